Context: an optimization exercise on an open-source flow, tuned for small area, a short achievable clock period and few clock cycles per item. The choices shown serve that exercise and are no tape-out recipe.
At most, simulation tests tie the RTL to the original design; equivalence was not proved.
Order is by start time. A run may have started before the one above it ended, and the first run may already hold edits.
Some runs may be left out. An edit can pass the tests and still lose a function that they never use.
Only the layout flow was run in runs 2, 4, 5, 10 and 11; the RTL was not checked for function there.

### flow/design.v
package bba_pkg;
  localparam int BlockIdW = 11;
  localparam int GrantW   = 10;
  localparam int WordW    = 32;
  localparam int BitIdxW  = 5;
  localparam logic FUNC_ALLOC = 1'b0;
  localparam logic FUNC_FREE  = 1'b1;
  localparam logic [1:0] ST_OK      = 2'd0;
  localparam logic [1:0] ST_NO_FREE = 2'd1;
  localparam logic [1:0] ST_RANGE   = 2'd2;
  typedef enum logic [1:0] {
    CMD_ALLOC  = 2'd0,
    CMD_FREE   = 2'd1,
    CMD_REJECT = 2'd2
  } cmd_kind_e;
  typedef struct packed {
    logic                func;
    logic [BlockIdW-1:0] block_id;
  } in_t;
  typedef struct packed {
    logic [GrantW-1:0] granted_block;
    logic [1:0]        status;
  } out_t;
  typedef struct packed {
    cmd_kind_e           kind;
    logic [BlockIdW-1:0] offset;
  } cmd_t;
endpackage
module bba_front #(
  parameter int TOTAL_BLOCKS = 1024
) (
  input  logic [bba_pkg::BlockIdW-1:0] data_start_i,
  input  bba_pkg::in_t                 in_data_i,
  output bba_pkg::cmd_t                cmd_o
);
  localparam int BlockIdW = bba_pkg::BlockIdW;
  localparam int LimW = $clog2(TOTAL_BLOCKS + 1);
  localparam int CmpW = (LimW > BlockIdW) ? LimW : BlockIdW;
  logic in_range;
  assign in_range = (in_data_i.block_id >= data_start_i) &&
                    (CmpW'(in_data_i.block_id) < CmpW'(TOTAL_BLOCKS));
  always_comb begin
    cmd_o.offset = in_data_i.block_id - data_start_i;
    if (in_data_i.func == bba_pkg::FUNC_ALLOC) begin
      cmd_o.kind = bba_pkg::CMD_ALLOC;
    end else if (in_range) begin
      cmd_o.kind = bba_pkg::CMD_FREE;
    end else begin
      cmd_o.kind = bba_pkg::CMD_REJECT;
    end
  end
endmodule
module bba_cmd_fifo (
  input  logic clk_i,
  input  logic rst_ni,
  input  logic push_valid_i,
  output logic push_ready_o,
  input  bba_pkg::cmd_t push_data_i,
  output logic pop_valid_o,
  input  logic pop_ready_i,
  output bba_pkg::cmd_t pop_data_o
);
  logic [bba_pkg::BlockIdW+1:0] ent_q [2];   
  logic       wr_ptr_q, wr_ptr_d;
  logic       rd_ptr_q, rd_ptr_d;
  logic [1:0] cnt_q, cnt_d;
  logic       push, pop;
  assign push_ready_o = (cnt_q != 2'd2);
  assign pop_valid_o  = (cnt_q != 2'd0);
  assign pop_data_o   = ent_q[rd_ptr_q];
  assign push         = push_valid_i && push_ready_o;
  assign pop          = pop_ready_i && pop_valid_o;
  always_comb begin
    wr_ptr_d = push ? ~wr_ptr_q : wr_ptr_q;
    rd_ptr_d = pop ? ~rd_ptr_q : rd_ptr_q;
    cnt_d    = cnt_q;
    if (push && !pop) begin
      cnt_d = cnt_q + 2'd1;
    end else if (pop && !push) begin
      cnt_d = cnt_q - 2'd1;
    end
  end
  always_ff @(posedge clk_i or negedge rst_ni) begin
    if (!rst_ni) begin
      wr_ptr_q <= 1'b0;
      rd_ptr_q <= 1'b0;
      cnt_q    <= 2'd0;
    end else begin
      wr_ptr_q <= wr_ptr_d;
      rd_ptr_q <= rd_ptr_d;
      cnt_q    <= cnt_d;
    end
  end
  always_ff @(posedge clk_i) begin
    if (push) begin
      ent_q[wr_ptr_q] <= push_data_i;
    end
  end
endmodule
module bba_back #(
  parameter int TOTAL_BLOCKS = 1024
) (
  input  logic                clk_i,
  input  logic                rst_ni,
  input  logic [bba_pkg::BlockIdW-1:0] data_start_i,
  input  logic                cmd_valid_i,
  output logic                cmd_ready_o,
  input  bba_pkg::cmd_t                cmd_i,
  output logic                clr_busy_o,
  output logic                out_valid_o,
  input  logic                out_ready_i,
  output bba_pkg::out_t                out_data_o
);
  localparam int BlockIdW = bba_pkg::BlockIdW;
  localparam int GrantW = bba_pkg::GrantW;
  localparam int WordW = bba_pkg::WordW;
  localparam int BitIdxW = bba_pkg::BitIdxW;
  localparam int NWords = (TOTAL_BLOCKS + WordW - 1) / WordW;
  localparam int WW     = (NWords > 1) ? $clog2(NWords) : 1;
  localparam int LimW   = $clog2(TOTAL_BLOCKS + 1);
  localparam int CmpW   = (LimW > BlockIdW) ? LimW : BlockIdW;
  localparam int OffW   = (WW + BitIdxW > BlockIdW) ? WW + BitIdxW : BlockIdW;
  localparam int XW     = ((LimW > WW + BitIdxW) ? LimW : WW + BitIdxW) + 1;
  localparam int SumW   = OffW + 1;
  typedef enum logic [4:0] {
    S_CLEAR = 5'b00001,
    S_IDLE  = 5'b00010,
    S_SCAN  = 5'b00100,
    S_FREE  = 5'b01000,
    S_RESP  = 5'b10000
  } state_e;
  function automatic logic [BitIdxW-1:0] lowest_zero(input logic [WordW-1:0] w);
    logic [BitIdxW-1:0] pos;
    pos = '0;
    for (int i = WordW - 1; i >= 0; i = i - 1) begin
      if (!w[i]) begin
        pos = BitIdxW'(i);
      end
    end
    lowest_zero = pos;
  endfunction
  logic [WordW-1:0]   mem [NWords];
  logic [WordW-1:0]   rdata_q;
  logic               mem_we;
  logic [WW-1:0]      mem_waddr, mem_raddr;
  logic [WordW-1:0]   mem_wdata;
  state_e             state_q, state_d;
  logic [WW-1:0]      clr_q, clr_d;
  logic [WW-1:0]      chk_w_q, chk_w_d;
  logic [BitIdxW-1:0] bit_q, bit_d;
  logic [LimW-1:0]    limit_q, limit_d;
  bba_pkg::out_t               res_q, res_d;
  logic               out_valid_q, out_valid_d;
  bba_pkg::out_t               out_data_q, out_data_d;
  logic [OffW-1:0]    free_off;
  logic [XW-1:0]      lim_x, base_x;
  logic [WordW-1:0]   vmask, masked;
  logic               all_valid, none_valid, last_word, hit;
  logic [BitIdxW-1:0] hit_pos;
  logic [SumW-1:0]    grant_sum;
  assign limit_d = (CmpW'(data_start_i) < CmpW'(TOTAL_BLOCKS)) ?
                   LimW'(CmpW'(TOTAL_BLOCKS) - CmpW'(data_start_i)) : '0;
  assign free_off   = OffW'(cmd_i.offset);
  assign lim_x      = XW'(limit_q);
  assign base_x     = XW'({chk_w_q, {BitIdxW{1'b0}}});
  assign all_valid  = (base_x + XW'(WordW)) <= lim_x;
  assign none_valid = base_x >= lim_x;
  assign last_word  = (chk_w_q == WW'(NWords - 1)) || ((base_x + XW'(WordW)) >= lim_x);
  always_comb begin
    if (all_valid) begin
      vmask = '1;
    end else if (none_valid) begin
      vmask = '0;
    end else begin
      vmask = (WordW'(1) << lim_x[BitIdxW-1:0]) - WordW'(1);
    end
  end
  assign masked    = rdata_q | ~vmask;
  assign hit       = ~&masked;
  assign hit_pos   = lowest_zero(masked);
  assign grant_sum = SumW'(data_start_i) + SumW'({chk_w_q, hit_pos});
  always_comb begin
    state_d     = state_q;
    clr_d       = clr_q;
    chk_w_d     = chk_w_q;
    bit_d       = bit_q;
    res_d       = res_q;
    out_data_d  = out_data_q;
    out_valid_d = out_valid_q && !out_ready_i;
    cmd_ready_o = 1'b0;
    mem_we      = 1'b0;
    mem_waddr   = chk_w_q;
    mem_wdata   = rdata_q;
    mem_raddr   = WW'(chk_w_q + WW'(1));
    case (state_q)
      S_CLEAR: begin
        mem_we    = 1'b1;
        mem_waddr = clr_q;
        mem_wdata = '0;
        clr_d     = WW'(clr_q + WW'(1));
        if (clr_q == WW'(NWords - 1)) begin
          state_d = S_IDLE;
        end
      end
      S_IDLE: begin
        cmd_ready_o = cmd_valid_i;
        mem_raddr   = '0;
        chk_w_d     = '0;
        if (cmd_valid_i) begin
          case (cmd_i.kind)
            bba_pkg::CMD_ALLOC: begin
              state_d = S_SCAN;
            end
            bba_pkg::CMD_FREE: begin
              mem_raddr = free_off[WW+BitIdxW-1:BitIdxW];
              chk_w_d   = free_off[WW+BitIdxW-1:BitIdxW];
              bit_d     = free_off[BitIdxW-1:0];
              state_d   = S_FREE;
            end
            default: begin
              res_d   = {GrantW'('0), bba_pkg::ST_RANGE};
              state_d = S_RESP;
            end
          endcase
        end
      end
      S_SCAN: begin
        chk_w_d = WW'(chk_w_q + WW'(1));
        if (hit) begin
          mem_we    = 1'b1;
          mem_wdata = rdata_q | (WordW'(1) << hit_pos);
          res_d     = {GrantW'(grant_sum[GrantW-1:0]), bba_pkg::ST_OK};
          state_d   = S_RESP;
        end else if (last_word) begin
          res_d   = {GrantW'('0), bba_pkg::ST_NO_FREE};
          state_d = S_RESP;
        end
      end
      S_FREE: begin
        mem_we    = 1'b1;
        mem_wdata = rdata_q & ~(WordW'(1) << bit_q);
        res_d     = {GrantW'('0), bba_pkg::ST_OK};
        state_d   = S_RESP;
      end
      S_RESP: begin
        if (!out_valid_q || out_ready_i) begin
          out_valid_d = 1'b1;
          out_data_d  = res_q;
          state_d     = S_IDLE;
        end
      end
      default: begin
        state_d = S_IDLE;
      end
    endcase
  end
  always_ff @(posedge clk_i or negedge rst_ni) begin
    if (!rst_ni) begin
      state_q     <= S_CLEAR;
      clr_q       <= '0;
      chk_w_q     <= '0;
      limit_q     <= '0;
      out_valid_q <= 1'b0;
    end else begin
      state_q     <= state_d;
      clr_q       <= clr_d;
      chk_w_q     <= chk_w_d;
      limit_q     <= limit_d;
      out_valid_q <= out_valid_d;
    end
  end
  always_ff @(posedge clk_i) begin
    bit_q      <= bit_d;
    res_q      <= res_d;
    out_data_q <= out_data_d;
  end
  always_ff @(posedge clk_i) begin
    if (mem_we) begin
      mem[mem_waddr] <= mem_wdata;
    end
    rdata_q <= mem[mem_raddr];
  end
  assign clr_busy_o  = (state_q == S_CLEAR);
  assign out_valid_o = out_valid_q;
  assign out_data_o  = out_data_q;
endmodule
module bitmap_block_allocator_top #(
  parameter int TOTAL_BLOCKS = 1024
) (
  input  logic                clk_i,
  input  logic                rst_ni,
  input  logic                cfg_we_i,
  input  logic [bba_pkg::BlockIdW-1:0] cfg_wdata_i,
  input  logic                in_valid_i,
  output logic                in_ready_o,
  input  logic [bba_pkg::BlockIdW:0]   in_data_i,
  output logic                out_valid_o,
  input  logic                out_ready_i,
  output logic [bba_pkg::GrantW+1:0]   out_data_o
);
  localparam int BlockIdW = bba_pkg::BlockIdW;
  logic [BlockIdW-1:0] data_start_q;
  bba_pkg::cmd_t                front_cmd;
  bba_pkg::cmd_t                q_cmd;
  logic                push_ready, q_valid, q_ready, clr_busy;
  always_ff @(posedge clk_i or negedge rst_ni) begin
    if (!rst_ni) begin
      data_start_q <= '0;
    end else if (cfg_we_i) begin
      data_start_q <= cfg_wdata_i;
    end
  end
  assign in_ready_o = push_ready && !clr_busy;
  bba_front #(
    .TOTAL_BLOCKS(TOTAL_BLOCKS)
  ) u_front (
    .data_start_i(data_start_q),
    .in_data_i   (in_data_i),
    .cmd_o       (front_cmd)
  );
  bba_cmd_fifo u_fifo (
    .clk_i       (clk_i),
    .rst_ni      (rst_ni),
    .push_valid_i(in_valid_i && !clr_busy),
    .push_ready_o(push_ready),
    .push_data_i (front_cmd),
    .pop_valid_o (q_valid),
    .pop_ready_i (q_ready),
    .pop_data_o  (q_cmd)
  );
  bba_back #(
    .TOTAL_BLOCKS(TOTAL_BLOCKS)
  ) u_back (
    .clk_i       (clk_i),
    .rst_ni      (rst_ni),
    .data_start_i(data_start_q),
    .cmd_valid_i (q_valid),
    .cmd_ready_o (q_ready),
    .cmd_i       (q_cmd),
    .clr_busy_o  (clr_busy),
    .out_valid_o (out_valid_o),
    .out_ready_i (out_ready_i),
    .out_data_o  (out_data_o)
  );
endmodule
### flow/run.sh
#!/bin/bash
# synth_recipe.tcl (not shown) runs the flow's synth.tcl, then flattens the netlist and writes it again
# the make line also repeats each setting of config.mk as NAME=value (left out here)
make -C /OpenROAD-flow-scripts/flow DESIGN_CONFIG=/design/flow/config.mk WORK_HOME=/design/flow/orfs CLKGATE_MAP_FILE= SYNTH_SCRIPT=/design/flow/synth_recipe.tcl finish
### flow/config.mk
export PLATFORM = sky130hd
export DESIGN_NAME = bitmap_block_allocator_top
export DESIGN_NICKNAME = bitmap_block_allocator_top
export VERILOG_FILES = /design/flow/design.v
export SDC_FILE = /design/flow/constraint.sdc
export NUM_CORES = 4
export LEC_CHECK = 0
export CAP_MARGIN = 20
export CORE_MARGIN = 2
export CORE_UTILIZATION = 40
export PLACE_DENSITY = 0.6
export SLEW_MARGIN = 20
### flow/constraint.sdc
create_clock -name core_clock -period 8.5 [get_ports {clk_i}]
set_input_delay 1.7000 -clock core_clock [delete_from_list [all_inputs] [get_ports {clk_i}]]
set_output_delay 1.7000 -clock core_clock [all_outputs]
set_load 0.01 [all_outputs]
==> reports/qor.txt, run 1 <==
RSZ-0062 raised after global routing = false
Crit path arrival time = 6.89 ns
number of global-route vias before repair = 29.5k
outcome = finished clean
antenna fix cells = 0
R2R setup slack = 2.03 ns
Post-synth EDFFs = 1077
Reg2Reg Depth = 24
WS Path Type = register to register
hold buffer count at CTS = 0
worst hold path depth = 0
DIE AREA = 124000 um2
Clock Tree Buf Depth = 3
final std cells w/o fill = 5342
#FFs+latches synth = 1151
Reg-to-Reg Start = u_back.limit_q[2]
Final Cell Area = 55100 um2
worst slew margin relative to its limit = 29.9%
Worst Clk Skew = 0.0373 ns
GP Congestion = 0.904
Final HPWL DP = 72400 um
Synth Instances = 3650
DRT iter0 DRCs = 3267
pin count of the biggest net entering global routing = 184
fill count = 10.6k
CTS tree = done
chip width = 353 um
ys async rst share = 3.65%
TritonCTS Sinks = 1151
startpoint types = register
leading area contributor after synthesis = edfxtp_1
Placed Area = 51300 um2
Slew Limit Fails = 0
Mapped Nets = 3718
worst-margin pin slew = 1.05 ns
Num CTS Buffers = 115
nets@finish = 3701
hold_sp = u_back.res_q[10]
first-pass GRT wire length = 196000 um
Final Cycle Share = 76.2%
final wirelength = 134000 um
max_cap viols = 0
reg-to-reg endpoint = u_back.res_q[10]
Post-Syn Area = 48700 um2
GRT Util Overall = 20.9%
Worst Hold End = u_back.out_data_q[10]
synth warn = 4
die extent in y = 353 um
minimum clock period = 6.47 ns
# setup viols final = 0
Worst setup EP type = register
Mapped Avg Cell Area = 13.3 um2
via/cell ratio = 5.77
Post-CTS Resized = 0
clock latency (worst-skew pair) = 0.72 ns
drt first pass iters = 5
most frequent cell after synthesis = edfxtp_1
core area = 120000 um2
Netlist cell types = 94
CP max FO = 31
Ports = 42
CTS Root Cell = clkbuf_16
worst min-delay path class = register to register
Vias = 30.8k
post-CTS setup buffers = 0
H-tree depth = 3
Area contributors post-synth = edfxtp_1, a211oi_1, nand2_1
post-synthesis sequential area ratio = 69.9%
share of layout cells above drive strength 1 = 10.2%
Initial Util = 40.5%
Final ANT Viol Nets = 0
storage element area = 34000 um2
Row Count = 127
Cells after DPL = 5128
Setup TNS = 0 ns
Routed WL per cell = 25.0 um
P&R area growth vs syn = 13.2%
GRT overflow = 0
FMAX = 154 MHz
area taken by multi-input logic gates = 13900 um2
DRC viols = 0
Required @ worst endpoint = 8.92 ns
Final Hold Vio Count = 0
synth cell count leaders = edfxtp_1, nand2_1, a211oi_1, and2_1, clkbuf_1
top cell type's share of synthesized area = 66.5%
initial antenna violation count = 2
IO Port Bufs = 41
Clk pin slew, worst setup/hold paths = 0.06 ns
Synth Flop Type = edfxtp_1
[cells in the final DEF (no fill, tap or decap), drive strengths merged, types with 13 or more instances in the layout]
cell,netlist,layout
dfxtp,32,32
nor3,23,23
a311oi,131,131
clkdlybuf4s50,0,40
o21ai,74,74
clkbuf,230,153
a21o,41,41
a21oi,153,153
dfrtp,41,41
nand3,19,19
ha,38,38
a31oi,146,146
nor2,109,109
and2,268,268
edfxtp,1077,1077
buf,28,84
a211oi,363,363
nand2,578,578
xnor2,18,18
nor4,14,14
inv,43,50
nor2b,15,15
clkinv,1,39
nand2b,13,13
[flip-flops by register name, summed over array words and instances, names as in the netlist, 11 cells and up]
name / cells
u_back.out_data_q: 12
u_back.limit_q: 11
u_back.mem: 1024
data_start_q: 11
u_back.rdata_q: 32
u_fifo.ent_q: 24
u_back.res_q: 12
[through the flow]
stage / util, % / hold slack, ns / setup WS, ns
floorplan: - / 0.400 / 2.96
global route: 45.8 / 0.423 / 1.48
detailed placement: 42.6 / 0.405 / 2.09
finish: 45.8 / 0.418 / 2.03
global placement: 42.6 / 0.404 / 2.06
CTS: 45.8 / 0.420 / 2.08
[cells by family after synthesis]
logic type      count (synthesis)  share of synthesized area [%]
mux                            13                          0.283
flops                        1151                           69.9
xor+xnor                       27                          0.486
compound gates               1022                           15.0
fa+ha+maj                      40                           1.06
simple gates                 1095                           10.8
buf+inv                       302                           2.43
[critical path, stage by stage, from the launching register on]
cell and delay, ns:
dfrtp_1 0.72, nor3_4 0.50, nand2_1 0.17, ha_1 0.51, or3b_2 0.57, o32ai_1 0.15
a22oi_1 0.15, o22ai_1 0.35, a21oi_1 0.12, o211ai_1 0.20, and3_1 0.19, o21a_1 0.41
inv_1 0.38, ha_1 0.32, inv_1 0.09, fa_1 0.19, nor2b_1 0.06, o21ai_0 0.15
nand2b_1 0.11, a21oi_1 0.15, o21bai_1 0.10, a21o_1 0.19, a21oi_1 0.16, xor2_1 0.16
nor2_1 0.06
[routing by layer]
metal	track usage [%]	wire length, um
met3	3.11	8980
met5	0	0
met4	6.92	3880
met2	32.9	62100
met1	29.9	58700
[area by class of cell]
class                           count  area share, %
Timing Repair Buffer              124           2.07
Clock buffer                      153           5.74
Clock inverter                     61           1.18
Multi-Input combinational cell   2197           25.3
Tap cell                         1612           3.66
Inverter                           44          0.300
Sequential cell                  1151           61.8
[worst max path at each step]
stage,from,to,slack (ns),cells past startpoint
after global routing,u_back.limit_q[2],u_back.res_q[10],1.48,24
after global placement,u_back.limit_q[2],u_back.res_q[10],2.06,24
after detailed placement,u_back.chk_w_q[0],u_back.res_q[10],2.09,26
after floorplan,u_back.chk_w_q[0],u_back.mem[0][8],2.96,16
after CTS,u_back.chk_w_q[0],u_back.res_q[10],2.08,26
final,u_back.limit_q[2],u_back.res_q[10],2.03,24
Testbench counts, summed over its fixed seeds: cycles 84,386, items 11,200.
Power of run 1 is not shown: the default activity estimate is doubtful for this run.
==> run 2, diff against run 1 <==
==> flow/design.v (replaced) <==
package bba_pkg;
  localparam int BlockIdW = 11;
  localparam int GrantW   = 10;
  localparam int WordW    = 32;
  localparam int BitIdxW  = 5;
  localparam logic FUNC_ALLOC = 1'b0;
  localparam logic FUNC_FREE  = 1'b1;
  localparam logic [1:0] ST_OK      = 2'd0;
  localparam logic [1:0] ST_NO_FREE = 2'd1;
  localparam logic [1:0] ST_RANGE   = 2'd2;
  typedef enum logic [1:0] {
    CMD_ALLOC  = 2'd0,
    CMD_FREE   = 2'd1,
    CMD_REJECT = 2'd2
  } cmd_kind_e;
  typedef struct packed {
    logic                func;
    logic [BlockIdW-1:0] block_id;
  } in_t;
  typedef struct packed {
    logic [GrantW-1:0] granted_block;
    logic [1:0]        status;
  } out_t;
  typedef struct packed {
    cmd_kind_e           kind;
    logic [31:0]         word_oh;
    logic [BitIdxW-1:0]  bit_idx;
  } cmd_t;
endpackage
module bba_front #(
  parameter int TOTAL_BLOCKS = 1024
) (
  input  logic [bba_pkg::BlockIdW-1:0] data_start_i,
  input  bba_pkg::in_t                 in_data_i,
  output bba_pkg::cmd_t                cmd_o
);
  localparam int BlockIdW = bba_pkg::BlockIdW;
  localparam int LimW = $clog2(TOTAL_BLOCKS + 1);
  localparam int CmpW = (LimW > BlockIdW) ? LimW : BlockIdW;
  logic                in_range;
  logic [BlockIdW-1:0] offset;
  assign in_range = (in_data_i.block_id >= data_start_i) &&
                    (CmpW'(in_data_i.block_id) < CmpW'(TOTAL_BLOCKS));
  assign offset   = in_data_i.block_id - data_start_i;
  always_comb begin
    for (int i = 0; i < 32; i++) begin
      cmd_o.word_oh[i] = (offset[9:5] == 5'(i));
    end
    cmd_o.bit_idx = offset[4:0];
    if (in_data_i.func == bba_pkg::FUNC_ALLOC) begin
      cmd_o.kind = bba_pkg::CMD_ALLOC;
    end else if (in_range) begin
      cmd_o.kind = bba_pkg::CMD_FREE;
    end else begin
      cmd_o.kind = bba_pkg::CMD_REJECT;
    end
  end
endmodule
module bba_cmd_fifo (
  input  logic clk_i,
  input  logic rst_ni,
  input  logic hold_i,         
  input  logic room_i,         
  input  logic push_valid_i,
  output logic push_ready_o,
  input  bba_pkg::cmd_t push_data_i,
  output logic pop_valid_o,
  output bba_pkg::cmd_t pop_data_o
);
  bba_pkg::cmd_t                ent_q;
  logic                         vld_q;
  logic                         push;
  assign push_ready_o = !hold_i && (!vld_q || room_i);
  assign push         = push_valid_i && push_ready_o;
  assign pop_valid_o  = vld_q;
  assign pop_data_o   = ent_q;
  always_ff @(posedge clk_i or negedge rst_ni) begin
    if (!rst_ni) begin
      vld_q <= 1'b0;
    end else if (push) begin
      vld_q <= 1'b1;
    end else if (room_i) begin
      vld_q <= 1'b0;
    end
  end
  always_ff @(posedge clk_i) begin
    if (push) begin
      ent_q <= push_data_i;
    end
  end
endmodule
module bba_back (
  input  logic                         clk_i,
  input  logic                         rst_ni,
  input  logic [bba_pkg::BlockIdW-1:0] data_start_i,
  input  logic                         cmd_valid_i,
  input  bba_pkg::cmd_t                cmd_i,
  output logic                         room_o,
  output logic                         clr_busy_o,
  output logic                         out_valid_o,
  input  logic                         out_ready_i,
  output logic [bba_pkg::GrantW+1:0]   out_data_o
);
  localparam int GrantW  = bba_pkg::GrantW;
  localparam int WordW   = bba_pkg::WordW;
  localparam int BitIdxW = bba_pkg::BitIdxW;
  localparam int NWords  = 32;
  localparam int WW      = 5;
  localparam int RespW   = GrantW + 2;
  function automatic logic [NWords-1:0] lowest_one(input logic [NWords-1:0] v);
    logic [NWords-1:0] below;
    below = '0;
    for (int i = 1; i < NWords; i++) begin
      below[i] = below[i-1] | v[i-1];
    end
    lowest_one = v & ~below;
  endfunction
  function automatic logic [WW-1:0] enc32(input logic [31:0] oh);
    logic [WW-1:0] r;
    r = '0;
    for (int i = 0; i < 32; i++) begin
      if (oh[i]) r = r | WW'(i);
    end
    enc32 = r;
  endfunction
  logic [NWords*WordW-1:0] mem_q;
  logic [NWords-1:0]       full_q, full_d;
  logic [NWords-1:0]       first_q, first_d;
  logic                    clr_q;
  logic [NWords-1:0]  wvalid, lastw;
  logic [WordW-1:0]   bmask;
  logic [WW-1:0]      lw_idx;
  logic [BitIdxW-1:0] lb_idx;
  assign lw_idx = ~data_start_i[9:5];
  assign lb_idx = ~data_start_i[4:0];
  always_comb begin
    for (int i = 0; i < NWords; i++) begin
      wvalid[i] = !data_start_i[10] && (WW'(i) <= lw_idx);
      lastw[i]  = !data_start_i[10] && (WW'(i) == lw_idx);
    end
    for (int i = 0; i < WordW; i++) begin
      bmask[i] = (BitIdxW'(i) <= lb_idx);
    end
  end
  logic                 go, is_alloc, is_free;
  logic [NWords-1:0]    sel, we;
  logic [WordW-1:0]     fb_oh;
  logic [WordW-1:0]     rdata, rmask, zero_oh, wdata, wdata_op;
  logic                 any_first, is_last, hit, word_full;
  logic [NWords-1:0]    avail, second;
  assign is_alloc = (cmd_i.kind == bba_pkg::CMD_ALLOC);
  assign is_free  = (cmd_i.kind == bba_pkg::CMD_FREE);
  always_comb begin
    for (int i = 0; i < WordW; i++) begin
      fb_oh[i] = (cmd_i.bit_idx == BitIdxW'(i));
    end
  end
  assign sel = is_alloc ? first_q : cmd_i.word_oh;
  always_comb begin
    rdata = '0;
    for (int i = 0; i < NWords; i++) begin
      rdata = rdata | (mem_q[i*WordW +: WordW] & {WordW{sel[i]}});
    end
  end
  assign any_first = |first_q;
  assign is_last   = |(first_q & lastw);
  assign rmask     = rdata | (is_last ? ~bmask : '0);
  assign zero_oh   = lowest_one(~rmask);
  assign hit       = any_first && !(&rmask);
  assign wdata_op  = is_alloc ? (rdata | zero_oh) : (rdata & ~fb_oh);
  assign word_full = &(rdata | zero_oh);
  always_comb begin
    for (int i = 0; i < NWords; i++) begin
      we[i] = clr_q ||
              (go && is_alloc && hit && first_q[i]) ||
              (go && is_free && cmd_i.word_oh[i]);
    end
  end
  assign wdata = clr_q ? '0 : wdata_op;
  always_comb begin
    for (int i = 0; i < NWords; i++) begin
      full_d[i] = we[i] ? (!clr_q && is_alloc && word_full) : full_q[i];
    end
  end
  assign avail  = ~full_q & wvalid;
  assign second = lowest_one(avail & ~first_q);
  always_comb begin
    first_d = first_q;
    if (!go) begin
      first_d = lowest_one(avail);
    end else if (is_alloc) begin
      if (hit && word_full) first_d = second;
    end else if (is_free) begin
      first_d = lowest_one(first_q | cmd_i.word_oh);
    end
  end
  always_ff @(posedge clk_i) begin
    for (int i = 0; i < NWords; i++) begin
      if (we[i]) mem_q[i*WordW +: WordW] <= wdata;
    end
    full_q  <= full_d;
    first_q <= first_d;
  end
  always_ff @(posedge clk_i or negedge rst_ni) begin
    if (!rst_ni) begin
      clr_q <= 1'b1;
    end else begin
      clr_q <= 1'b0;
    end
  end
  assign clr_busy_o = clr_q;
  logic             res_v_q;
  logic             res_g_q;
  logic [1:0]       res_st_q;
  logic [WW-1:0]    res_w_q;
  logic [BitIdxW-1:0] res_b_q;
  logic [RespW-1:0] resp;
  logic [GrantW-1:0] grant;
  logic [1:0]       cnt_q, cnt_d;
  logic [RespW-1:0] head_q, tail_q;
  logic             push, pop;
  assign push   = res_v_q && (cnt_q != 2'd2);
  assign pop    = (cnt_q != 2'd0) && out_ready_i;
  assign room_o = !clr_q && (!res_v_q || (cnt_q != 2'd2));
  assign go     = cmd_valid_i && room_o;
  always_ff @(posedge clk_i or negedge rst_ni) begin
    if (!rst_ni) begin
      res_v_q <= 1'b0;
    end else if (go) begin
      res_v_q <= 1'b1;
    end else if (push) begin
      res_v_q <= 1'b0;
    end
  end
  always_ff @(posedge clk_i) begin
    if (go) begin
      res_w_q <= enc32(first_q);
      res_b_q <= enc32(zero_oh);
      res_g_q <= is_alloc && hit;
      if (is_alloc) begin
        res_st_q <= hit ? bba_pkg::ST_OK : bba_pkg::ST_NO_FREE;
      end else if (is_free) begin
        res_st_q <= bba_pkg::ST_OK;
      end else begin
        res_st_q <= bba_pkg::ST_RANGE;
      end
    end
  end
  assign grant = res_g_q ?
                 GrantW'(data_start_i[9:0] + {res_w_q, res_b_q}) : '0;
  assign resp  = {grant, res_st_q};
  always_comb begin
    cnt_d = cnt_q;
    if (push && !pop) cnt_d = cnt_q + 2'd1;
    else if (pop && !push) cnt_d = cnt_q - 2'd1;
  end
  always_ff @(posedge clk_i or negedge rst_ni) begin
    if (!rst_ni) begin
      cnt_q <= 2'd0;
    end else begin
      cnt_q <= cnt_d;
    end
  end
  always_ff @(posedge clk_i) begin
    if (pop) begin
      head_q <= (cnt_q == 2'd2) ? tail_q : resp;
    end else if (push && cnt_q == 2'd0) begin
      head_q <= resp;
    end
    if (push && (cnt_q - 2'(pop)) == 2'd1) begin
      tail_q <= resp;
    end
  end
  assign out_valid_o = (cnt_q != 2'd0);
  assign out_data_o  = head_q;
endmodule
module bitmap_block_allocator_top #(
  parameter int TOTAL_BLOCKS = 1024
) (
  input  logic                clk_i,
  input  logic                rst_ni,
  input  logic                cfg_we_i,
  input  logic [bba_pkg::BlockIdW-1:0] cfg_wdata_i,
  input  logic                in_valid_i,
  output logic                in_ready_o,
  input  logic [bba_pkg::BlockIdW:0]   in_data_i,
  output logic                out_valid_o,
  input  logic                out_ready_i,
  output logic [bba_pkg::GrantW+1:0]   out_data_o
);
  localparam int BlockIdW = bba_pkg::BlockIdW;
  logic [BlockIdW-1:0] data_start_q;
  bba_pkg::cmd_t       front_cmd;
  bba_pkg::cmd_t       q_cmd;
  logic                q_valid, room, clr_busy;
  always_ff @(posedge clk_i or negedge rst_ni) begin
    if (!rst_ni) begin
      data_start_q <= '0;
    end else if (cfg_we_i) begin
      data_start_q <= cfg_wdata_i;
    end
  end
  bba_front #(
    .TOTAL_BLOCKS(TOTAL_BLOCKS)
  ) u_front (
    .data_start_i(data_start_q),
    .in_data_i   (in_data_i),
    .cmd_o       (front_cmd)
  );
  bba_cmd_fifo u_fifo (
    .clk_i       (clk_i),
    .rst_ni      (rst_ni),
    .hold_i      (clr_busy),
    .room_i      (room),
    .push_valid_i(in_valid_i),
    .push_ready_o(in_ready_o),
    .push_data_i (front_cmd),
    .pop_valid_o (q_valid),
    .pop_data_o  (q_cmd)
  );
  bba_back u_back (
    .clk_i       (clk_i),
    .rst_ni      (rst_ni),
    .data_start_i(data_start_q),
    .cmd_valid_i (q_valid),
    .cmd_i       (q_cmd),
    .room_o      (room),
    .clr_busy_o  (clr_busy),
    .out_valid_o (out_valid_o),
    .out_ready_i (out_ready_i),
    .out_data_o  (out_data_o)
  );
endmodule
==> reports/qor.txt, run 2 <==
hold buffer count at CTS = 0
Post-synth EDFFs = 1164
share of layout cells above drive strength 1 = 14.3%
DRT iter0 DRCs = 7030
CTS Root Cell = clkbuf_16
ys async rst share = 1.36%
post-CTS setup buffers = 0
final wirelength = 209000 um
CP Buf/Inv Count = 5
IO Port Bufs = 41
first-pass GRT wire length = 284000 um
clock latency (worst-skew pair) = 0.79 ns
DIE AREA = 128000 um2
Worst path slowest cell = nor4_1
Ports = 42
post-synthesis compound-gate area fraction = 15.8%
Synth Flop Type = edfxtp_1
Biggest register = u_back.mem_q
initial antenna violation count = 6
Initial Util = 40.4%
Post-CTS Resized = 0
Area contributors post-synth = edfxtp_1, o21ai_0, a22oi_1
Final Hold Vio Count = 0
outcome = finished clean
worst-margin pin slew = 1.28 ns
Worst setup EP type = register
Mapped Avg Cell Area = 13.7 um2
FMAX = 131 MHz
Slew Limit Fails = 0
core area = 124000 um2
Final Cycle Share = 89.7%
Final HPWL DP = 133000 um
Routed WL per cell = 37.9 um
GRT overflow = 0
leading area contributor after synthesis = edfxtp_1
nets@finish = 3829
max reg flops = 1024
H-tree depth = 3
worst slew margin relative to its limit = 13.8%
top cell type's share of synthesized area = 69.7%
Mapped Nets = 3709
number of global-route vias before repair = 34.6k
most frequent cell after synthesis = edfxtp_1
pin count of the biggest net entering global routing = 45
Clock Tree Buf Depth = 3
CP max FO = 32
Crit path top cell by count = buf_4
Required @ worst endpoint = 8.93 ns
WS Path Type = register to register
drt first pass iters = 6
RSZ-0062 raised after global routing = false
P&R area growth vs syn = 15.3%
storage element area = 35400 um2
TritonCTS Sinks = 1180
Final ANT Viol Nets = 0
xor/xnor share of the synthesized area = 0.349%
# setup viols final = 0
post-synthesis simple-gate area fraction = 9.89%
commonest non-fill, non-tap cell in the layout = edfxtp_1
synth warn = 4
fill count = 10.8k
Post-Syn Area = 50100 um2
Worst Clk Skew = 0.0626 ns
Num CTS Buffers = 116
#FFs+latches synth = 1180
worst stage delay on the critical path = 1.07 ns
chip width = 358 um
via/cell ratio = 6.89
Crit path arrival time = 8.05 ns
GP Congestion = 0.986
Vias = 38.0k
Synth Instances = 3657
worst min-delay path class = register to register
CTS tree = done
Netlist cell types = 94
area taken by multi-input logic gates = 14200 um2
GRT Util Overall = 32.1%
biggest regs = u_back.mem_q: 1024 flops, u_fifo.ent_q: 39 flops
Setup TNS = 0 ns
Row Count = 129
CP delay by family, top = compound AO/OA/AOI/OAI gates
most frequent cells in the layout = edfxtp_1, o21ai_0, a22oi_1
post-synthesis adder-cell area fraction = 0.629%
minimum clock period = 7.62 ns
mux contribution to synthesized area = 0.524%
CP Cell Sequence = buf_4 -> o21a_1 -> o21ai_0 -> nand4_1 -> nor4_1 -> o211ai_1 -> o2111a_1 -> nand4_1 -> buf_4 -> nor2_1 -> nand3_1 -> o41ai_2 -> buf_4 -> nor3_4 -> buf_4 -> a221o_2 -> buf_4
largest family of logic cells by synthesized area = compound AO/OA/AOI/OAI gates
max_cap viols = 0
startpoint types = register
post-synthesis sequential area ratio = 70.5%
DRC viols = 0
die extent in y = 358 um
Clk pin slew, worst setup/hold paths = 0.06 ns
synth cell count leaders = edfxtp_1, o21ai_0, a22oi_1, nor2_1, clkbuf_1
-- run 2: changes by cell type in the layout (fill, tap and decap cells not counted), sizes merged, moves of 128 or more --
cell	delta
a311oi	-128
o21ai	+491
a211oi	-353
nand2	-447
nand4	+135
a31oi	-131
a22oi	+178
and2	-245
o21a	+160
-- run 2: layout make-up --
class / count / area share [%]
inverter: 48 / 0.312
multi-input combinational: 2198 / 24.6
timing repair buffer: 233 / 3.68
antenna: 8 / 0.0346
clock buffer: 141 / 5.20
clock inverter: 73 / 1.46
sequential: 1180 / 61.2
tap: 1637 / 3.54
-- run 2: logic make-up (layout without fill, tap and decap cells) --
group,Yosys count,count (layout)
xor+xnor,20,20
buf+inv,279,495
simple gates,892,892
other cells,1,9
flops,1180,1180
fa+ha+maj,24,24
mux,23,23
compound gates,1238,1238
-- run 2: worst reg2reg max path, cell delays in order, from the launching register on --
cell	delay, ns
edfxtp_1	0.76
buf_4	0.34
o21a_1	0.60
o21ai_0	0.80
nand4_1	0.20
nor4_1	1.07
o211ai_1	0.50
o2111a_1	0.35
nand4_1	0.10
buf_4	0.23
nor2_1	0.10
nand3_1	0.16
o41ai_2	0.09
buf_4	0.19
nor3_4	0.11
buf_4	0.36
a221o_2	0.94
buf_4	0.39
-- run 2: path summary, 6_finish.rpt --
check                                   start                end  slack, ns  cells past startpoint
max in group asynchronous              rst_ni    u_back.cnt_q[1]       6.63                      1
setup / recovery             u_fifo.ent_q[37]  u_back.mem_q[317]       0.88                     17
hold reg to reg            u_back.res_st_q[0]   u_back.tail_q[0]       0.45                      0
min in group asynchronous              rst_ni    data_start_q[4]       1.38                      1
hold / removal             u_back.res_st_q[0]   u_back.tail_q[0]       0.45                      0
setup reg to reg             u_fifo.ent_q[37]  u_back.mem_q[317]       0.88                     17
-- run 2: stage by stage --
step / worst slack, ns / hold WS (ns) / cells / utilization, % / cell area, um2
floorplan: 2.04 / 0.422 / 3657 / - / 50100
global placement: 1.23 / 0.439 / 5292 / 43.4 / 53800
detailed placement: 1.32 / 0.435 / 5293 / 43.4 / 53900
CTS: 1.30 / 0.448 / 5507 / 46.5 / 57700
global route: 1.02 / 0.453 / 5510 / 46.6 / 57800
finish: 0.879 / 0.450 / 5518 / 46.6 / 57800
-- run 2: layer usage --
| layer | part of all wire (%) | track usage, % | vias up |
|---|---|---|---|
| met5 | 0.016 | 0 | - |
| met4 | 5.9 | 16.4 | 4 |
| met3 | 15 | 10.3 | 646 |
| met2 | 42 | 46.4 | 3469 |
| met1 | 37 | 43.3 | 18983 |
| li1 | - | - | 14903 |
Power of run 2 is not shown: the default activity estimate is doubtful for this run.
==> run 3, diff against run 2 <==
--- a/flow/design.v
+++ b/flow/design.v
@@ -147,7 +147,7 @@
   logic [WordW-1:0]     fb_oh;
   logic [WordW-1:0]     rdata, rmask, zero_oh, wdata, wdata_op;
   logic                 any_first, is_last, hit, word_full;
-  logic [NWords-1:0]    avail, second;
+  logic [NWords-1:0]    avail, pe_keep, pe_next;
   assign is_alloc = (cmd_i.kind == bba_pkg::CMD_ALLOC);
   assign is_free  = (cmd_i.kind == bba_pkg::CMD_FREE);
   always_comb begin
@@ -176,24 +176,16 @@
               (go && is_free && cmd_i.word_oh[i]);
     end
   end
-  assign wdata = clr_q ? '0 : wdata_op;
+  assign wdata = wdata_op & {WordW{!clr_q}};
   always_comb begin
     for (int i = 0; i < NWords; i++) begin
       full_d[i] = we[i] ? (!clr_q && is_alloc && word_full) : full_q[i];
     end
   end
-  assign avail  = ~full_q & wvalid;
-  assign second = lowest_one(avail & ~first_q);
-  always_comb begin
-    first_d = first_q;
-    if (!go) begin
-      first_d = lowest_one(avail);
-    end else if (is_alloc) begin
-      if (hit && word_full) first_d = second;
-    end else if (is_free) begin
-      first_d = lowest_one(first_q | cmd_i.word_oh);
-    end
-  end
+  assign avail   = ~full_q & wvalid;
+  assign pe_keep = lowest_one(avail | ((go && is_free) ? cmd_i.word_oh : '0));
+  assign pe_next = lowest_one(avail & ~first_q);
+  assign first_d = (go && is_alloc && hit && word_full) ? pe_next : pe_keep;
   always_ff @(posedge clk_i) begin
     for (int i = 0; i < NWords; i++) begin
       if (we[i]) mem_q[i*WordW +: WordW] <= wdata;
==> reports/qor.txt, run 3 <==
synth cell count leaders = edfxtp_1, o21ai_0, a22oi_1, o21a_1, nand2_1
Worst path slowest cell = nor4_2
Area contributors post-synth = edfxtp_1, o21ai_0, a22oi_1
die extent in y = 358 um
RSZ-0062 raised after global routing = false
Final Cell Area = 57700 um2
CP Cell Sequence = buf_12 -> o21a_1 -> or2_1 -> a2111oi_0 -> nand4_1 -> nor4_2 -> a222oi_1 -> nand3_2 -> nor4_4 -> and2_1 -> a21oi_4 -> buf_4 -> a221o_2 -> buf_4
top cell type's share of synthesized area = 67.8%
Post-CTS Resized = 0
Num CTS Buffers = 118
worst min-delay path class = register to register
post-synthesis sequential area ratio = 69.9%
# setup viols final = 0
Required @ worst endpoint = 8.87 ns
Routed WL per cell = 37.9 um
core area = 124000 um2
nets@finish = 3789
#FFs+latches synth = 1180
Worst setup EP type = register
Slew Limit Fails = 0
Final HPWL DP = 133000 um
Synth Flop Type = edfxtp_1
GP Congestion = 0.980
most frequent cell after synthesis = edfxtp_1
Clk pin slew, worst setup/hold paths = 0.06 ns
worst stage delay on the critical path = 1.13 ns
Worst Clk Skew = 0.0556 ns
WS Path Type = register to register
Clock Tree Buf Depth = 3
GRT overflow = 0
Row Count = 129
Ports = 42
drt first pass iters = 8
Vias = 37.2k
GRT Util Overall = 31.9%
ys async rst share = 1.36%
FMAX = 137 MHz
CP max FO = 67
DRT iter0 DRCs = 6871
first-pass GRT wire length = 283000 um
IO Port Bufs = 41
P&R area growth vs syn = 15.2%
max reg flops = 1024
clock latency (worst-skew pair) = 0.77 ns
biggest regs = u_back.mem_q: 1024 flops, u_fifo.ent_q: 39 flops
Synth Instances = 3560
CTS Root Cell = clkbuf_16
Biggest register = u_back.mem_q
Final ANT Viol Nets = 0
max_cap viols = 0
commonest non-fill, non-tap cell in the layout = edfxtp_1
H-tree depth = 3
Placed Area = 53700 um2
most frequent cells in the layout = edfxtp_1, o21ai_0, a22oi_1
Mapped Nets = 3612
chip width = 358 um
CTS tree = done
minimum clock period = 7.32 ns
outcome = finished clean
via/cell ratio = 6.78
DIE AREA = 128000 um2
Crit path top cell by count = buf_4
share of layout cells above drive strength 1 = 15.3%
worst slew margin relative to its limit = 16.4%
Post-synth EDFFs = 1132
number of global-route vias before repair = 34.3k
Initial Util = 40.4%
Setup TNS = 0 ns
initial antenna violation count = 8
Final Hold Vio Count = 0
pin count of the biggest net entering global routing = 68
Netlist cell types = 102
synth warn = 4
Post-Syn Area = 50100 um2
Mapped Avg Cell Area = 14.1 um2
Crit path arrival time = 7.70 ns
post-CTS setup buffers = 0
final wirelength = 208000 um
leading area contributor after synthesis = edfxtp_1
Final Cycle Share = 86.2%
startpoint types = register
fin util = 46.6%
TritonCTS Sinks = 1180
worst-margin pin slew = 1.24 ns
DRC viols = 0
hold buffer count at CTS = 0
## run 3: cell types whose count changed after synthesis, sizes merged, moves of 19 or more
cell | previous run | this run
nand4 | 141 | 99
dfxtp | 0 | 32
o21a | 167 | 229
nand2 | 131 | 159
buf | 54 | 122
edfxtp | 1164 | 1132
o21ai | 565 | 394
clkbuf | 177 | 95
nand3 | 71 | 90
a22oi | 181 | 228
a2111oi | 46 | 66
mux2i | 6 | 27
nor2 | 179 | 155
## run 3: logic make-up (layout without fill, tap and decap cells)
group                      Yosys count  after routing  share of synthesized area (%)
and+or+nand+nor                    848            848                           9.62
AOI/OAI and AO/OA                 1181           1181                           15.9
other                                1              5                        0.00748
buffers and inverters              256            536                           2.50
muxes                               46             46                          0.974
DFF                               1180           1180                           69.9
xor gates and xnor gates            24             24                          0.419
adders and majority gates           24             24                          0.629
## run 3: final timing paths
check,start,end,slack (ns),cells past startpoint
worst max-delay path,u_fifo.ent_q[37],u_back.full_q[2],1.18,14
worst min-delay path,u_back.res_st_q[0],u_back.tail_q[0],0.49,0
worst max register to register,u_fifo.ent_q[37],u_back.full_q[2],1.18,14
worst min register to register,u_back.res_st_q[0],u_back.tail_q[0],0.49,0
max in group asynchronous,rst_ni,u_back.cnt_q[0],6.60,1
min in group asynchronous,rst_ni,data_start_q[1],1.40,1
## run 3: metal layers
| metal | up-vias | global-route usage, % | share of wire (%) |
|---|---|---|---|
| met5 | - | 0 | 0.016 |
| met1 | 18689 | 42.4 | 36 |
| met3 | 618 | 10.0 | 14 |
| met2 | 3284 | 47.4 | 43 |
| li1 | 14583 | - | - |
| met4 | 4 | 15.8 | 5.8 |
## run 3: area by class of cell
cell class	instances	area (um2)
fillers	10909	66200
flip-flops and latches	1180	35000
multi-input cells	2124	14200
clock buffers	140	3060
repair buffers	274	2250
well taps	1637	2050
clock inverters	83	963
inverters	39	146
diodes	4	10.0
## run 3: metrics by stage
step                instances  worst slack, ns  hold slack (ns)
floorplan                3560             3.18            0.422
global placement         5252             1.36            0.472
detailed placement       5254             1.50            0.474
CTS                      5477             1.51            0.483
global route             5477             1.19            0.493
finish                   5481             1.18            0.491
## run 3: worst max-delay path: cells and delay by family (launching register included)
kind / cells / cell delay (ns)
AOI/OAI and AO/OA: 5 / 2.72
DFF: 1 / 0.41
buffers and inverters: 3 / 1.11
and+or+nand+nor: 6 / 2.52
Testbench counts for the RTL of run 3, summed over its fixed seeds: cycles 11,232, items 11,200.
Power of run 3 is not shown: the default activity estimate is doubtful for this run.
==> run 4, diff against run 3 <==
--- a/flow/design.v
+++ b/flow/design.v
@@ -60,17 +60,17 @@
   input  logic clk_i,
   input  logic rst_ni,
   input  logic hold_i,         
-  input  logic room_i,         
+  input  logic pop_ready_i,    
   input  logic push_valid_i,
   output logic push_ready_o,
-  input  bba_pkg::cmd_t push_data_i,
+  input  bba_pkg::in_t  push_data_i,
   output logic pop_valid_o,
-  output bba_pkg::cmd_t pop_data_o
+  output bba_pkg::in_t  pop_data_o
 );
-  bba_pkg::cmd_t                ent_q;
-  logic                         vld_q;
-  logic                         push;
-  assign push_ready_o = !hold_i && (!vld_q || room_i);
+  bba_pkg::in_t ent_q;
+  logic         vld_q;
+  logic         push;
+  assign push_ready_o = !hold_i && (!vld_q || pop_ready_i);
   assign push         = push_valid_i && push_ready_o;
   assign pop_valid_o  = vld_q;
   assign pop_data_o   = ent_q;
@@ -79,7 +79,7 @@
       vld_q <= 1'b0;
     end else if (push) begin
       vld_q <= 1'b1;
-    end else if (room_i) begin
+    end else if (pop_ready_i) begin
       vld_q <= 1'b0;
     end
   end
@@ -93,9 +93,9 @@
   input  logic                         clk_i,
   input  logic                         rst_ni,
   input  logic [bba_pkg::BlockIdW-1:0] data_start_i,
-  input  logic                         cmd_valid_i,
-  input  bba_pkg::cmd_t                cmd_i,
-  output logic                         room_o,
+  input  logic                         new_valid_i,
+  input  bba_pkg::cmd_t                new_cmd_i,
+  output logic                         take_o,
   output logic                         clr_busy_o,
   output logic                         out_valid_o,
   input  logic                         out_ready_i,
@@ -142,24 +142,58 @@
       bmask[i] = (BitIdxW'(i) <= lb_idx);
     end
   end
-  logic                 go, is_alloc, is_free;
-  logic [NWords-1:0]    sel, we;
+  logic                 go, room, load, is_alloc, is_free;
+  logic                 cmd_v_q;
+  bba_pkg::cmd_kind_e   kind_q;
+  logic [BitIdxW-1:0]   fb_q;
+  logic [NWords-1:0]    sel_q, sel_d, we;
   logic [WordW-1:0]     fb_oh;
   logic [WordW-1:0]     rdata, rmask, zero_oh, wdata, wdata_op;
   logic                 any_first, is_last, hit, word_full;
   logic [NWords-1:0]    avail, pe_keep, pe_next;
-  assign is_alloc = (cmd_i.kind == bba_pkg::CMD_ALLOC);
-  assign is_free  = (cmd_i.kind == bba_pkg::CMD_FREE);
+  assign is_alloc = (kind_q == bba_pkg::CMD_ALLOC);
+  assign is_free  = (kind_q == bba_pkg::CMD_FREE);
+  assign go       = cmd_v_q && room;
+  assign take_o   = !clr_q && (!cmd_v_q || room);
+  assign load     = new_valid_i && take_o;
   always_comb begin
     for (int i = 0; i < WordW; i++) begin
-      fb_oh[i] = (cmd_i.bit_idx == BitIdxW'(i));
+      fb_oh[i] = (fb_q == BitIdxW'(i));
     end
   end
-  assign sel = is_alloc ? first_q : cmd_i.word_oh;
+  always_comb begin
+    if (load) begin
+      if (new_cmd_i.kind == bba_pkg::CMD_ALLOC) begin
+        sel_d = first_d;
+      end else if (new_cmd_i.kind == bba_pkg::CMD_FREE) begin
+        sel_d = new_cmd_i.word_oh;
+      end else begin
+        sel_d = '0;
+      end
+    end else begin
+      sel_d = is_alloc ? first_d : sel_q;
+    end
+  end
+  always_ff @(posedge clk_i or negedge rst_ni) begin
+    if (!rst_ni) begin
+      cmd_v_q <= 1'b0;
+    end else if (load) begin
+      cmd_v_q <= 1'b1;
+    end else if (go) begin
+      cmd_v_q <= 1'b0;
+    end
+  end
+  always_ff @(posedge clk_i) begin
+    if (load) begin
+      kind_q <= new_cmd_i.kind;
+      fb_q   <= new_cmd_i.bit_idx;
+    end
+    sel_q <= sel_d;
+  end
   always_comb begin
     rdata = '0;
     for (int i = 0; i < NWords; i++) begin
-      rdata = rdata | (mem_q[i*WordW +: WordW] & {WordW{sel[i]}});
+      rdata = rdata | (mem_q[i*WordW +: WordW] & {WordW{sel_q[i]}});
     end
   end
   assign any_first = |first_q;
@@ -171,9 +205,7 @@
   assign word_full = &(rdata | zero_oh);
   always_comb begin
     for (int i = 0; i < NWords; i++) begin
-      we[i] = clr_q ||
-              (go && is_alloc && hit && first_q[i]) ||
-              (go && is_free && cmd_i.word_oh[i]);
+      we[i] = clr_q || (go && sel_q[i]);
     end
   end
   assign wdata = wdata_op & {WordW{!clr_q}};
@@ -183,9 +215,9 @@
     end
   end
   assign avail   = ~full_q & wvalid;
-  assign pe_keep = lowest_one(avail | ((go && is_free) ? cmd_i.word_oh : '0));
+  assign pe_keep = lowest_one(avail | ((go && is_free) ? sel_q : '0));
   assign pe_next = lowest_one(avail & ~first_q);
-  assign first_d = (go && is_alloc && hit && word_full) ? pe_next : pe_keep;
+  assign first_d = (go && is_alloc && word_full) ? pe_next : pe_keep;
   always_ff @(posedge clk_i) begin
     for (int i = 0; i < NWords; i++) begin
       if (we[i]) mem_q[i*WordW +: WordW] <= wdata;
@@ -213,8 +245,7 @@
   logic             push, pop;
   assign push   = res_v_q && (cnt_q != 2'd2);
   assign pop    = (cnt_q != 2'd0) && out_ready_i;
-  assign room_o = !clr_q && (!res_v_q || (cnt_q != 2'd2));
-  assign go     = cmd_valid_i && room_o;
+  assign room   = !clr_q && (!res_v_q || (cnt_q != 2'd2));
   always_ff @(posedge clk_i or negedge rst_ni) begin
     if (!rst_ni) begin
       res_v_q <= 1'b0;
@@ -282,9 +313,9 @@
 );
   localparam int BlockIdW = bba_pkg::BlockIdW;
   logic [BlockIdW-1:0] data_start_q;
+  bba_pkg::in_t        q_req;
   bba_pkg::cmd_t       front_cmd;
-  bba_pkg::cmd_t       q_cmd;
-  logic                q_valid, room, clr_busy;
+  logic                q_valid, take, clr_busy;
   always_ff @(posedge clk_i or negedge rst_ni) begin
     if (!rst_ni) begin
       data_start_q <= '0;
@@ -292,31 +323,31 @@
       data_start_q <= cfg_wdata_i;
     end
   end
-  bba_front #(
-    .TOTAL_BLOCKS(TOTAL_BLOCKS)
-  ) u_front (
-    .data_start_i(data_start_q),
-    .in_data_i   (in_data_i),
-    .cmd_o       (front_cmd)
-  );
   bba_cmd_fifo u_fifo (
     .clk_i       (clk_i),
     .rst_ni      (rst_ni),
     .hold_i      (clr_busy),
-    .room_i      (room),
+    .pop_ready_i (take),
     .push_valid_i(in_valid_i),
     .push_ready_o(in_ready_o),
-    .push_data_i (front_cmd),
+    .push_data_i (in_data_i),
     .pop_valid_o (q_valid),
-    .pop_data_o  (q_cmd)
+    .pop_data_o  (q_req)
+  );
+  bba_front #(
+    .TOTAL_BLOCKS(TOTAL_BLOCKS)
+  ) u_front (
+    .data_start_i(data_start_q),
+    .in_data_i   (q_req),
+    .cmd_o       (front_cmd)
   );
   bba_back u_back (
     .clk_i       (clk_i),
     .rst_ni      (rst_ni),
     .data_start_i(data_start_q),
-    .cmd_valid_i (q_valid),
-    .cmd_i       (q_cmd),
-    .room_o      (room),
+    .new_valid_i (q_valid),
+    .new_cmd_i   (front_cmd),
+    .take_o      (take),
     .clr_busy_o  (clr_busy),
     .out_valid_o (out_valid_o),
     .out_ready_i (out_ready_i),
--- a/flow/config.mk
+++ b/flow/config.mk
@@ -7,6 +7,8 @@
 export LEC_CHECK = 0
 export CAP_MARGIN = 20
 export CORE_MARGIN = 2
-export CORE_UTILIZATION = 40
-export PLACE_DENSITY = 0.6
+export CORE_UTILIZATION = 30
+export CTS_BUF_LIST = sky130_fd_sc_hd__clkbuf_4 sky130_fd_sc_hd__clkbuf_8
+export PLACE_DENSITY = 0.55
+export SETUP_SLACK_MARGIN = 4.0
 export SLEW_MARGIN = 20
==> reports/qor.txt, run 4 <==
Crit path arrival time = 5.77 ns
most frequent cell after synthesis = edfxtp_1
synth warn = 4
initial antenna violation count = 4
synth cell count leaders = edfxtp_1, a22oi_1, nor2_1, nand4_1, nand2_1
clock latency (worst-skew pair) = 0.96 ns
Netlist cell types = 100
die extent in y = 403 um
Biggest register = u_back.mem_q
Routed WL per cell = 33.6 um
worst min-delay path class = register to register
first-pass GRT wire length = 256000 um
DRC viols = 0
IO Port Bufs = 41
post-synthesis sequential area ratio = 74.0%
WS Path Type = register to register
Required @ worst endpoint = 9.14 ns
Area contributors post-synth = edfxtp_1, a22oi_1, nand4_1
Setup TNS = 0 ns
startpoint types = register
Clock Tree Buf Depth = 3
Initial Util = 30.2%
Final HPWL DP = 108000 um
Num CTS Buffers = 189
number of global-route vias before repair = 31.5k
RSZ-0062 raised after global routing = true
max reg flops = 1024
CTS tree = done
most frequent cells in the layout = edfxtp_1, a22oi_1, clkbuf_8
Ports = 42
Post-synth EDFFs = 1144
Clk pin slew, worst setup/hold paths = 0.07 ns
TritonCTS Sinks = 1193
Slew Limit Fails = 0
CTS Root Cell = clkbuf_8
Worst Clk Skew = 0.0846 ns
DRT iter0 DRCs = 4952
max_cap viols = 0
GRT overflow = 0
leading area contributor after synthesis = edfxtp_1
Final ANT Viol Nets = 0
pin count of the biggest net entering global routing = 43
hold buffer count at CTS = 0
commonest non-fill, non-tap cell in the layout = edfxtp_1
ys async rst share = 1.42%
core area = 158000 um2
Synth Instances = 3115
worst-margin pin slew = 1.08 ns
GP Congestion = 0.970
Synth Flop Type = edfxtp_1
Worst setup EP type = register
Post-Syn Area = 47800 um2
DIE AREA = 163000 um2
minimum clock period = 5.13 ns
FMAX = 195 MHz
Final Cycle Share = 60.4%
Vias = 33.3k
chip width = 403 um
worst slew margin relative to its limit = 27.5%
H-tree depth = 4
GRT Util Overall = 22.4%
CP max FO = 13
share of layout cells above drive strength 1 = 20.8%
#FFs+latches synth = 1193
top cell type's share of synthesized area = 71.8%
# setup viols final = 0
via/cell ratio = 5.95
Final Hold Vio Count = 0
nets@finish = 3428
Mapped Nets = 3167
drt first pass iters = 8
final wirelength = 188000 um
P&R area growth vs syn = 18.4%
Mapped Avg Cell Area = 15.4 um2
Row Count = 146
outcome = finished clean
-- run 4: changes by cell type after synthesis, sizes merged, moves of 35 or more --
cell / before / now
o21ai: 394 / 63
a22oi: 228 / 496
o21a: 229 / 6
a2111oi: 66 / 9
nand3: 90 / 48
nand4: 99 / 134
-- run 4: path summary, 6_finish.rpt --
kind | startpoint | end | slack, ns | depth (start not counted)
worst max-delay path | u_back.sel_q[23] | u_back.sel_q[27] | 3.37 | 17
worst min-delay path | u_back.res_st_q[1] | u_back.tail_q[1] | 0.47 | 0
worst max register to register | u_back.sel_q[23] | u_back.sel_q[27] | 3.37 | 17
worst min register to register | u_back.res_st_q[1] | u_back.tail_q[1] | 0.47 | 0
max in group asynchronous | rst_ni | data_start_q[6] | 6.55 | 1
min in group asynchronous | rst_ni | u_fifo.vld_q | 1.29 | 1
-- run 4: critical path: stages, from the launching register on --
cell	delay, ns
edfxtp_1	0.45
buf_16	0.19
buf_4	0.26
buf_6	0.25
a22oi_1	0.11
nand4_1	0.17
nor2_1	0.14
nand2_1	0.27
nand3_1	0.24
a2111oi_4	0.46
nand3_1	0.23
nor2_2	0.26
a21oi_1	0.11
or4_4	0.62
or3_4	0.39
buf_12	0.18
mux2_4	0.31
o2bb2ai_1	0.15
-- run 4: what timing repair did --
action                     CTS  global route
pin swaps                   14             9
setup endpoints to repair  837           395
setup buffers               55            14
gates cloned                 4             3
resized for setup          120            53
-- run 4: metrics by stage --
step	hold WS [ns]	cell area (um2)	utilization, %	std cells	setup WS, ns
final	0.467	56700	35.8	5600	3.37
after floorplan	0.422	47900	-	3115	4.02
after CTS	0.464	56200	35.5	5582	3.48
after global placement	0.436	51300	32.4	5180	2.32
after detailed placement	0.447	51300	32.4	5181	2.31
after global routing	0.474	56700	35.8	5600	3.30
-- run 4: layout make-up --
type	instances	area [um2]
Timing Repair Buffer	264	2610
Fill cell	14933	102000
Multi-Input combinational cell	1680	12000
Antenna cell	1	2.50
Clock inverter	72	591
Clock buffer	270	3220
Tap cell	2072	2590
Inverter	48	188
Sequential cell	1193	35400
-- run 4: logic make-up after synthesis --
kind of cell	Yosys count	synth area share, %
other cells	1	0.00784
buf+inv	243	2.33
xor+xnor	18	0.329
mux	48	1.12
fa+ha+maj	24	0.659
simple gates	716	8.09
flops	1193	74.0
compound gates	872	13.4
-- run 4: routing by layer --
metal | share of wire (%) | track usage, % | vias to the layer above
met3 | 12 | 5.16 | 396
met4 | 3.9 | 8.10 | 2
met5 | 0.011 | 0 | -
met2 | 45 | 34.7 | 2405
li1 | - | - | 13253
met1 | 40 | 30.7 | 17244
Power of run 4 is not shown: the default activity estimate is doubtful for this run.
==> run 5, diff against run 4 <==
--- a/flow/design.v
+++ b/flow/design.v
@@ -23,36 +23,55 @@
   } out_t;
   typedef struct packed {
     cmd_kind_e           kind;
-    logic [31:0]         word_oh;
-    logic [BitIdxW-1:0]  bit_idx;
+    logic [BlockIdW-2:0] offset;
   } cmd_t;
 endpackage
 module bba_front #(
   parameter int TOTAL_BLOCKS = 1024
 ) (
+  input  logic                         clk_i,
+  input  logic                         rst_ni,
   input  logic [bba_pkg::BlockIdW-1:0] data_start_i,
+  input  logic                         in_valid_i,
+  output logic                         in_ready_o,
   input  bba_pkg::in_t                 in_data_i,
+  output logic                         cmd_valid_o,
+  input  logic                         cmd_ready_i,
   output bba_pkg::cmd_t                cmd_o
 );
   localparam int BlockIdW = bba_pkg::BlockIdW;
   localparam int LimW = $clog2(TOTAL_BLOCKS + 1);
   localparam int CmpW = (LimW > BlockIdW) ? LimW : BlockIdW;
-  logic                in_range;
+  logic          in_range;
   logic [BlockIdW-1:0] offset;
+  bba_pkg::cmd_t cmd_d, cmd_q;
+  logic          vld_q;
   assign in_range = (in_data_i.block_id >= data_start_i) &&
                     (CmpW'(in_data_i.block_id) < CmpW'(TOTAL_BLOCKS));
   assign offset   = in_data_i.block_id - data_start_i;
   always_comb begin
-    for (int i = 0; i < 32; i++) begin
-      cmd_o.word_oh[i] = (offset[9:5] == 5'(i));
-    end
-    cmd_o.bit_idx = offset[4:0];
+    cmd_d.offset = offset[BlockIdW-2:0];
     if (in_data_i.func == bba_pkg::FUNC_ALLOC) begin
-      cmd_o.kind = bba_pkg::CMD_ALLOC;
+      cmd_d.kind = bba_pkg::CMD_ALLOC;
     end else if (in_range) begin
-      cmd_o.kind = bba_pkg::CMD_FREE;
+      cmd_d.kind = bba_pkg::CMD_FREE;
     end else begin
-      cmd_o.kind = bba_pkg::CMD_REJECT;
+      cmd_d.kind = bba_pkg::CMD_REJECT;
+    end
+  end
+  assign in_ready_o  = !vld_q || cmd_ready_i;
+  assign cmd_valid_o = vld_q;
+  assign cmd_o       = cmd_q;
+  always_ff @(posedge clk_i or negedge rst_ni) begin
+    if (!rst_ni) begin
+      vld_q <= 1'b0;
+    end else if (in_ready_o) begin
+      vld_q <= in_valid_i;
+    end
+  end
+  always_ff @(posedge clk_i) begin
+    if (in_valid_i && in_ready_o) begin
+      cmd_q <= cmd_d;
     end
   end
 endmodule
@@ -125,7 +144,7 @@
   endfunction
   logic [NWords*WordW-1:0] mem_q;
   logic [NWords-1:0]       full_q, full_d;
-  logic [NWords-1:0]       first_q, first_d;
+  logic [NWords-1:0]       first_d;
   logic                    clr_q;
   logic [NWords-1:0]  wvalid, lastw;
   logic [WordW-1:0]   bmask;
@@ -146,7 +165,7 @@
   logic                 cmd_v_q;
   bba_pkg::cmd_kind_e   kind_q;
   logic [BitIdxW-1:0]   fb_q;
-  logic [NWords-1:0]    sel_q, sel_d, we;
+  logic [NWords-1:0]    sel_q, sel_d, we, new_fw_oh;
   logic [WordW-1:0]     fb_oh;
   logic [WordW-1:0]     rdata, rmask, zero_oh, wdata, wdata_op;
   logic                 any_first, is_last, hit, word_full;
@@ -160,13 +179,16 @@
     for (int i = 0; i < WordW; i++) begin
       fb_oh[i] = (fb_q == BitIdxW'(i));
     end
+    for (int i = 0; i < NWords; i++) begin
+      new_fw_oh[i] = (new_cmd_i.offset[9:5] == WW'(i));
+    end
   end
   always_comb begin
     if (load) begin
       if (new_cmd_i.kind == bba_pkg::CMD_ALLOC) begin
         sel_d = first_d;
       end else if (new_cmd_i.kind == bba_pkg::CMD_FREE) begin
-        sel_d = new_cmd_i.word_oh;
+        sel_d = new_fw_oh;
       end else begin
         sel_d = '0;
       end
@@ -186,7 +208,7 @@
   always_ff @(posedge clk_i) begin
     if (load) begin
       kind_q <= new_cmd_i.kind;
-      fb_q   <= new_cmd_i.bit_idx;
+      fb_q   <= new_cmd_i.offset[4:0];
     end
     sel_q <= sel_d;
   end
@@ -196,8 +218,8 @@
       rdata = rdata | (mem_q[i*WordW +: WordW] & {WordW{sel_q[i]}});
     end
   end
-  assign any_first = |first_q;
-  assign is_last   = |(first_q & lastw);
+  assign any_first = |sel_q;
+  assign is_last   = |(sel_q & lastw);
   assign rmask     = rdata | (is_last ? ~bmask : '0);
   assign zero_oh   = lowest_one(~rmask);
   assign hit       = any_first && !(&rmask);
@@ -216,14 +238,13 @@
   end
   assign avail   = ~full_q & wvalid;
   assign pe_keep = lowest_one(avail | ((go && is_free) ? sel_q : '0));
-  assign pe_next = lowest_one(avail & ~first_q);
+  assign pe_next = lowest_one(avail & ~sel_q);
   assign first_d = (go && is_alloc && word_full) ? pe_next : pe_keep;
   always_ff @(posedge clk_i) begin
     for (int i = 0; i < NWords; i++) begin
       if (we[i]) mem_q[i*WordW +: WordW] <= wdata;
     end
     full_q  <= full_d;
-    first_q <= first_d;
   end
   always_ff @(posedge clk_i or negedge rst_ni) begin
     if (!rst_ni) begin
@@ -257,7 +278,7 @@
   end
   always_ff @(posedge clk_i) begin
     if (go) begin
-      res_w_q <= enc32(first_q);
+      res_w_q <= enc32(sel_q);
       res_b_q <= enc32(zero_oh);
       res_g_q <= is_alloc && hit;
       if (is_alloc) begin
@@ -315,7 +336,7 @@
   logic [BlockIdW-1:0] data_start_q;
   bba_pkg::in_t        q_req;
   bba_pkg::cmd_t       front_cmd;
-  logic                q_valid, take, clr_busy;
+  logic                q_valid, q_ready, c_valid, take, clr_busy;
   always_ff @(posedge clk_i or negedge rst_ni) begin
     if (!rst_ni) begin
       data_start_q <= '0;
@@ -327,7 +348,7 @@
     .clk_i       (clk_i),
     .rst_ni      (rst_ni),
     .hold_i      (clr_busy),
-    .pop_ready_i (take),
+    .pop_ready_i (q_ready),
     .push_valid_i(in_valid_i),
     .push_ready_o(in_ready_o),
     .push_data_i (in_data_i),
@@ -337,15 +358,21 @@
   bba_front #(
     .TOTAL_BLOCKS(TOTAL_BLOCKS)
   ) u_front (
+    .clk_i       (clk_i),
+    .rst_ni      (rst_ni),
     .data_start_i(data_start_q),
+    .in_valid_i  (q_valid),
+    .in_ready_o  (q_ready),
     .in_data_i   (q_req),
+    .cmd_valid_o (c_valid),
+    .cmd_ready_i (take),
     .cmd_o       (front_cmd)
   );
   bba_back u_back (
     .clk_i       (clk_i),
     .rst_ni      (rst_ni),
     .data_start_i(data_start_q),
-    .new_valid_i (q_valid),
+    .new_valid_i (c_valid),
     .new_cmd_i   (front_cmd),
     .take_o      (take),
     .clr_busy_o  (clr_busy),
==> reports/qor.txt, run 5 <==
Worst Clk Skew = 0.0641 ns
Final Cycle Share = 54.8%
Crit path arrival time = 5.34 ns
CTS tree = done
Clk pin slew, worst setup/hold paths = 0.07 ns
startpoint types = register
worst min-delay path class = register to register
GRT Util Overall = 23.5%
worst stage delay on the critical path = 0.54 ns
outcome = finished clean
Synth Flop Type = edfxtp_1
Mapped Avg Cell Area = 15.2 um2
GRT overflow = 0
RSZ-0062 raised after global routing = true
Worst setup EP type = register
Slew Limit Fails = 0
share of layout cells above drive strength 1 = 22.1%
most frequent cells in the layout = edfxtp_1, a22oi_1, clkbuf_8
Vias = 34.5k
Placed Area = 51000 um2
worst-margin pin slew = 1.11 ns
minimum clock period = 4.65 ns
H-tree depth = 4
DIE AREA = 161000 um2
final wirelength = 199000 um
Ports = 42
hold buffer count at CTS = 0
GP Congestion = 0.973
mux contribution to synthesized area = 0.685%
top cell type's share of synthesized area = 73.4%
initial antenna violation count = 7
most frequent cell after synthesis = edfxtp_1
pin count of the biggest net entering global routing = 42
DRT iter0 DRCs = 5752
Num CTS Buffers = 191
Worst path slowest cell = or4_4
die extent in y = 401 um
WS Path Type = register to register
Mapped Nets = 3170
Post-synth EDFFs = 1156
biggest regs = u_back.mem_q: 1024 flops, u_back.full_q: 32 flops, u_back.sel_q: 32 flops
Routed WL per cell = 35.2 um
commonest non-fill, non-tap cell in the layout = edfxtp_1
synth cell count leaders = edfxtp_1, a22oi_1, nor2_1, nand2_1, nand4_1
P&R area growth vs syn = 22.2%
number of global-route vias before repair = 32.2k
max_cap viols = 0
Synth Instances = 3118
CP max FO = 18
post-synthesis compound-gate area fraction = 13.4%
Biggest register = u_back.mem_q
Post-Syn Area = 47300 um2
Final HPWL DP = 97100 um
post-synthesis sequential area ratio = 74.3%
worst slew margin relative to its limit = 25.6%
Setup TNS = 0 ns
post-synthesis adder-cell area fraction = 0.667%
#FFs+latches synth = 1174
Netlist cell types = 99
via/cell ratio = 6.09
core area = 156000 um2
synth warn = 4
ys async rst share = 1.53%
Final ANT Viol Nets = 0
IO Port Bufs = 41
clock latency (worst-skew pair) = 0.97 ns
drt first pass iters = 8
CTS Root Cell = clkbuf_8
# setup viols final = 0
worst hold slack = 0.431 ns
first-pass GRT wire length = 264000 um
Clock Tree Buf Depth = 3
leading area contributor after synthesis = edfxtp_1
Required @ worst endpoint = 9.18 ns
Area contributors post-synth = edfxtp_1, a22oi_1, nand4_1
Final Cell Area = 57800 um2
post-synthesis simple-gate area fraction = 8.47%
Row Count = 145
TritonCTS Sinks = 1174
CP Cell Sequence = buf_12 -> buf_12 -> a22oi_1 -> nand4_1 -> nor4_4 -> buf_4 -> or2_2 -> a21boi_2 -> or2_4 -> nor4_4 -> a21oi_1 -> or4_4 -> nor4_4 -> buf_6 -> and2_4 -> buf_12 -> mux2i_1 -> o21ai_1
Final Hold Vio Count = 0
largest family of logic cells by synthesized area = compound AO/OA/AOI/OAI gates
xor/xnor share of the synthesized area = 0.333%
FMAX = 215 MHz
Initial Util = 30.2%
DRC viols = 0
chip width = 401 um
nets@finish = 3504
max reg flops = 1024
==> run 5: cell types whose count changed after synthesis, moves of 14 or more <==
cell       delta
a221oi_1     -19
mux2i_1      -15
clkbuf_1     +18
a21o_1       -34
a22oi_1      +15
dfxtp_1      -32
a21oi_1      +30
buf_2        -69
nor2_1       +18
o2bb2ai_1    -30
nand4_1      +14
nand2_1      +30
buf_1        +51
==> run 5: final timing paths <==
kind | slack, ns | start | to | depth (start not counted)
setup / recovery | 3.85 | u_back.sel_q[2] | u_back.sel_q[12] | 18
hold / removal | 0.43 | u_front.cmd_q[1] | u_back.fb_q[1] | 0
setup reg to reg | 3.85 | u_back.sel_q[2] | u_back.sel_q[12] | 18
hold reg to reg | 0.43 | u_front.cmd_q[1] | u_back.fb_q[1] | 0
max in group asynchronous | 6.41 | rst_ni | data_start_q[8] | 1
min in group asynchronous | 1.33 | rst_ni | u_back.res_v_q | 1
==> run 5: worst max-delay path: cells and delay by family, from the launching register on <==
kind | cells | cell delay [ns]
DFF | 1 | 0.39
muxes | 1 | 0.18
AOI/OAI and AO/OA | 4 | 0.53
and+or+nand+nor | 8 | 2.29
buffers and inverters | 5 | 0.93
==> run 5: what timing repair did <==
item | CTS | global route
pin swaps | 35 | 40
setup buffers | 70 | 47
endpoints found under the hold margin | 0 | 0
gates resized for setup | 164 | 80
cloned | 20 | 11
setup endpoints to repair | 1024 | 96
==> run 5: through the flow <==
step | utilization [%] | worst slack (ns) | cells
CTS | 36.3 | 3.91 | 5593
global route | 36.9 | 3.81 | 5654
global placement | 32.6 | 2.05 | 5167
detailed placement | 32.6 | 1.87 | 5168
floorplan | - | 4.05 | 3118
finish | 37.0 | 3.85 | 5657
==> run 5: cell type report <==
type,count,area [um2]
antenna,5,12.5
clock buffer,266,3200
clock inverter,69,534
fill,14690,98600
inverter,45,171
multi-input combinational,1716,12300
sequential,1174,35200
tap,2058,2570
timing repair buffer,324,3770
==> run 5: metal layers <==
metal | vias up | GRT usage, % | share of wire, % | wire, um
li1 | 13439 | - | - | -
met1 | 17603 | 31.6 | 38 | 75800
met2 | 2795 | 35.0 | 43 | 86000
met3 | 618 | 6.09 | 13 | 26400
met4 | 6 | 11.7 | 5.5 | 10900
met5 | - | 0 | 0.021 | 41
==> run 5: logic make-up (layout without fill, tap and decap cells) <==
kind of cell,after synthesis,in the layout
flops,1174,1174
compound gates,879,879
simple gates,758,766
buf+inv,236,704
mux,28,28
fa+ha+maj,24,24
xor+xnor,18,18
other cells,1,6
Power of run 5 is not shown: the default activity estimate is doubtful for this run.
==> run 6, diff against run 5 <==
--- a/flow/design.v
+++ b/flow/design.v
@@ -134,6 +134,18 @@
     end
     lowest_one = v & ~below;
   endfunction
+  function automatic logic at_most_one(input logic [31:0] v);
+    logic [31:0] any, many;
+    any  = v;
+    many = '0;
+    for (int w = 1; w < 32; w = w * 2) begin
+      for (int i = 0; i + w < 32; i = i + 2 * w) begin
+        many[i] = many[i] | many[i+w] | (any[i] & any[i+w]);
+        any[i]  = any[i] | any[i+w];
+      end
+    end
+    at_most_one = !many[0];
+  endfunction
   function automatic logic [WW-1:0] enc32(input logic [31:0] oh);
     logic [WW-1:0] r;
     r = '0;
@@ -168,7 +180,7 @@
   logic [NWords-1:0]    sel_q, sel_d, we, new_fw_oh;
   logic [WordW-1:0]     fb_oh;
   logic [WordW-1:0]     rdata, rmask, zero_oh, wdata, wdata_op;
-  logic                 any_first, is_last, hit, word_full;
+  logic                 any_first, is_last, is_last_q, is_last_d, hit, word_full;
   logic [NWords-1:0]    avail, pe_keep, pe_next;
   assign is_alloc = (kind_q == bba_pkg::CMD_ALLOC);
   assign is_free  = (kind_q == bba_pkg::CMD_FREE);
@@ -210,7 +222,8 @@
       kind_q <= new_cmd_i.kind;
       fb_q   <= new_cmd_i.offset[4:0];
     end
-    sel_q <= sel_d;
+    sel_q     <= sel_d;
+    is_last_q <= is_last_d;
   end
   always_comb begin
     rdata = '0;
@@ -219,12 +232,12 @@
     end
   end
   assign any_first = |sel_q;
-  assign is_last   = |(sel_q & lastw);
+  assign is_last   = is_last_q;
   assign rmask     = rdata | (is_last ? ~bmask : '0);
   assign zero_oh   = lowest_one(~rmask);
   assign hit       = any_first && !(&rmask);
   assign wdata_op  = is_alloc ? (rdata | zero_oh) : (rdata & ~fb_oh);
-  assign word_full = &(rdata | zero_oh);
+  assign word_full = hit && at_most_one(~rdata);
   always_comb begin
     for (int i = 0; i < NWords; i++) begin
       we[i] = clr_q || (go && sel_q[i]);
@@ -240,6 +253,8 @@
   assign pe_keep = lowest_one(avail | ((go && is_free) ? sel_q : '0));
   assign pe_next = lowest_one(avail & ~sel_q);
   assign first_d = (go && is_alloc && word_full) ? pe_next : pe_keep;
+  assign is_last_d = (go && is_alloc && word_full) ? |(pe_next & lastw) :
+                                                     |(pe_keep & lastw);
   always_ff @(posedge clk_i) begin
     for (int i = 0; i < NWords; i++) begin
       if (we[i]) mem_q[i*WordW +: WordW] <= wdata;
--- a/flow/config.mk
+++ b/flow/config.mk
@@ -9,6 +9,8 @@
 export CORE_MARGIN = 2
 export CORE_UTILIZATION = 30
 export CTS_BUF_LIST = sky130_fd_sc_hd__clkbuf_4 sky130_fd_sc_hd__clkbuf_8
+export CTS_CLUSTER_DIAMETER = 50
+export CTS_CLUSTER_SIZE = 14
 export PLACE_DENSITY = 0.55
-export SETUP_SLACK_MARGIN = 4.0
+export SETUP_SLACK_MARGIN = 5.0
 export SLEW_MARGIN = 20
==> reports/qor.txt, run 6 <==
highest metal layer with signal wires = met5
leading area contributor after synthesis = edfxtp_1
Initial Util = 30.2%
Final Cell Area = 61200 um2
Final Hold Vio Count = 0
Crit path arrival time = 4.55 ns
RSZ-0062 raised after global routing = true
GRT overflow = 0
startpoint types = register
Netlist cell types = 88
Routed WL per cell = 36.9 um
CTS tree = done
largest family of logic cells by synthesized area = compound AO/OA/AOI/OAI gates
worst slew margin relative to its limit = 19.3%
Required @ worst endpoint = 9.05 ns
Post-Syn Area = 47900 um2
Setup crit end = u_back.sel_q[23]
synth warn = 4
commonest non-fill, non-tap cell in the layout = edfxtp_1
CP max FO = 6
#FFs+latches synth = 1175
Ports = 42
Post-synth EDFFs = 1156
Final HPWL DP = 99700 um
mux contribution to synthesized area = 0.541%
Vias = 36.4k
final std cells w/o fill = 5781
Mapped Avg Cell Area = 15.2 um2
Mapped Nets = 3200
GRT Util Overall = 24.8%
CTS Root Cell = clkbuf_8
post-synthesis sequential area ratio = 73.5%
Setup TNS = 0 ns
P&R area growth vs syn = 27.8%
TritonCTS Sinks = 1175
nets@finish = 3680
Worst setup EP type = register
core area = 158000 um2
ys async rst share = 1.53%
met3 wire length = 29100 um
post-synthesis compound-gate area fraction = 13.0%
worst-margin pin slew = 1.20 ns
storage element area = 35200 um2
drt first pass iters = 7
fin util = 38.6%
final wirelength = 214000 um
R2R setup slack = 4.50 ns
worst min-delay path class = register to register
chip width = 403 um
top cell type's share of synthesized area = 72.5%
DRT met1 WL = 77400 um
Area contributors post-synth = edfxtp_1, a22oi_1, nand4_1
xor/xnor share of the synthesized area = 0.311%
Row Count = 146
synth cell count leaders = edfxtp_1, a22oi_1, nand2_1, nand4_1, nor2_1
outcome = finished clean
clock latency (worst-skew pair) = 0.86 ns
crit path launch = u_back.sel_q[4]
initial antenna violation count = 12
pin count of the biggest net entering global routing = 44
DIE AREA = 163000 um2
area taken by multi-input logic gates = 13500 um2
WS Path Type = register to register
Routed met2 length = 92600 um
Slew Limit Fails = 0
Worst Clk Skew = 0.0859 ns
max_cap viols = 0
most frequent cell after synthesis = edfxtp_1
via/cell ratio = 6.30
Clk pin slew, worst setup/hold paths = 0.09 ns
most frequent cells in the layout = edfxtp_1, a22oi_1, buf_4
number of global-route vias before repair = 33.6k
max reg flops = 1024
minimum clock period = 4.00 ns
Cells after DPL = 5210
IO Port Bufs = 41
reg-to-reg endpoint = u_back.sel_q[23]
Placed Area = 51400 um2
Reg2Reg Depth = 18
first-pass GRT wire length = 280000 um
biggest regs = u_back.mem_q: 1024 flops, u_back.full_q: 32 flops, u_back.sel_q: 32 flops
FMAX = 250 MHz
H-tree depth = 3
Reg-to-Reg Start = u_back.sel_q[4]
fill count = 14.4k
DRC viols = 0
post-synthesis adder-cell area fraction = 0.659%
Final Cycle Share = 47.1%
Final ANT Viol Nets = 0
DRT iter0 DRCs = 6198
Synth Instances = 3148
Num CTS Buffers = 116
Biggest register = u_back.mem_q
die extent in y = 403 um
Clock Tree Buf Depth = 3
post-synthesis simple-gate area fraction = 9.37%
Synth Flop Type = edfxtp_1
GP Congestion = 0.980
# setup viols final = 0
hold buffer count at CTS = 0
share of layout cells above drive strength 1 = 28.1%
## run 6: layout make-up
class,instances,share of cell area [%]
flip-flops and latches,1175,57.6
multi-input cells,1741,22.1
repair buffers,548,11.7
well taps,2072,4.24
clock buffers,128,2.77
clock inverters,62,1.29
inverters,46,0.297
diodes,9,0.0368
## run 6: cells by family (layout without fill, tap and decap cells)
family                     after synthesis  after routing
muxes                                   24             24
and+or+nand+nor                        802            808
buffers and inverters                  244            784
other                                    1             10
adders and majority gates               24             24
DFF                                   1175           1175
xor gates and xnor gates                17             17
AOI/OAI and AO/OA                      861            867
## run 6: worst min-delay path by stage
stage,from,to,slack (ns),depth (start not counted)
floorplan,u_front.cmd_q[0],u_back.fb_q[0],0.40,0
finish,u_front.cmd_q[2],u_back.fb_q[2],0.43,0
global placement,u_front.cmd_q[0],u_back.fb_q[0],0.41,0
detailed placement,u_front.cmd_q[3],u_back.fb_q[3],0.41,0
CTS,u_front.cmd_q[2],u_back.fb_q[2],0.43,0
global route,u_front.cmd_q[2],u_back.fb_q[2],0.44,0
## run 6: what timing repair did
item	CTS	global route
endpoints found under the setup margin	1667	1036
setup buffers	207	78
pin swaps	82	114
resized for setup	436	230
cloned	53	33
## run 6: worst max-delay path, stage by stage, from the launching register on
cell,delay [ns]
edfxtp_1,0.42
buf_12,0.16
buf_8,0.14
buf_12,0.15
a22oi_2,0.24
nand4_1,0.15
buf_4,0.17
nor4_4,0.33
a31oi_2,0.07
and4bb_2,0.28
nor4bb_4,0.16
buf_4,0.16
a31o_4,0.24
nor4_4,0.22
buf_6,0.19
buf_6,0.13
buf_16,0.13
mux2i_1,0.20
o22ai_1,0.11
## run 6: routing by layer
metal  GRT usage, %  vias up
met4           13.4       10
met3           6.95      834
met2           37.4     3087
met1           32.4    18587
li1               -    13916
met5              0        -
## run 6: per-stage QoR
step	setup slack (ns)	hold slack [ns]
global placement	3.22	0.406
global route	4.44	0.436
finish	4.50	0.429
CTS	4.63	0.431
detailed placement	3.11	0.406
floorplan	4.34	0.400
Testbench counts for the RTL of run 6, summed over its fixed seeds: cycles 11,248, items 11,200.
Power of run 6 is not shown: the default activity estimate is doubtful for this run.
==> run 7, diff against run 6 <==
--- a/flow/config.mk
+++ b/flow/config.mk
@@ -12,5 +12,5 @@
 export CTS_CLUSTER_DIAMETER = 50
 export CTS_CLUSTER_SIZE = 14
 export PLACE_DENSITY = 0.55
-export SETUP_SLACK_MARGIN = 5.0
+export SETUP_SLACK_MARGIN = 4.5
 export SLEW_MARGIN = 20
==> reports/qor.txt, run 7 <==
outcome = finished clean
GP Congestion = 0.972
Setup TNS = 0 ns
Num CTS Buffers = 119
Clock Tree Buf Depth = 3
synth warn = 4
CTS Root Cell = clkbuf_8
GRT overflow = 0
FMAX = 244 MHz
RSZ-0062 raised after global routing = true
R2R setup slack = 4.41 ns
final std cells w/o fill = 5566
core area = 158000 um2
biggest regs = u_back.mem_q: 1024 flops, u_back.full_q: 32 flops, u_back.sel_q: 32 flops
Final HPWL DP = 107000 um
Vias = 33.8k
# setup viols final = 0
Slew Limit Fails = 0
Synth Instances = 3148
Final Cell Area = 56800 um2
#FFs+latches synth = 1175
most frequent cells in the layout = edfxtp_1, a22oi_1, buf_4
Synth Flop Type = edfxtp_1
worst min-delay path class = register to register
CTS tree = done
most frequent cell after synthesis = edfxtp_1
largest family of logic cells by synthesized area = compound AO/OA/AOI/OAI gates
drt first pass iters = 9
Worst setup EP type = register
ys async rst share = 1.53%
top cell type's share of synthesized area = 72.5%
clock latency (worst-skew pair) = 0.94 ns
Final ANT Viol Nets = 0
worst slew margin relative to its limit = 19.8%
initial antenna violation count = 5
Routed WL per cell = 34.8 um
post-synthesis simple-gate area fraction = 9.37%
pin count of the biggest net entering global routing = 42
minimum clock period = 4.09 ns
storage element area = 35200 um2
Area contributors post-synth = edfxtp_1, a22oi_1, nand4_1
mux contribution to synthesized area = 0.541%
DIE AREA = 163000 um2
leading area contributor after synthesis = edfxtp_1
via/cell ratio = 6.08
hold buffer count at CTS = 0
Clk pin slew, worst setup/hold paths = 0.08 ns
DRC viols = 0
Post-synth EDFFs = 1156
Biggest register = u_back.mem_q
max_cap viols = 0
Crit path arrival time = 4.80 ns
share of layout cells above drive strength 1 = 20.4%
Final Cycle Share = 48.2%
post-synthesis adder-cell area fraction = 0.659%
xor/xnor share of the synthesized area = 0.311%
H-tree depth = 3
Final Hold Vio Count = 0
area taken by multi-input logic gates = 12600 um2
WS Path Type = register to register
DRT iter0 DRCs = 5140
Row Count = 146
Ports = 42
chip width = 403 um
Mapped Nets = 3200
die extent in y = 403 um
Required @ worst endpoint = 9.20 ns
Initial Util = 30.2%
startpoint types = register
TritonCTS Sinks = 1175
commonest non-fill, non-tap cell in the layout = edfxtp_1
first-pass GRT wire length = 262000 um
GRT Util Overall = 22.9%
nets@finish = 3464
post-synthesis sequential area ratio = 73.5%
P&R area growth vs syn = 18.6%
CP max FO = 19
synth cell count leaders = edfxtp_1, a22oi_1, nand2_1, nand4_1, nor2_1
Netlist cell types = 88
fill count = 14.9k
final wirelength = 194000 um
fin util = 35.9%
Worst Clk Skew = 0.109 ns
Mapped Avg Cell Area = 15.2 um2
max reg flops = 1024
IO Port Bufs = 41
Cells after DPL = 5210
worst-margin pin slew = 1.20 ns
number of global-route vias before repair = 32.2k
Post-Syn Area = 47900 um2
Placed Area = 51400 um2
post-synthesis compound-gate area fraction = 13.0%
-- run 7: cell counts after synthesis --
No cell type changed its count.
-- run 7: path summary, 6_finish.rpt --
kind                             startpoint               to  cells after the start
max in group asynchronous            rst_ni  data_start_q[5]                      1
min                        u_front.cmd_q[0]   u_back.fb_q[0]                      0
max reg2reg                u_back.sel_q[11]  u_back.sel_q[7]                     15
min reg2reg                u_front.cmd_q[0]   u_back.fb_q[0]                      0
max                        u_back.sel_q[11]  u_back.sel_q[7]                     15
min in group asynchronous            rst_ni  data_start_q[0]                      1
-- run 7: repair_timing --
action	4_1_cts	5_1_grt
pin swaps	40	34
gates cloned	14	6
resized for setup	189	88
setup buffers	101	31
endpoints found under the setup margin	1589	539
endpoints found under the hold margin	0	0
-- run 7: final cells by class --
cell class | count | area share [%]
inverter | 46 | 0.320
clock buffer | 131 | 3.05
sequential | 1175 | 62.0
timing repair buffer | 333 | 6.50
multi-input combinational | 1737 | 22.3
antenna | 1 | 0.00441
clock inverter | 71 | 1.31
tap | 2072 | 4.57
-- run 7: critical path: stages (launching register included) --
cell	delay, ns
edfxtp_1	0.48
buf_4	0.17
buf_8	0.25
a22oi_1	0.18
nand4_1	0.15
nor4_2	0.05
buf_4	0.20
a22oi_1	0.37
o211ai_1	0.21
nor4_4	0.33
a31o_4	0.24
nor4_4	0.04
buf_6	0.18
clkbuf_16	0.19
or4b_2	0.68
o211ai_1	0.11
-- run 7: routing by layer --
metal | GRT usage (%) | share of wire (%) | vias up | wire, um
li1 | - | - | 13459 | -
met1 | 30.9 | 39 | 17506 | 75200
met2 | 36.3 | 46 | 2407 | 88800
met3 | 3.90 | 11 | 442 | 20700
met4 | 10.1 | 4.6 | 4 | 8930
met5 | 0 | 0.014 | - | 27
-- run 7: kinds of logic (layout without fill, tap and decap cells) --
group / count (synthesis) / in the layout
other: 1 / 2
buffers and inverters: 244 / 581
xor gates and xnor gates: 17 / 17
muxes: 24 / 24
DFF: 1175 / 1175
and+or+nand+nor: 802 / 805
AOI/OAI and AO/OA: 861 / 866
adders and majority gates: 24 / 24
-- run 7: stage by stage --
stage                     hold WS (ns)  worst slack, ns
after detailed placement         0.407             3.10
after global placement           0.407             2.92
after global routing             0.424             4.43
after floorplan                  0.400             4.34
after CTS                        0.402             4.39
final                            0.420             4.41
Power of run 7 is not shown: the default activity estimate is doubtful for this run.
==> run 8, diff against run 7 <==
--- a/flow/design.v
+++ b/flow/design.v
@@ -195,19 +195,21 @@
       new_fw_oh[i] = (new_cmd_i.offset[9:5] == WW'(i));
     end
   end
+  logic              use_first, fill;
+  logic [NWords-1:0] sel_other, sel_fill, sel_keep;
   always_comb begin
     if (load) begin
-      if (new_cmd_i.kind == bba_pkg::CMD_ALLOC) begin
-        sel_d = first_d;
-      end else if (new_cmd_i.kind == bba_pkg::CMD_FREE) begin
-        sel_d = new_fw_oh;
-      end else begin
-        sel_d = '0;
-      end
+      use_first = (new_cmd_i.kind == bba_pkg::CMD_ALLOC);
+      sel_other = (new_cmd_i.kind == bba_pkg::CMD_FREE) ? new_fw_oh : '0;
     end else begin
-      sel_d = is_alloc ? first_d : sel_q;
+      use_first = is_alloc;
+      sel_other = is_alloc ? '0 : sel_q;
     end
   end
+  assign fill     = go && is_alloc && word_full;
+  assign sel_fill = ({NWords{use_first}} & pe_next) | sel_other;
+  assign sel_keep = ({NWords{use_first}} & pe_keep) | sel_other;
+  assign sel_d    = fill ? sel_fill : sel_keep;
   always_ff @(posedge clk_i or negedge rst_ni) begin
     if (!rst_ni) begin
       cmd_v_q <= 1'b0;
@@ -252,8 +254,8 @@
   assign avail   = ~full_q & wvalid;
   assign pe_keep = lowest_one(avail | ((go && is_free) ? sel_q : '0));
   assign pe_next = lowest_one(avail & ~sel_q);
-  assign first_d = (go && is_alloc && word_full) ? pe_next : pe_keep;
-  assign is_last_d = (go && is_alloc && word_full) ? |(pe_next & lastw) :
+  assign first_d = fill ? pe_next : pe_keep;
+  assign is_last_d = fill ? |(pe_next & lastw) :
                                                      |(pe_keep & lastw);
   always_ff @(posedge clk_i) begin
     for (int i = 0; i < NWords; i++) begin
--- a/flow/config.mk
+++ b/flow/config.mk
@@ -12,5 +12,5 @@
 export CTS_CLUSTER_DIAMETER = 50
 export CTS_CLUSTER_SIZE = 14
 export PLACE_DENSITY = 0.55
-export SETUP_SLACK_MARGIN = 4.5
+export SETUP_SLACK_MARGIN = 5.0
 export SLEW_MARGIN = 20
==> reports/qor.txt, run 8 <==
fill count = 14.6k
storage element area = 35000 um2
first-pass GRT wire length = 276000 um
CP max FO = 7
Synth Instances = 3148
leading area contributor after synthesis = edfxtp_1
Biggest register = u_back.mem_q
Vias = 35.8k
worst hold path depth = 0
worst-margin pin slew = 1.29 ns
Final WS setup = 4.66 ns
hold_sp = u_front.cmd_q[3]
worst min-delay path class = register to register
Mapped Avg Cell Area = 15.1 um2
minimum clock period = 3.84 ns
Synth Flop Type = edfxtp_1
Clock Tree Buf Depth = 3
Crit path arrival time = 4.55 ns
nets@finish = 3649
WS Path Type = register to register
H-tree depth = 3
Worst Clk Skew = 0.0703 ns
DRC viols = 0
Num CTS Buffers = 121
CTS Root Cell = clkbuf_8
die extent in y = 402 um
outcome = finished clean
clock latency (worst-skew pair) = 0.91 ns
pre-CTS setup slack = 3.53 ns
Required @ worst endpoint = 9.21 ns
Ports = 42
biggest regs = u_back.mem_q: 1024 flops, u_back.full_q: 32 flops, u_back.sel_q: 32 flops
startpoint types = register
worst slew margin relative to its limit = 13.8%
share of layout cells above drive strength 1 = 28.1%
area taken by multi-input logic gates = 13400 um2
Reg2Reg Depth = 15
Post-Syn Area = 47600 um2
ys async rst share = 1.53%
CTS tree = done
FMAX = 260 MHz
Initial Util = 30.1%
Clk pin slew, worst setup/hold paths = 0.09 ns
synth warn = 4
GP Congestion = 1.01
number of global-route vias before repair = 32.9k
DIE AREA = 162000 um2
Slew Limit Fails = 0
Setup TNS = 0 ns
most frequent cell after synthesis = edfxtp_1
commonest non-fill, non-tap cell in the layout = edfxtp_1
max reg flops = 1024
R2R setup slack = 4.66 ns
synth cell count leaders = edfxtp_1, a22oi_1, nand4_1, nand2_1, buf_2
Row Count = 146
via/cell ratio = 6.21
GRT overflow = 0
DRT iter0 DRCs = 6477
max_cap viols = 0
final wirelength = 208000 um
chip width = 402 um
reg-to-reg endpoint = u_back.sel_q[19]
Worst setup EP type = register
drt first pass iters = 6
Area contributors post-synth = edfxtp_1, a22oi_1, nand4_1
hold buffer count at CTS = 0
GRT Util Overall = 24.5%
core area = 158000 um2
Final ANT Viol Nets = 0
Reg-to-Reg Start = u_back.sel_q[14]
Final Cycle Share = 45.2%
Mapped Nets = 3200
post-synthesis sequential area ratio = 73.2%
pin count of the biggest net entering global routing = 71
P&R area growth vs syn = 25.9%
Final Hold Vio Count = 0
Final HPWL DP = 106000 um
Worst Hold End = u_back.fb_q[3]
#FFs+latches synth = 1175
initial antenna violation count = 8
most frequent cells in the layout = edfxtp_1, a22oi_1, buf_4
Post-synth EDFFs = 1124
Routed WL per cell = 36.1 um
top cell type's share of synthesized area = 70.9%
IO Port Bufs = 41
# setup viols final = 0
Netlist cell types = 88
TritonCTS Sinks = 1175
RSZ-0062 raised after global routing = true
run 8: changes by cell type after synthesis, sizes merged, moves of 10 or more:
cell,before,now
nor4,75,63
nand2,181,132
nor3,49,62
o21ai,91,61
a21oi,67,78
nand3,55,70
dfxtp,1,33
buf,138,148
a21o,8,45
edfxtp,1156,1124
a22oi,492,523
a211oi,16,30
run 8: layer usage:
layer / global-route usage [%] / share of wire, % / vias up
met1: 32.6 / 37 / 18289
met4: 11.5 / 6.0 / 2
li1: - / - / 13882
met5: 0 / 0.0062 / -
met2: 37.7 / 44 / 2973
met3: 5.86 / 12 / 653
run 8: layout make-up:
cell class	instances	share of cell area (%)
Inverter	39	0.263
Multi-Input combinational cell	1745	22.4
Timing Repair Buffer	515	10.3
Sequential cell	1175	58.3
Clock inverter	73	1.28
Antenna cell	6	0.0250
Tap cell	2072	4.32
Clock buffer	143	3.10
run 8: critical path, cell delays in order, from the launching register on:
cell and delay [ns]:
dfxtp_4 0.44, buf_12 0.18, buf_16 0.14, a22oi_2 0.21, nand4_1 0.24, or4_4 0.61, buf_4 0.19, o2111ai_2 0.21
nor4_2 0.09, nand3_1 0.11, buf_6 0.13, nor4_4 0.05, buf_6 0.16, buf_12 0.13, buf_12 0.14, o211ai_1 0.59
run 8: cells by family (layout without fill, tap and decap cells):
group,after synthesis,in the layout,synth area share [%]
AO/OA/AOI/OAI,906,914,13.9
multiplexers,21,21,0.478
AND/OR/NAND/NOR,759,766,8.95
XOR/XNOR,19,19,0.349
buffers and inverters,243,770,2.42
adder cells (fa/ha/maj),24,24,0.662
other,1,7,0.00787
flip-flops,1175,1175,73.2
run 8: timing repair:
action                     4_1_cts  5_1_grt
setup endpoints to repair     1064      784
pin swaps                      101       67
gates cloned                    36       21
setup buffers                  230       50
resized for setup              413      183
run 8: per-stage QoR:
step / cell area [um2] / hold WS (ns) / utilization [%] / std cells
after floorplan: 47800 / 0.400 / - / 3148
after global placement: 51100 / 0.404 / 32.3 / 5206
after detailed placement: 51200 / 0.406 / 32.4 / 5209
after CTS: 58500 / 0.411 / 37.0 / 5691
after global routing: 60000 / 0.413 / 38.0 / 5766
final: 60000 / 0.421 / 38.0 / 5768
run 8: how the worst max path moves through the flow:
| stage | start | endpoint |
|---|---|---|
| after floorplan | u_back.sel_q[21] | u_back.mem_q[1015] |
| after global placement | u_back.sel_q[19] | u_back.sel_q[19] |
| after detailed placement | u_back.sel_q[16] | u_back.mem_q[943] |
| after CTS | u_back.cnt_q[1] | in_ready_o |
| after global routing | u_back.sel_q[14] | u_back.res_b_q[1] |
| final | u_back.sel_q[14] | u_back.sel_q[19] |
Testbench counts for the RTL of run 8, summed over its fixed seeds: cycles 11,248, items 11,200.
Power of run 8 is not shown: the default activity estimate is doubtful for this run.
==> run 9, diff against run 8 <==
--- a/flow/config.mk
+++ b/flow/config.mk
@@ -7,10 +7,10 @@
 export LEC_CHECK = 0
 export CAP_MARGIN = 20
 export CORE_MARGIN = 2
-export CORE_UTILIZATION = 30
+export CORE_UTILIZATION = 45
 export CTS_BUF_LIST = sky130_fd_sc_hd__clkbuf_4 sky130_fd_sc_hd__clkbuf_8
 export CTS_CLUSTER_DIAMETER = 50
 export CTS_CLUSTER_SIZE = 14
-export PLACE_DENSITY = 0.55
+export PLACE_DENSITY = 0.65
 export SETUP_SLACK_MARGIN = 5.0
 export SLEW_MARGIN = 20
==> reports/qor.txt, run 9 <==
worst slew margin relative to its limit = 22.6%
most frequent cell after synthesis = edfxtp_1
biggest regs = u_back.mem_q: 1024 flops, u_back.full_q: 32 flops, u_back.sel_q: 32 flops
Worst Clk Skew = 0.0669 ns
share of layout cells above drive strength 1 = 24.8%
GRT Util Overall = 35.7%
Setup TNS = 0 ns
DIE AREA = 108000 um2
P&R area growth vs syn = 21.6%
Synth Instances = 3148
synth warn = 4
R2R setup slack = 4.74 ns
CP delay by family, top = buffers and inverters
H-tree depth = 3
outcome = finished clean
drt first pass iters = 12
Ports = 42
worst-margin pin slew = 1.13 ns
Post-synth EDFFs = 1124
FMAX = 266 MHz
Area contributors post-synth = edfxtp_1, a22oi_1, nand4_1
fin util = 55.1%
GRT overflow = 0
Crit path top cell by count = buf_4
final wirelength = 199000 um
CP max FO = 7
Reg-to-Reg Start = u_back.sel_q[4]
crit path launch = u_back.sel_q[4]
DRC viols = 0
Worst path slowest cell = dfxtp_4
Routed WL per cell = 40.0 um
core area = 105000 um2
hold buffer count at CTS = 0
clock latency (worst-skew pair) = 0.84 ns
worst stage delay on the critical path = 0.46 ns
Vias = 35.8k
DRT iter0 DRCs = 6849
Biggest register = u_back.mem_q
Crit path arrival time = 4.46 ns
CTS tree = done
minimum clock period = 3.76 ns
hold_sp = u_front.cmd_q[1]
# setup viols final = 0
most frequent cells in the layout = edfxtp_1, a22oi_1, buf_4
number of global-route vias before repair = 33.1k
Final ANT Viol Nets = 0
fill count = 8334
nets@finish = 3573
initial antenna violation count = 5
TritonCTS Sinks = 1175
#FFs+latches synth = 1175
chip width = 329 um
startpoint types = register
CP Buf/Inv Count = 8
leading area contributor after synthesis = edfxtp_1
Final HPWL DP = 98800 um
Mapped Nets = 3200
Routed met2 length = 84500 um
top cell type's share of synthesized area = 70.9%
CP Cell Sequence = buf_12 -> buf_16 -> buf_4 -> a22oi_1 -> nand4_1 -> nor4_2 -> buf_4 -> buf_4 -> a22oi_1 -> nand2_1 -> nor4_4 -> nand3_1 -> buf_4 -> nor4_4 -> buf_12 -> buf_6 -> mux2i_4 -> nand2_1
highest metal layer with signal wires = met5
commonest non-fill, non-tap cell in the layout = edfxtp_1
Mapped Avg Cell Area = 15.1 um2
pin count of the biggest net entering global routing = 58
ys async rst share = 1.53%
CTS Root Cell = clkbuf_8
Initial Util = 45.3%
die extent in y = 329 um
met3 wire length = 30900 um
RSZ-0062 raised after global routing = true
max_cap viols = 0
Post-Syn Area = 47600 um2
Final Cell Area = 57900 um2
Row Count = 119
via/cell ratio = 7.19
Slew Limit Fails = 0
Clk pin slew, worst setup/hold paths = 0.09 ns
Final Cycle Share = 44.3%
first-pass GRT wire length = 266000 um
Synth Flop Type = edfxtp_1
worst min-delay path class = register to register
post-synthesis sequential area ratio = 73.2%
Placed Area = 50100 um2
IO Port Bufs = 41
max reg flops = 1024
Clock Tree Buf Depth = 3
Worst setup EP type = register
synth cell count leaders = edfxtp_1, a22oi_1, nand4_1, nand2_1, buf_2
Num CTS Buffers = 115
GP Congestion = 1.04
WS Path Type = register to register
DRT met1 WL = 68000 um
Netlist cell types = 88
Final Hold Vio Count = 0
Required @ worst endpoint = 9.20 ns
run 9: cell counts after synthesis:
Identical to the previous run, type by type.
run 9: worst reg2reg max path: cells and delay by family, from the launching register on:
kind | cells | cell delay, ns
compound gates | 2 | 0.30
buf+inv | 8 | 1.34
flops | 1 | 0.46
mux | 1 | 0.29
simple gates | 7 | 1.28
run 9: final timing paths:
check                                  end  depth (start not counted)
setup reg to reg           u_back.sel_q[1]                         18
min in group asynchronous     u_fifo.vld_q                          1
hold / removal              u_back.fb_q[1]                          0
max in group asynchronous  data_start_q[1]                          1
hold reg to reg             u_back.fb_q[1]                          0
setup / recovery           u_back.sel_q[1]                         18
run 9: logic make-up after synthesis:
| logic type | Yosys count | share of synthesized area [%] |
|---|---|---|
| AO/OA/AOI/OAI | 906 | 13.9 |
| XOR/XNOR | 19 | 0.349 |
| adder cells (fa/ha/maj) | 24 | 0.662 |
| buffers and inverters | 243 | 2.42 |
| flip-flops | 1175 | 73.2 |
| multiplexers | 21 | 0.478 |
| other | 1 | 0.00787 |
| AND/OR/NAND/NOR | 759 | 8.95 |
run 9: per-stage QoR:
stage	cells	hold WS, ns	setup WS (ns)
after floorplan	3148	0.400	5.01
after global placement	4500	0.401	2.93
after detailed placement	4501	0.414	3.06
after CTS	4899	0.431	4.82
after global routing	4979	0.433	4.66
final	4979	0.428	4.74
run 9: what timing repair did:
item | CTS | global route
pin swaps | 63 | 72
cloned | 30 | 18
setup buffers | 185 | 59
setup endpoints to repair | 1069 | 775
gates resized for setup | 303 | 144
run 9: layout make-up:
class	instances	area [um2]	area share [%]
well taps	1391	1740	3.00
repair buffers	447	5560	9.59
inverters	39	154	0.266
multi-input cells	1743	13200	22.7
flip-flops and latches	1175	35000	60.4
diodes	1	2.50	0.00432
clock inverters	57	643	1.11
clock buffers	126	1680	2.91
run 9: metal layers:
metal	global-route usage, %	vias to the layer above
met5	0	-
met4	21.0	16
met3	11.4	863
met2	52.4	3500
met1	46.6	17700
li1	-	13712
Power of run 9 is not shown: the default activity estimate is doubtful for this run.
==> run 10, diff against run 9 <==
--- a/flow/design.v
+++ b/flow/design.v
@@ -29,49 +29,26 @@
 module bba_front #(
   parameter int TOTAL_BLOCKS = 1024
 ) (
-  input  logic                         clk_i,
-  input  logic                         rst_ni,
   input  logic [bba_pkg::BlockIdW-1:0] data_start_i,
-  input  logic                         in_valid_i,
-  output logic                         in_ready_o,
   input  bba_pkg::in_t                 in_data_i,
-  output logic                         cmd_valid_o,
-  input  logic                         cmd_ready_i,
   output bba_pkg::cmd_t                cmd_o
 );
   localparam int BlockIdW = bba_pkg::BlockIdW;
   localparam int LimW = $clog2(TOTAL_BLOCKS + 1);
   localparam int CmpW = (LimW > BlockIdW) ? LimW : BlockIdW;
-  logic          in_range;
+  logic                in_range;
   logic [BlockIdW-1:0] offset;
-  bba_pkg::cmd_t cmd_d, cmd_q;
-  logic          vld_q;
   assign in_range = (in_data_i.block_id >= data_start_i) &&
                     (CmpW'(in_data_i.block_id) < CmpW'(TOTAL_BLOCKS));
   assign offset   = in_data_i.block_id - data_start_i;
   always_comb begin
-    cmd_d.offset = offset[BlockIdW-2:0];
+    cmd_o.offset = offset[BlockIdW-2:0];
     if (in_data_i.func == bba_pkg::FUNC_ALLOC) begin
-      cmd_d.kind = bba_pkg::CMD_ALLOC;
+      cmd_o.kind = bba_pkg::CMD_ALLOC;
     end else if (in_range) begin
-      cmd_d.kind = bba_pkg::CMD_FREE;
+      cmd_o.kind = bba_pkg::CMD_FREE;
     end else begin
-      cmd_d.kind = bba_pkg::CMD_REJECT;
-    end
-  end
-  assign in_ready_o  = !vld_q || cmd_ready_i;
-  assign cmd_valid_o = vld_q;
-  assign cmd_o       = cmd_q;
-  always_ff @(posedge clk_i or negedge rst_ni) begin
-    if (!rst_ni) begin
-      vld_q <= 1'b0;
-    end else if (in_ready_o) begin
-      vld_q <= in_valid_i;
-    end
-  end
-  always_ff @(posedge clk_i) begin
-    if (in_valid_i && in_ready_o) begin
-      cmd_q <= cmd_d;
+      cmd_o.kind = bba_pkg::CMD_REJECT;
     end
   end
 endmodule
@@ -79,17 +56,17 @@
   input  logic clk_i,
   input  logic rst_ni,
   input  logic hold_i,         
-  input  logic pop_ready_i,    
+  input  logic room_i,         
   input  logic push_valid_i,
   output logic push_ready_o,
-  input  bba_pkg::in_t  push_data_i,
+  input  bba_pkg::cmd_t push_data_i,
   output logic pop_valid_o,
-  output bba_pkg::in_t  pop_data_o
+  output bba_pkg::cmd_t pop_data_o
 );
-  bba_pkg::in_t ent_q;
-  logic         vld_q;
-  logic         push;
-  assign push_ready_o = !hold_i && (!vld_q || pop_ready_i);
+  bba_pkg::cmd_t                ent_q;
+  logic                         vld_q;
+  logic                         push;
+  assign push_ready_o = !hold_i && (!vld_q || room_i);
   assign push         = push_valid_i && push_ready_o;
   assign pop_valid_o  = vld_q;
   assign pop_data_o   = ent_q;
@@ -98,7 +75,7 @@
       vld_q <= 1'b0;
     end else if (push) begin
       vld_q <= 1'b1;
-    end else if (pop_ready_i) begin
+    end else if (room_i) begin
       vld_q <= 1'b0;
     end
   end
@@ -351,9 +328,9 @@
 );
   localparam int BlockIdW = bba_pkg::BlockIdW;
   logic [BlockIdW-1:0] data_start_q;
-  bba_pkg::in_t        q_req;
   bba_pkg::cmd_t       front_cmd;
-  logic                q_valid, q_ready, c_valid, take, clr_busy;
+  bba_pkg::cmd_t       q_cmd;
+  logic                q_valid, take, clr_busy;
   always_ff @(posedge clk_i or negedge rst_ni) begin
     if (!rst_ni) begin
       data_start_q <= '0;
@@ -361,36 +338,30 @@
       data_start_q <= cfg_wdata_i;
     end
   end
+  bba_front #(
+    .TOTAL_BLOCKS(TOTAL_BLOCKS)
+  ) u_front (
+    .data_start_i(data_start_q),
+    .in_data_i   (in_data_i),
+    .cmd_o       (front_cmd)
+  );
   bba_cmd_fifo u_fifo (
     .clk_i       (clk_i),
     .rst_ni      (rst_ni),
     .hold_i      (clr_busy),
-    .pop_ready_i (q_ready),
+    .room_i      (take),
     .push_valid_i(in_valid_i),
     .push_ready_o(in_ready_o),
-    .push_data_i (in_data_i),
+    .push_data_i (front_cmd),
     .pop_valid_o (q_valid),
-    .pop_data_o  (q_req)
-  );
-  bba_front #(
-    .TOTAL_BLOCKS(TOTAL_BLOCKS)
-  ) u_front (
-    .clk_i       (clk_i),
-    .rst_ni      (rst_ni),
-    .data_start_i(data_start_q),
-    .in_valid_i  (q_valid),
-    .in_ready_o  (q_ready),
-    .in_data_i   (q_req),
-    .cmd_valid_o (c_valid),
-    .cmd_ready_i (take),
-    .cmd_o       (front_cmd)
+    .pop_data_o  (q_cmd)
   );
   bba_back u_back (
     .clk_i       (clk_i),
     .rst_ni      (rst_ni),
     .data_start_i(data_start_q),
-    .new_valid_i (c_valid),
-    .new_cmd_i   (front_cmd),
+    .new_valid_i (q_valid),
+    .new_cmd_i   (q_cmd),
     .take_o      (take),
     .clr_busy_o  (clr_busy),
     .out_valid_o (out_valid_o),
==> reports/qor.txt, run 10 <==
Clock Tree Buf Depth = 3
Synth Instances = 3163
worst min-delay path class = register to register
Worst Clk Skew = 0.0383 ns
biggest regs = u_back.mem_q: 1024 flops, u_back.full_q: 32 flops, u_back.sel_q: 32 flops
minimum clock period = 3.91 ns
Final HPWL DP = 101000 um
CP max FO = 7
Worst path slowest cell = or4_4
Post-synth EDFFs = 1112
Final Cycle Share = 46.0%
IO Port Bufs = 41
Routed WL per cell = 39.3 um
storage element area = 34600 um2
WS Path Type = register to register
drt first pass iters = 9
core area = 104000 um2
Area contributors post-synth = edfxtp_1, a22oi_1, nand4_1
Num CTS Buffers = 110
max reg flops = 1024
synth warn = 4
nets@finish = 3547
post-synthesis sequential area ratio = 72.9%
Reg-to-Reg Start = u_back.sel_q[25]
crit path launch = u_back.sel_q[25]
DRC viols = 0
# setup viols final = 0
GRT overflow = 0
synth cell count leaders = edfxtp_1, a22oi_1, nand2_1, nand4_1, nor2_1
chip width = 328 um
via/cell ratio = 7.11
Required @ worst endpoint = 9.23 ns
Mapped Nets = 3215
Setup crit end = u_back.sel_q[29]
CTS tree = done
Worst setup EP type = register
outcome = finished clean
DRT iter0 DRCs = 6546
share of layout cells above drive strength 1 = 24.1%
commonest non-fill, non-tap cell in the layout = edfxtp_1
H-tree depth = 3
FMAX = 256 MHz
clock latency (worst-skew pair) = 0.82 ns
Biggest register = u_back.mem_q
Crit path top cell by count = buf_12
P&R area growth vs syn = 20.7%
Netlist cell types = 94
first-pass GRT wire length = 261000 um
Vias = 35.1k
Synth Flop Type = edfxtp_1
Final ANT Viol Nets = 0
worst stage delay on the critical path = 0.60 ns
Row Count = 118
Crit path arrival time = 4.64 ns
final wirelength = 194000 um
area taken by multi-input logic gates = 13400 um2
Post-Syn Area = 47300 um2
number of global-route vias before repair = 32.7k
ys async rst share = 1.46%
R2R setup slack = 4.59 ns
TritonCTS Sinks = 1162
#FFs+latches synth = 1162
pin count of the biggest net entering global routing = 41
startpoint types = register
leading area contributor after synthesis = edfxtp_1
Ports = 42
fill count = 8131
max_cap viols = 0
Clk pin slew, worst setup/hold paths = 0.09 ns
Setup TNS = 0 ns
Reg2Reg Depth = 17
DIE AREA = 108000 um2
die extent in y = 328 um
Slew Limit Fails = 0
initial antenna violation count = 4
hold buffer count at CTS = 0
most frequent cells in the layout = edfxtp_1, a22oi_1, buf_4
Initial Util = 45.6%
most frequent cell after synthesis = edfxtp_1
Mapped Avg Cell Area = 14.9 um2
worst slew margin relative to its limit = 28.2%
fin util = 55.0%
Final Hold Vio Count = 0
top cell type's share of synthesized area = 70.6%
CTS Root Cell = clkbuf_8
reg-to-reg endpoint = u_back.sel_q[29]
GRT Util Overall = 35.1%
CP Cell Sequence = buf_12 -> buf_16 -> buf_6 -> a22oi_1 -> nand3_1 -> or4_4 -> buf_12 -> o22ai_4 -> nor4b_4 -> buf_4 -> and4_4 -> a2111oi_4 -> buf_4 -> buf_12 -> buf_12 -> mux2_4 -> nand2_4
GP Congestion = 1.04
RSZ-0062 raised after global routing = true
worst-margin pin slew = 1.05 ns
run 10: what timing repair did:
item                                     CTS  global route
gates resized for setup                  308           178
cloned                                    28            12
endpoints found under the setup margin  1994          1123
pin swaps                                 91            71
setup buffers                            159            54
run 10: worst min-delay path by stage:
stage                                from        endpoint  slack [ns]  cells after the start
after detailed placement  u_fifo.ent_q[2]  u_back.fb_q[2]        0.41                      0
after CTS                 u_fifo.ent_q[1]  u_back.fb_q[1]        0.43                      0
final                     u_fifo.ent_q[0]  u_back.fb_q[0]        0.43                      0
after floorplan           u_fifo.ent_q[0]  u_back.fb_q[0]        0.40                      0
after global routing      u_fifo.ent_q[0]  u_back.fb_q[0]        0.44                      0
after global placement    u_fifo.ent_q[1]  u_back.fb_q[1]        0.40                      0
run 10: final cells by class:
class	count	area share, %
flip-flops and latches	1162	60.6
multi-input cells	1765	23.5
repair buffers	411	8.81
well taps	1380	3.03
clock buffers	122	2.87
clock inverters	48	0.857
inverters	44	0.296
diodes	7	0.0307
repair inverters	1	0.00877
run 10: logic make-up (layout without fill, tap and decap cells):
family,count (synthesis),after routing,share of synthesized area [%]
DFF,1162,1162,72.9
xor gates and xnor gates,17,17,0.315
AOI/OAI and AO/OA,905,914,14.1
buffers and inverters,252,626,2.54
adders and majority gates,24,24,0.667
and+or+nand+nor,780,787,8.93
other,1,8,0.00793
muxes,22,22,0.503
run 10: through the flow:
stage	hold slack (ns)	worst slack (ns)	area, um2	std cells
2_1_floorplan	0.400	4.96	47500	3163
3_3_place_gp	0.403	3.12	49800	4503
3_5_place_dp	0.405	3.11	49800	4508
4_1_cts	0.432	4.75	55600	4865
5_1_grt	0.436	4.60	57100	4935
6_report	0.428	4.59	57100	4940
run 10: critical path, delay by kind of cell, from the launching register on:
family | cells | cell delay [ns]
buffers and inverters | 8 | 1.27
and+or+nand+nor | 5 | 1.12
DFF | 1 | 0.36
muxes | 1 | 0.33
AOI/OAI and AO/OA | 3 | 0.71
run 10: routing by layer:
layer	share of wire, %	vias to the layer above	GRT usage, %
met4	6.5	2	18.3
met5	0.0067	-	0
met3	15	678	9.90
met2	43	3336	52.5
li1	-	13617	-
met1	35	17506	46.7
Power of run 10 is not shown: the default activity estimate is doubtful for this run.
==> run 11, diff against run 10 <==
--- a/flow/config.mk
+++ b/flow/config.mk
@@ -7,10 +7,10 @@
 export LEC_CHECK = 0
 export CAP_MARGIN = 20
 export CORE_MARGIN = 2
-export CORE_UTILIZATION = 45
+export CORE_UTILIZATION = 40
 export CTS_BUF_LIST = sky130_fd_sc_hd__clkbuf_4 sky130_fd_sc_hd__clkbuf_8
 export CTS_CLUSTER_DIAMETER = 50
 export CTS_CLUSTER_SIZE = 14
-export PLACE_DENSITY = 0.65
+export PLACE_DENSITY = 0.6
 export SETUP_SLACK_MARGIN = 5.0
 export SLEW_MARGIN = 20
==> reports/qor.txt, run 11 <==
Final Cycle Share = 44.5%
biggest regs = u_back.mem_q: 1024 flops, u_back.full_q: 32 flops, u_back.sel_q: 32 flops
met3 wire length = 30500 um
number of global-route vias before repair = 32.7k
TritonCTS Sinks = 1162
worst min-delay path class = register to register
Initial Util = 40.2%
CTS tree = done
FMAX = 265 MHz
outcome = finished clean
GP Congestion = 0.999
die extent in y = 348 um
final wirelength = 202000 um
most frequent cell after synthesis = edfxtp_1
Final Hold Vio Count = 0
nets@finish = 3635
Post-Syn Area = 47300 um2
Post-synth EDFFs = 1112
Final HPWL DP = 99800 um
DRC viols = 0
fill count = 9738
via/cell ratio = 6.97
Routed met2 length = 86400 um
ys async rst share = 1.46%
CP max FO = 13
Required @ worst endpoint = 9.01 ns
worst stage delay on the critical path = 0.63 ns
highest metal layer with signal wires = met4
Synth Instances = 3163
Row Count = 126
clock latency (worst-skew pair) = 0.86 ns
leading area contributor after synthesis = edfxtp_1
CTS Root Cell = clkbuf_8
synth cell count leaders = edfxtp_1, a22oi_1, nand2_1, nand4_1, nor2_1
RSZ-0062 raised after global routing = true
Worst setup EP type = register
pre-CTS setup slack = 3.08 ns
initial antenna violation count = 4
Vias = 36.2k
Area contributors post-synth = edfxtp_1, a22oi_1, nand4_1
Netlist cell types = 94
post-synthesis sequential area ratio = 72.9%
first-pass GRT wire length = 268000 um
Worst path slowest cell = or4_4
GRT Util Overall = 31.9%
DRT met1 WL = 71000 um
Clock Tree Buf Depth = 3
DRT iter0 DRCs = 7438
most frequent cells in the layout = edfxtp_1, a22oi_1, buf_4
Num CTS Buffers = 112
commonest non-fill, non-tap cell in the layout = edfxtp_1
top cell type's share of synthesized area = 70.6%
H-tree depth = 3
# setup viols final = 0
GRT overflow = 0
Mapped Nets = 3215
share of layout cells above drive strength 1 = 26.8%
worst-margin pin slew = 1.16 ns
#FFs+latches synth = 1162
worst slew margin relative to its limit = 22.2%
chip width = 348 um
DIE AREA = 121000 um2
Routed WL per cell = 38.9 um
startpoint types = register
core area = 118000 um2
Final ANT Viol Nets = 0
CP Cell Sequence = buf_16 -> a22o_1 -> a221oi_2 -> nand3_1 -> or4_4 -> buf_4 -> o22ai_4 -> nor4b_2 -> buf_4 -> nand4b_1 -> buf_6 -> buf_6 -> o221ai_1 -> nor2_1 -> nand4_1
Mapped Avg Cell Area = 14.9 um2
Slew Limit Fails = 0
max reg flops = 1024
minimum clock period = 3.78 ns
synth warn = 4
Clk pin slew, worst setup/hold paths = 0.09 ns
P&R area growth vs syn = 24.2%
Ports = 42
max_cap viols = 0
Worst Clk Skew = 0.0560 ns
worst hold slack = 0.430 ns
pin count of the biggest net entering global routing = 65
Setup TNS = 0 ns
drt first pass iters = 8
IO Port Bufs = 41
WS Path Type = register to register
Biggest register = u_back.mem_q
Synth Flop Type = edfxtp_1
Crit path arrival time = 4.29 ns
hold buffer count at CTS = 0
Final WS setup = 4.72 ns
==> run 11: cell types whose count changed in the layout (fill, tap and decap cells not counted), sizes merged, moves of 2 or more <==
cell	before	now
buf	362	441
clkbuf	129	139
inv	53	63
clkinv	24	20
bufbuf	3	6
bufinv	5	8
clkinvlp	11	8
diode	7	4
nor2	141	143
==> run 11: area by class of cell <==
| cell class | count | area [um2] | share of cell area, % |
|---|---|---|---|
| repair buffers | 496 | 6160 | 10.5 |
| clock inverters | 55 | 607 | 1.03 |
| inverters | 44 | 165 | 0.281 |
| multi-input cells | 1767 | 13600 | 23.1 |
| flip-flops and latches | 1162 | 34600 | 58.9 |
| well taps | 1536 | 1920 | 3.27 |
| clock buffers | 129 | 1680 | 2.86 |
| diodes | 4 | 10.0 | 0.0170 |
==> run 11: cell families (layout without fill, tap and decap cells) <==
group	count (synthesis)	after routing	share of synthesized area [%]
XOR/XNOR	17	17	0.315
adder cells (fa/ha/maj)	24	24	0.667
other	1	5	0.00793
flip-flops	1162	1162	72.9
AND/OR/NAND/NOR	780	789	8.93
multiplexers	22	22	0.503
buffers and inverters	252	724	2.54
AO/OA/AOI/OAI	905	914	14.1
==> run 11: stage by stage <==
step	std cells	util [%]	instance area, um2
after floorplan	3163	-	47500
after global placement	4653	42.4	49900
after detailed placement	4658	42.5	50000
after CTS	5119	48.7	57300
after global routing	5190	49.9	58700
final	5193	49.9	58700
==> run 11: routing by layer <==
| metal | up-vias | track usage (%) |
|---|---|---|
| met2 | 3476 | 47.8 |
| li1 | 13843 | - |
| met4 | 0 | 17.1 |
| met5 | - | 0 |
| met1 | 18145 | 42.8 |
| met3 | 742 | 8.07 |
==> run 11: final timing paths <==
kind                                   from                end  slack (ns)  cells past startpoint
min                         u_fifo.ent_q[3]     u_back.fb_q[3]        0.43                      0
max                        u_back.sel_q[27]  u_back.res_b_q[2]        4.72                     15
max in group asynchronous            rst_ni    u_back.cnt_q[0]        6.50                      1
max reg2reg                u_back.sel_q[27]  u_back.res_b_q[2]        4.72                     15
min reg2reg                 u_fifo.ent_q[3]     u_back.fb_q[3]        0.43                      0
min in group asynchronous            rst_ni     u_back.res_v_q        1.36                      1
==> run 11: timing repair <==
item	4_1_cts	5_1_grt
hold endpoints to repair	0	0
pin swaps	138	70
resized for setup	388	151
gates cloned	41	21
setup buffers	236	46
endpoints found under the setup margin	1066	862
==> run 11: critical path: cells and delay by family, from the launching register on <==
kind	cells	cell delay, ns
simple gates	6	1.44
buf+inv	5	0.85
compound gates	4	0.69
flops	1	0.43
Power of run 11 is not shown: the default activity estimate is doubtful for this run.
==> run 12, diff against run 11 <==
==> flow/design.v: back to that of run 8 <==
--- a/flow/config.mk
+++ b/flow/config.mk
@@ -7,10 +7,10 @@
 export LEC_CHECK = 0
 export CAP_MARGIN = 20
 export CORE_MARGIN = 2
-export CORE_UTILIZATION = 40
+export CORE_UTILIZATION = 45
 export CTS_BUF_LIST = sky130_fd_sc_hd__clkbuf_4 sky130_fd_sc_hd__clkbuf_8
 export CTS_CLUSTER_DIAMETER = 50
 export CTS_CLUSTER_SIZE = 14
-export PLACE_DENSITY = 0.6
-export SETUP_SLACK_MARGIN = 5.0
+export PLACE_DENSITY = 0.65
+export SETUP_SLACK_MARGIN = 4.5
 export SLEW_MARGIN = 20
==> reports/qor.txt, run 12 <==
most frequent cells in the layout = edfxtp_1, a22oi_1, buf_4
minimum clock period = 4.06 ns
DRC viols = 0
Final WS setup = 4.44 ns
share of layout cells above drive strength 1 = 17.0%
FMAX = 246 MHz
WS Path Type = register to register
most frequent cell after synthesis = edfxtp_1
via/cell ratio = 7.05
first-pass GRT wire length = 245000 um
Final Hold Vio Count = 0
Worst Clk Skew = 0.0689 ns
Routed WL per cell = 37.7 um
GR peak layer = met2
Initial Util = 45.3%
met1 Usage GRT = 44.1%
post-synthesis sequential area ratio = 73.2%
P&R area growth vs syn = 13.1%
final std cells w/o fill = 4773
die extent in y = 329 um
top cell type's share of synthesized area = 70.9%
Vias = 33.6k
Area contributors post-synth = edfxtp_1, a22oi_1, nand4_1
leading area contributor after synthesis = edfxtp_1
Cells after DPL = 4512
Post-synth EDFFs = 1124
Clk pin slew, worst setup/hold paths = 0.09 ns
Crit path arrival time = 4.54 ns
CP max FO = 32
outcome = finished clean
Final ANT Viol Nets = 0
#FFs+latches synth = 1175
Final HPWL DP = 96800 um
# setup viols final = 0
crit path launch = u_back.sel_q[7]
Clock Tree Buf Depth = 3
Mapped Avg Cell Area = 15.1 um2
max_cap viols = 0
startpoint types = register
DRT iter0 DRCs = 5963
final wirelength = 180000 um
fill count = 8748
Ports = 42
Post-Syn Area = 47600 um2
DIE AREA = 108000 um2
Synth Instances = 3148
synth warn = 4
hold_sp = u_front.cmd_q[0]
biggest regs = u_back.mem_q: 1024 flops, u_back.full_q: 32 flops, u_back.sel_q: 32 flops
H-tree depth = 3
worst min-delay path class = register to register
hold buffer count at CTS = 0
Row Count = 119
number of global-route vias before repair = 31.5k
initial antenna violation count = 10
worst-margin pin slew = 1.16 ns
Num CTS Buffers = 112
Netlist cell types = 88
Synth Flop Type = edfxtp_1
CTS Root Cell = clkbuf_8
worst slew margin relative to its limit = 21.8%
pre-CTS setup slack = 3.21 ns
drt first pass iters = 9
synth cell count leaders = edfxtp_1, a22oi_1, nand4_1, nand2_1, buf_2
commonest non-fill, non-tap cell in the layout = edfxtp_1
clock latency (worst-skew pair) = 0.85 ns
nets@finish = 3365
IO Port Bufs = 41
Slew Limit Fails = 0
ys async rst share = 1.53%
Final Cycle Share = 47.8%
RSZ-0062 raised after global routing = true
met2 Use GR = 48.7%
TritonCTS Sinks = 1175
Mapped Nets = 3200
Reg-to-Reg Start = u_back.sel_q[7]
Required @ worst endpoint = 8.98 ns
max reg flops = 1024
GP Congestion = 1.02
chip width = 329 um
CTS tree = done
GRT Util Overall = 32.4%
GRT overflow = 0
Biggest register = u_back.mem_q
Worst setup EP type = register
GR Util met3 = 7.79%
pin count of the biggest net entering global routing = 47
Setup TNS = 0 ns
core area = 105000 um2
==> run 12: kinds of logic (layout without fill, tap and decap cells) <==
| kind of cell | Yosys count | after routing | synth area share, % |
|---|---|---|---|
| flip-flops | 1175 | 1175 | 73.2 |
| AO/OA/AOI/OAI | 906 | 907 | 13.9 |
| AND/OR/NAND/NOR | 759 | 761 | 8.95 |
| buffers and inverters | 243 | 470 | 2.42 |
| adder cells (fa/ha/maj) | 24 | 24 | 0.662 |
| multiplexers | 21 | 21 | 0.478 |
| XOR/XNOR | 19 | 19 | 0.349 |
| other | 1 | 5 | 0.00787 |
==> run 12: area by class of cell <==
| class | instances | area (um2) | share of cell area, % |
|---|---|---|---|
| clock buffer | 127 | 1670 | 3.09 |
| clock inverter | 52 | 527 | 0.978 |
| sequential | 1175 | 35000 | 64.9 |
| timing repair buffer | 252 | 2700 | 5.02 |
| antenna | 4 | 10.0 | 0.0186 |
| tap | 1391 | 1740 | 3.23 |
| multi-input combinational | 1733 | 12100 | 22.5 |
| inverter | 39 | 150 | 0.279 |
==> run 12: path summary, 6_finish.rpt <==
| path | endpoint | slack (ns) | cells after the start |
|---|---|---|---|
| setup / recovery | u_back.mem_q[90] | 4.44 | 10 |
| hold / removal | u_back.fb_q[0] | 0.42 | 0 |
| setup reg to reg | u_back.mem_q[90] | 4.44 | 10 |
| hold reg to reg | u_back.fb_q[0] | 0.42 | 0 |
| max in group asynchronous | data_start_q[2] | 6.41 | 1 |
| min in group asynchronous | u_back.res_v_q | 1.40 | 1 |
==> run 12: worst max-delay path, stage by stage (launching register included) <==
cell       delay, ns
dfxtp_4         0.50
buf_12          0.33
a22oi_1         0.15
nand4_1         0.14
nor4_2          0.08
buf_4           0.17
a222oi_1        0.52
o2111ai_1       0.29
a21oi_1         0.27
nand4_1         0.42
o21ai_4         0.78
==> run 12: repair_timing <==
action	in CTS	in global routing
gates cloned	4	6
setup buffers	43	24
gates resized for setup	134	54
pin swaps	6	6
hold endpoints to repair	0	0
endpoints found under the setup margin	890	412
==> run 12: routing by layer <==
layer | up-vias | share of wire [%]
met4 | 14 | 5.6
li1 | 13237 | -
met1 | 16948 | 37
met2 | 2872 | 44
met5 | - | 0.063
met3 | 567 | 14
==> run 12: per-stage QoR <==
stage / cell area (um2) / hold slack [ns] / utilization, %
global placement: 50100 / 0.405 / 47.6
finish: 53900 / 0.422 / 51.3
global route: 53900 / 0.426 / 51.3
floorplan: 47700 / 0.400 / -
CTS: 53300 / 0.414 / 50.7
detailed placement: 50100 / 0.406 / 47.6
Testbench counts for the RTL of run 12, summed over its fixed seeds: cycles 11,248, items 11,200.
Power of run 12 is not shown: the default activity estimate is doubtful for this run.
==> run 13, diff against run 12 <==
--- a/flow/config.mk
+++ b/flow/config.mk
@@ -10,7 +10,7 @@
 export CORE_UTILIZATION = 45
 export CTS_BUF_LIST = sky130_fd_sc_hd__clkbuf_4 sky130_fd_sc_hd__clkbuf_8
 export CTS_CLUSTER_DIAMETER = 50
-export CTS_CLUSTER_SIZE = 14
+export CTS_CLUSTER_SIZE = 16
 export PLACE_DENSITY = 0.65
-export SETUP_SLACK_MARGIN = 4.5
+export SETUP_SLACK_MARGIN = 5.0
 export SLEW_MARGIN = 20
==> reports/qor.txt, run 13 <==
synth warn = 4
Routed WL per cell = 39.5 um
TritonCTS Sinks = 1175
ys async rst share = 1.53%
CP max FO = 7
Slew Limit Fails = 0
Post-Syn Area = 47600 um2
Ports = 42
Synth Instances = 3148
number of global-route vias before repair = 32.8k
Final ANT Viol Nets = 0
GRT overflow = 0
Clk pin slew, worst setup/hold paths = 0.09 ns
final wirelength = 197000 um
via/cell ratio = 7.15
WS Path Type = register to register
Crit path arrival time = 4.25 ns
GRT Util Overall = 35.2%
Row Count = 119
DRT iter0 DRCs = 7126
max reg flops = 1024
chip width = 329 um
startpoint types = register
Synth Flop Type = edfxtp_1
Biggest register = u_back.mem_q
Vias = 35.7k
Netlist cell types = 88
commonest non-fill, non-tap cell in the layout = edfxtp_1
Post-synth EDFFs = 1124
Worst Clk Skew = 0.0549 ns
Mapped Nets = 3200
minimum clock period = 3.78 ns
Worst setup EP type = register
most frequent cells in the layout = edfxtp_1, a22oi_1, buf_4
Mapped Avg Cell Area = 15.1 um2
CTS Root Cell = clkbuf_8
RSZ-0062 raised after global routing = true
DRC viols = 0
Clock Tree Buf Depth = 3
synth cell count leaders = edfxtp_1, a22oi_1, nand4_1, nand2_1, buf_2
Required @ worst endpoint = 8.97 ns
clock latency (worst-skew pair) = 0.85 ns
Area contributors post-synth = edfxtp_1, a22oi_1, nand4_1
pin count of the biggest net entering global routing = 57
most frequent cell after synthesis = edfxtp_1
GP Congestion = 1.04
core area = 105000 um2
Final HPWL DP = 98800 um
initial antenna violation count = 5
Final Cycle Share = 44.4%
nets@finish = 3562
worst-margin pin slew = 1.19 ns
Num CTS Buffers = 110
#FFs+latches synth = 1175
outcome = finished clean
max_cap viols = 0
worst slew margin relative to its limit = 19.9%
Final Hold Vio Count = 0
# setup viols final = 0
Initial Util = 45.3%
share of layout cells above drive strength 1 = 25.0%
top cell type's share of synthesized area = 70.9%
biggest regs = u_back.mem_q: 1024 flops, u_back.full_q: 32 flops, u_back.sel_q: 32 flops
drt first pass iters = 7
die extent in y = 329 um
Setup TNS = 0 ns
first-pass GRT wire length = 264000 um
IO Port Bufs = 41
DIE AREA = 108000 um2
leading area contributor after synthesis = edfxtp_1
worst min-delay path class = register to register
FMAX = 265 MHz
CTS tree = done
post-synthesis sequential area ratio = 73.2%
H-tree depth = 3
P&R area growth vs syn = 21.7%
==> run 13: path summary, 6_finish.rpt <==
path | from | slack, ns | depth (start not counted) | end
worst max-delay path | u_back.sel_q[22] | 4.72 | 15 | u_back.res_b_q[2]
worst min-delay path | u_front.cmd_q[1] | 0.43 | 0 | u_back.fb_q[1]
worst max register to register | u_back.sel_q[22] | 4.72 | 15 | u_back.res_b_q[2]
worst min register to register | u_front.cmd_q[1] | 0.43 | 0 | u_back.fb_q[1]
max in group asynchronous | rst_ni | 6.39 | 1 | data_start_q[1]
min in group asynchronous | rst_ni | 1.39 | 1 | u_back.cnt_q[0]
==> run 13: kinds of logic after synthesis <==
kind of cell | count (synthesis) | synth area share (%)
simple gates | 759 | 8.95
xor+xnor | 19 | 0.349
mux | 21 | 0.478
other cells | 1 | 0.00787
flops | 1175 | 73.2
compound gates | 906 | 13.9
fa+ha+maj | 24 | 0.662
buf+inv | 243 | 2.42
==> run 13: layout make-up <==
type	instances	area [um2]
fill	8391	47200
sequential	1175	35000
multi-input combinational	1743	13200
timing repair buffer	441	5400
tap	1391	1740
clock buffer	119	1590
clock inverter	82	923
inverter	39	154
antenna	4	10.0
==> run 13: repair_timing <==
| action | 4_1_cts | 5_1_grt |
|---|---|---|
| hold buffers | 0 | 0 |
| gates resized for setup | 322 | 119 |
| cloned | 26 | 13 |
| setup buffers | 186 | 60 |
| hold endpoints to repair | 0 | 0 |
| pin swaps | 57 | 75 |
| setup endpoints to repair | 1069 | 764 |
==> run 13: metrics by stage <==
stage / util (%) / setup WS [ns] / cells / area [um2] / hold WS, ns
after floorplan: - / 5.01 / 3148 / 47800 / 0.400
after global placement: 47.6 / 2.93 / 4500 / 50000 / 0.401
after detailed placement: 47.6 / 3.06 / 4501 / 50100 / 0.414
after CTS: 53.8 / 4.81 / 4914 / 56600 / 0.429
after global routing: 55.1 / 4.71 / 4991 / 58000 / 0.433
final: 55.1 / 4.72 / 4994 / 58000 / 0.428
==> run 13: metal layers <==
layer,vias to the layer above,share of wire [%],track usage [%]
met3,839,15,9.59
met4,4,7.5,19.9
met1,17641,34,46.9
met5,-,0.014,0
met2,3482,43,52.5
li1,13727,-,-
==> run 13: worst max-delay path, cell delays in order (launching register included) <==
cell and delay, ns:
dfxtp_4 0.37, buf_12 0.15, buf_16 0.15, buf_12 0.15
buf_12 0.13, a22oi_2 0.11, nand4_1 0.18, or4_4 0.59
o221ai_4 0.31, buf_4 0.18, buf_6 0.09, nor3_4 0.04
nand4b_1 0.17, o41ai_4 0.12, a211oi_2 0.32, nand4_1 0.34
Power of run 13 is not shown: the default activity estimate is doubtful for this run.
==> run 14, diff against run 13 <==
--- a/flow/config.mk
+++ b/flow/config.mk
@@ -7,10 +7,10 @@
 export LEC_CHECK = 0
 export CAP_MARGIN = 20
 export CORE_MARGIN = 2
-export CORE_UTILIZATION = 45
+export CORE_UTILIZATION = 50
 export CTS_BUF_LIST = sky130_fd_sc_hd__clkbuf_4 sky130_fd_sc_hd__clkbuf_8
 export CTS_CLUSTER_DIAMETER = 50
-export CTS_CLUSTER_SIZE = 16
+export CTS_CLUSTER_SIZE = 14
 export PLACE_DENSITY = 0.65
 export SETUP_SLACK_MARGIN = 5.0
 export SLEW_MARGIN = 20
==> reports/qor.txt, run 14 <==
number of global-route vias before repair = 33.6k
startpoint types = register
Worst Clk Skew = 0.0379 ns
Mapped Nets = 3200
CTS Root Cell = clkbuf_8
first-pass GRT wire length = 270000 um
FMAX = 264 MHz
most frequent cell after synthesis = edfxtp_1
ys async rst share = 1.53%
Required @ worst endpoint = 9.13 ns
post-synthesis sequential area ratio = 73.2%
worst slew margin relative to its limit = 23.0%
Final Cycle Share = 44.6%
clock latency (worst-skew pair) = 0.82 ns
GRT overflow = 0
P&R area growth vs syn = 24.0%
Netlist cell types = 88
biggest regs = u_back.mem_q: 1024 flops, u_back.full_q: 32 flops, u_back.sel_q: 32 flops
Initial Util = 50.3%
Final HPWL DP = 99300 um
Final ANT Viol Nets = 0
DRC viols = 0
share of layout cells above drive strength 1 = 28.2%
Vias = 36.7k
max reg flops = 1024
CP max FO = 6
GRT Util Overall = 40.2%
reg-to-reg endpoint = u_back.sel_q[21]
Worst setup EP type = register
hold buffer count at CTS = 0
via/cell ratio = 7.42
die extent in y = 313 um
Post-synth EDFFs = 1124
drt first pass iters = 8
IO Port Bufs = 41
leading area contributor after synthesis = edfxtp_1
worst-margin pin slew = 1.15 ns
minimum clock period = 3.79 ns
worst hold path depth = 0
initial antenna violation count = 5
Final Cell Area = 59000 um2
#FFs+latches synth = 1175
synth warn = 4
max_cap viols = 0
chip width = 313 um
Mapped Avg Cell Area = 15.1 um2
Slew Limit Fails = 0
synth cell count leaders = edfxtp_1, a22oi_1, nand4_1, nand2_1, buf_2
hold_sp = u_front.cmd_q[4]
Clock Tree Buf Depth = 3
outcome = finished clean
worst min-delay path class = register to register
Synth Instances = 3148
final wirelength = 204000 um
WS Path Type = register to register
Reg-to-Reg Start = u_back.sel_q[8]
CTS tree = done
commonest non-fill, non-tap cell in the layout = edfxtp_1
worst hold slack = 0.423 ns
R2R setup slack = 4.71 ns
Row Count = 113
pin count of the biggest net entering global routing = 48
Clk pin slew, worst setup/hold paths = 0.09 ns
Post-Syn Area = 47600 um2
Routed WL per cell = 41.3 um
top cell type's share of synthesized area = 70.9%
Num CTS Buffers = 110
Reg2Reg Depth = 18
Placed Area = 49900 um2
H-tree depth = 3
RSZ-0062 raised after global routing = true
fin util = 62.3%
Ports = 42
DIE AREA = 97800 um2
TritonCTS Sinks = 1175
Biggest register = u_back.mem_q
Worst Hold End = u_back.fb_q[4]
Synth Flop Type = edfxtp_1
most frequent cells in the layout = edfxtp_1, a22oi_1, buf_4
DRT iter0 DRCs = 6906
# setup viols final = 0
core area = 94700 um2
Area contributors post-synth = edfxtp_1, a22oi_1, nand4_1
nets@finish = 3655
Setup TNS = 0 ns
Crit path arrival time = 4.42 ns
Final Hold Vio Count = 0
GP Congestion = 1.06
[run 14: how the worst max path moves through the flow]
stage                           startpoint                  to  slack [ns]  cells after the start
after floorplan           u_back.sel_q[21]  u_back.mem_q[1015]        5.01                     11
after global placement    u_back.is_last_q   u_back.mem_q[572]        3.10                     10
after detailed placement  u_back.is_last_q    u_back.mem_q[28]        3.13                     10
after CTS                  u_back.cnt_q[1]          in_ready_o        4.80                      4
after global routing       u_back.sel_q[4]   u_back.mem_q[188]        4.70                     15
final                      u_back.sel_q[8]    u_back.sel_q[21]        4.71                     18
[run 14: area by class of cell]
type	count	area [um2]
fill	6860	35700
clock buffer	134	1730
multi-input combinational	1742	13400
timing repair buffer	535	6670
clock inverter	44	483
antenna	7	17.5
sequential	1175	35000
inverter	39	158
tap	1265	1580
[run 14: timing repair]
item / in CTS / in global routing
endpoints found under the setup margin: 1037 / 831
setup buffers: 228 / 92
pin swaps: 75 / 103
resized for setup: 332 / 238
cloned: 32 / 21
[run 14: cells by family after synthesis]
family | after synthesis | synth area share, %
AND/OR/NAND/NOR | 759 | 8.95
multiplexers | 21 | 0.478
buffers and inverters | 243 | 2.42
AO/OA/AOI/OAI | 906 | 13.9
flip-flops | 1175 | 73.2
XOR/XNOR | 19 | 0.349
other | 1 | 0.00787
adder cells (fa/ha/maj) | 24 | 0.662
[run 14: metal layers]
| metal | GRT usage (%) | routed length (um) | part of all wire [%] | vias to the layer above |
|---|---|---|---|---|
| li1 | - | - | - | 13872 |
| met1 | 52.3 | 68200 | 33 | 18180 |
| met2 | 58.0 | 85500 | 42 | 3681 |
| met3 | 14.3 | 33300 | 16 | 918 |
| met4 | 24.5 | 16900 | 8.3 | 4 |
| met5 | 0 | 22 | 0.011 | - |
[run 14: stage by stage]
| step | setup slack, ns | std cells |
|---|---|---|
| final | 4.71 | 4941 |
| after global routing | 4.70 | 4935 |
| after CTS | 4.80 | 4820 |
| after detailed placement | 3.13 | 4382 |
| after global placement | 3.10 | 4382 |
| after floorplan | 5.01 | 3148 |
[run 14: critical path, stage by stage, from the launching register on]
cell and delay (ns):
dfxtp_4 0.43, buf_12 0.18, buf_6 0.14, buf_4 0.16, a22oi_2 0.16, nand4_1 0.21, nor4_4 0.45, buf_4 0.22
buf_4 0.12, o22ai_1 0.06, o2111ai_1 0.11, nor4_1 0.07, nand3_1 0.18, nor4_4 0.07, buf_6 0.17, buf_12 0.13
buf_12 0.13, buf_6 0.11, o211ai_1 0.49
Power of run 14 is not shown: the default activity estimate is doubtful for this run.

-- separate check: timing with driven ports --
Ports are ideal in the flow. The routed layouts listed here were re-timed in OpenROAD.
Step 1: set_driving_cell puts a clkbuf_16 on clk_i and a buf_2 on each other input, an assumption about the parent block.
Step 2, shift: input delay + t, output delay - t, t = (earliest + latest rising clock arrival at the registers) / 2. This alone moves slack from input paths to output paths.
a / b / c = ideal ports / drivers / drivers and shift; a / b = the first two.
run | shift t [ns] | setup WS [ns] | worst data-port slew with drivers (ns)
run 1 | 0.772 | 2.027 / 2.027 / 2.027 | 0.05
run 2 | 0.825 | 0.879 / 0.879 / 0.879 | 0.06
run 3 | 0.821 | 1.177 / 1.177 / 1.177 | 0.05
run 4 | 0.996 | 3.368 / 3.368 / 3.368 | 0.14
run 5 | 1.014 | 3.846 / 3.846 / 3.846 | 0.05
run 6 | 0.901 | 4.499 / 4.499 / 4.499 | 0.08
run 7 | 0.967 | 4.406 / 4.406 / 4.406 | 0.05
run 8 | 0.954 | 4.659 / 4.659 / 4.659 | 0.05
run 9 | 0.871 | 4.738 / 4.738 / 4.738 | 0.05
run 10 | 0.870 | 4.591 / 4.591 / 4.312 | 0.05
run 11 | 0.897 | 4.721 / 4.721 / 4.288 | 0.05
run 12 | 0.887 | 4.440 / 4.440 / 4.440 | 0.05
run 13 | 0.887 | 4.724 / 4.724 / 4.724 | 0.04
run 14 | 0.870 | 4.709 / 4.709 / 4.709 | 0.05
After both steps setup and hold are still met in every run listed. The setup slack of run 11, which loses most, moves by 0.000 ns with the drivers and by -0.433 ns with both steps.
